This is an optimization exercise on Yosys and OpenROAD, whose aim is small area and a short achievable clock period, not a production implementation.
In this exercise RTL edits were held to simulation tests only and were not proved equivalent to the original.
Order is by start time. A run may have started before the one above it ended, and the first run may already hold edits.
The series may have gaps, and a smaller design here may also do less where the tests do not look.

--- config.mk ---
export PLATFORM = sky130hd
export DESIGN_NAME = vecDatapath
export DESIGN_NICKNAME = vecDatapath
export VERILOG_FILES = /design/flow/design.v
export SDC_FILE = /design/flow/constraint.sdc
export NUM_CORES = 4
export LEC_CHECK = 0
export CAP_MARGIN = 20
export CORE_MARGIN = 2
export CORE_UTILIZATION = 30
export PLACE_DENSITY = 0.45
export SETUP_SLACK_MARGIN = 4.5
export SLEW_MARGIN = 40
--- design.v ---
`timescale 1ns/1ps
module vecDecoder (
	input  logic [31:0] instr,
	output logic [9:0]  ctrl
);
	localparam logic [4:0] opNop   = 5'd0;
	localparam logic [4:0] opAdd   = 5'd1;
	localparam logic [4:0] opSub   = 5'd2;
	localparam logic [4:0] opMul   = 5'd3;
	localparam logic [4:0] opRelu  = 5'd4;
	localparam logic [4:0] opBcast = 5'd5;
	localparam logic [1:0] fuAlu   = 2'd0;
	localparam logic [1:0] fuMul   = 2'd1;
	localparam logic [1:0] fuRelu  = 2'd2;
	localparam logic [1:0] fuBcast = 2'd3;
	logic       regWrite;
	logic [1:0] fuSel;
	logic       subtract;
	always_comb begin
		regWrite = 1'b0;
		fuSel    = fuAlu;
		subtract = 1'b0;
		case (instr[7:3])
			opAdd: begin
				regWrite = 1'b1;
				fuSel    = fuAlu;
			end
			opSub: begin
				regWrite = 1'b1;
				fuSel    = fuAlu;
				subtract = 1'b1;
			end
			opMul: begin
				regWrite = 1'b1;
				fuSel    = fuMul;
			end
			opRelu: begin
				regWrite = 1'b1;
				fuSel    = fuRelu;
			end
			opBcast: begin
				regWrite = 1'b1;
				fuSel    = fuBcast;
			end
			default: begin
				regWrite = 1'b0;
			end
		endcase
	end
	assign ctrl = {regWrite, fuSel, subtract, instr[13], instr[28:24]};
endmodule
`timescale 1ns/1ps
module vecRegFile (
	input  logic        clk,
	input  logic        rstN,
	input  logic [4:0]  rdAddrA,
	input  logic [4:0]  rdAddrB,
	output logic [63:0] rdDataA,
	output logic [63:0] rdDataB,
	input  logic        wrEn,
	input  logic [4:0]  wrAddr,
	input  logic [63:0] wrData
);
	localparam int regCount = 32;
	logic [regCount-1:0][63:0] regs;
	logic [regCount-1:0]       regValid;
	logic [regCount-1:0]       wrSel;
	logic [regCount-1:0]       selA;
	logic [regCount-1:0]       selB;
	logic                      wtA;
	logic                      wtB;
	always_comb begin
		for (int i = 0; i < regCount; i++) begin
			wrSel[i] = wrEn && (wrAddr == 5'(i));
		end
	end
	always_ff @(posedge clk or negedge rstN) begin
		if (!rstN) begin
			regValid <= '0;
		end else begin
			regValid <= regValid | wrSel;
		end
	end
	always_ff @(posedge clk) begin
		for (int i = 0; i < regCount; i++) begin
			if (wrSel[i]) regs[i] <= wrData;
		end
	end
	assign wtA = wrEn && (wrAddr == rdAddrA);
	assign wtB = wrEn && (wrAddr == rdAddrB);
	always_comb begin
		for (int i = 0; i < regCount; i++) begin
			selA[i] = (rdAddrA == 5'(i)) && regValid[i] && !wtA;
			selB[i] = (rdAddrB == 5'(i)) && regValid[i] && !wtB;
		end
		rdDataA = wtA ? wrData : '0;
		rdDataB = wtB ? wrData : '0;
		for (int i = 0; i < regCount; i++) begin
			rdDataA = rdDataA | (regs[i] & {64{selA[i]}});
			rdDataB = rdDataB | (regs[i] & {64{selB[i]}});
		end
	end
endmodule
`timescale 1ns/1ps
module vecExecUnit (
	input  logic [1:0]  fuSel,
	input  logic        subtract,
	input  logic        sat,
	input  logic [63:0] opA,
	input  logic [63:0] opB,
	output logic [63:0] result
);
	localparam int laneCount = 4;
	localparam int laneWidth = 16;
	localparam logic [1:0] fuAlu   = 2'd0;
	localparam logic [1:0] fuMul   = 2'd1;
	localparam logic [1:0] fuRelu  = 2'd2;
	localparam logic [1:0] fuBcast = 2'd3;
	logic [63:0] mulVec;
	for (genvar g = 0; g < laneCount; g++) begin : gLane
		vecMul16 mul (
			.a (opA[g*laneWidth +: laneWidth]),
			.b (opB[g*laneWidth +: laneWidth]),
			.p (mulVec[g*laneWidth +: laneWidth])
		);
	end
	logic [laneWidth:0] sumWide [laneCount];
	logic [laneWidth:0] aExt;
	logic [laneWidth:0] bExt;
	logic [laneWidth-1:0] aluLane;
	logic [laneWidth-1:0] otherLane;
	always_comb begin
		for (int i = 0; i < laneCount; i++) begin
			aExt = {opA[i*laneWidth+laneWidth-1], opA[i*laneWidth +: laneWidth]};
			bExt = {opB[i*laneWidth+laneWidth-1], opB[i*laneWidth +: laneWidth]};
			if (subtract) begin
				sumWide[i] = aExt - bExt;
			end else begin
				sumWide[i] = aExt + bExt;
			end
			if (sat && (sumWide[i][laneWidth] != sumWide[i][laneWidth-1])) begin
				aluLane = sumWide[i][laneWidth] ? {1'b1, {(laneWidth-1){1'b0}}}
				                                : {1'b0, {(laneWidth-1){1'b1}}};
			end else begin
				aluLane = sumWide[i][laneWidth-1:0];
			end
			case (fuSel)
				fuAlu:   otherLane = aluLane;
				fuRelu:  otherLane = opA[i*laneWidth+laneWidth-1] ? '0 : opA[i*laneWidth +: laneWidth];
				default: otherLane = opB[0 +: laneWidth];
			endcase
			result[i*laneWidth +: laneWidth] = (fuSel == fuMul) ? mulVec[i*laneWidth +: laneWidth] : otherLane;
		end
	end
endmodule
module vecMul16 (
	input  logic [15:0] a,
	input  logic [15:0] b,
	output logic [15:0] p
);
	logic [16:0] bx;
	assign bx = {b, 1'b0};
	logic one0, two0, neg0;
	assign one0 = bx[1] ^ bx[0];
	assign two0 = (bx[2] ^ bx[1]) & ~one0;
	assign neg0 = bx[2];
	logic [15:0] pp0;
	assign pp0[0] = ((one0 & a[0]) | (two0 & 1'b0)) ^ neg0;
	assign pp0[1] = ((one0 & a[1]) | (two0 & a[0])) ^ neg0;
	assign pp0[2] = ((one0 & a[2]) | (two0 & a[1])) ^ neg0;
	assign pp0[3] = ((one0 & a[3]) | (two0 & a[2])) ^ neg0;
	assign pp0[4] = ((one0 & a[4]) | (two0 & a[3])) ^ neg0;
	assign pp0[5] = ((one0 & a[5]) | (two0 & a[4])) ^ neg0;
	assign pp0[6] = ((one0 & a[6]) | (two0 & a[5])) ^ neg0;
	assign pp0[7] = ((one0 & a[7]) | (two0 & a[6])) ^ neg0;
	assign pp0[8] = ((one0 & a[8]) | (two0 & a[7])) ^ neg0;
	assign pp0[9] = ((one0 & a[9]) | (two0 & a[8])) ^ neg0;
	assign pp0[10] = ((one0 & a[10]) | (two0 & a[9])) ^ neg0;
	assign pp0[11] = ((one0 & a[11]) | (two0 & a[10])) ^ neg0;
	assign pp0[12] = ((one0 & a[12]) | (two0 & a[11])) ^ neg0;
	assign pp0[13] = ((one0 & a[13]) | (two0 & a[12])) ^ neg0;
	assign pp0[14] = ((one0 & a[14]) | (two0 & a[13])) ^ neg0;
	assign pp0[15] = ((one0 & a[15]) | (two0 & a[14])) ^ neg0;
	logic one1, two1, neg1;
	assign one1 = bx[3] ^ bx[2];
	assign two1 = (bx[4] ^ bx[3]) & ~one1;
	assign neg1 = bx[4];
	logic [13:0] pp1;
	assign pp1[0] = ((one1 & a[0]) | (two1 & 1'b0)) ^ neg1;
	assign pp1[1] = ((one1 & a[1]) | (two1 & a[0])) ^ neg1;
	assign pp1[2] = ((one1 & a[2]) | (two1 & a[1])) ^ neg1;
	assign pp1[3] = ((one1 & a[3]) | (two1 & a[2])) ^ neg1;
	assign pp1[4] = ((one1 & a[4]) | (two1 & a[3])) ^ neg1;
	assign pp1[5] = ((one1 & a[5]) | (two1 & a[4])) ^ neg1;
	assign pp1[6] = ((one1 & a[6]) | (two1 & a[5])) ^ neg1;
	assign pp1[7] = ((one1 & a[7]) | (two1 & a[6])) ^ neg1;
	assign pp1[8] = ((one1 & a[8]) | (two1 & a[7])) ^ neg1;
	assign pp1[9] = ((one1 & a[9]) | (two1 & a[8])) ^ neg1;
	assign pp1[10] = ((one1 & a[10]) | (two1 & a[9])) ^ neg1;
	assign pp1[11] = ((one1 & a[11]) | (two1 & a[10])) ^ neg1;
	assign pp1[12] = ((one1 & a[12]) | (two1 & a[11])) ^ neg1;
	assign pp1[13] = ((one1 & a[13]) | (two1 & a[12])) ^ neg1;
	logic one2, two2, neg2;
	assign one2 = bx[5] ^ bx[4];
	assign two2 = (bx[6] ^ bx[5]) & ~one2;
	assign neg2 = bx[6];
	logic [11:0] pp2;
	assign pp2[0] = ((one2 & a[0]) | (two2 & 1'b0)) ^ neg2;
	assign pp2[1] = ((one2 & a[1]) | (two2 & a[0])) ^ neg2;
	assign pp2[2] = ((one2 & a[2]) | (two2 & a[1])) ^ neg2;
	assign pp2[3] = ((one2 & a[3]) | (two2 & a[2])) ^ neg2;
	assign pp2[4] = ((one2 & a[4]) | (two2 & a[3])) ^ neg2;
	assign pp2[5] = ((one2 & a[5]) | (two2 & a[4])) ^ neg2;
	assign pp2[6] = ((one2 & a[6]) | (two2 & a[5])) ^ neg2;
	assign pp2[7] = ((one2 & a[7]) | (two2 & a[6])) ^ neg2;
	assign pp2[8] = ((one2 & a[8]) | (two2 & a[7])) ^ neg2;
	assign pp2[9] = ((one2 & a[9]) | (two2 & a[8])) ^ neg2;
	assign pp2[10] = ((one2 & a[10]) | (two2 & a[9])) ^ neg2;
	assign pp2[11] = ((one2 & a[11]) | (two2 & a[10])) ^ neg2;
	logic one3, two3, neg3;
	assign one3 = bx[7] ^ bx[6];
	assign two3 = (bx[8] ^ bx[7]) & ~one3;
	assign neg3 = bx[8];
	logic [9:0] pp3;
	assign pp3[0] = ((one3 & a[0]) | (two3 & 1'b0)) ^ neg3;
	assign pp3[1] = ((one3 & a[1]) | (two3 & a[0])) ^ neg3;
	assign pp3[2] = ((one3 & a[2]) | (two3 & a[1])) ^ neg3;
	assign pp3[3] = ((one3 & a[3]) | (two3 & a[2])) ^ neg3;
	assign pp3[4] = ((one3 & a[4]) | (two3 & a[3])) ^ neg3;
	assign pp3[5] = ((one3 & a[5]) | (two3 & a[4])) ^ neg3;
	assign pp3[6] = ((one3 & a[6]) | (two3 & a[5])) ^ neg3;
	assign pp3[7] = ((one3 & a[7]) | (two3 & a[6])) ^ neg3;
	assign pp3[8] = ((one3 & a[8]) | (two3 & a[7])) ^ neg3;
	assign pp3[9] = ((one3 & a[9]) | (two3 & a[8])) ^ neg3;
	logic one4, two4, neg4;
	assign one4 = bx[9] ^ bx[8];
	assign two4 = (bx[10] ^ bx[9]) & ~one4;
	assign neg4 = bx[10];
	logic [7:0] pp4;
	assign pp4[0] = ((one4 & a[0]) | (two4 & 1'b0)) ^ neg4;
	assign pp4[1] = ((one4 & a[1]) | (two4 & a[0])) ^ neg4;
	assign pp4[2] = ((one4 & a[2]) | (two4 & a[1])) ^ neg4;
	assign pp4[3] = ((one4 & a[3]) | (two4 & a[2])) ^ neg4;
	assign pp4[4] = ((one4 & a[4]) | (two4 & a[3])) ^ neg4;
	assign pp4[5] = ((one4 & a[5]) | (two4 & a[4])) ^ neg4;
	assign pp4[6] = ((one4 & a[6]) | (two4 & a[5])) ^ neg4;
	assign pp4[7] = ((one4 & a[7]) | (two4 & a[6])) ^ neg4;
	logic one5, two5, neg5;
	assign one5 = bx[11] ^ bx[10];
	assign two5 = (bx[12] ^ bx[11]) & ~one5;
	assign neg5 = bx[12];
	logic [5:0] pp5;
	assign pp5[0] = ((one5 & a[0]) | (two5 & 1'b0)) ^ neg5;
	assign pp5[1] = ((one5 & a[1]) | (two5 & a[0])) ^ neg5;
	assign pp5[2] = ((one5 & a[2]) | (two5 & a[1])) ^ neg5;
	assign pp5[3] = ((one5 & a[3]) | (two5 & a[2])) ^ neg5;
	assign pp5[4] = ((one5 & a[4]) | (two5 & a[3])) ^ neg5;
	assign pp5[5] = ((one5 & a[5]) | (two5 & a[4])) ^ neg5;
	logic one6, two6, neg6;
	assign one6 = bx[13] ^ bx[12];
	assign two6 = (bx[14] ^ bx[13]) & ~one6;
	assign neg6 = bx[14];
	logic [3:0] pp6;
	assign pp6[0] = ((one6 & a[0]) | (two6 & 1'b0)) ^ neg6;
	assign pp6[1] = ((one6 & a[1]) | (two6 & a[0])) ^ neg6;
	assign pp6[2] = ((one6 & a[2]) | (two6 & a[1])) ^ neg6;
	assign pp6[3] = ((one6 & a[3]) | (two6 & a[2])) ^ neg6;
	logic one7, two7, neg7;
	assign one7 = bx[15] ^ bx[14];
	assign two7 = (bx[16] ^ bx[15]) & ~one7;
	assign neg7 = bx[16];
	logic [1:0] pp7;
	assign pp7[0] = ((one7 & a[0]) | (two7 & 1'b0)) ^ neg7;
	assign pp7[1] = ((one7 & a[1]) | (two7 & a[0])) ^ neg7;
	logic t1, s2, c3;
	assign t1 = neg1 ^ pp0[2];
	assign s2 = t1 ^ pp1[0];
	assign c3 = t1 ? pp1[0] : neg1;
	logic t4, s5, c6;
	assign t4 = pp0[3] ^ pp1[1];
	assign s5 = t4 ^ c3;
	assign c6 = t4 ? c3 : pp0[3];
	logic t7, s8, c9;
	assign t7 = neg2 ^ pp0[4];
	assign s8 = t7 ^ pp1[2];
	assign c9 = t7 ? pp1[2] : neg2;
	logic t10, s11, c12;
	assign t10 = pp2[0] ^ s8;
	assign s11 = t10 ^ c6;
	assign c12 = t10 ? c6 : pp2[0];
	logic t13, s14, c15;
	assign t13 = pp0[5] ^ pp1[3];
	assign s14 = t13 ^ pp2[1];
	assign c15 = t13 ? pp2[1] : pp0[5];
	logic t16, s17, c18;
	assign t16 = c9 ^ s14;
	assign s17 = t16 ^ c12;
	assign c18 = t16 ? c12 : c9;
	logic t19, s20, c21;
	assign t19 = neg3 ^ pp0[6];
	assign s20 = t19 ^ pp1[4];
	assign c21 = t19 ? pp1[4] : neg3;
	logic t22, s23, c24;
	assign t22 = pp2[2] ^ pp3[0];
	assign s23 = t22 ^ c15;
	assign c24 = t22 ? c15 : pp2[2];
	logic t25, s26, c27;
	assign t25 = s20 ^ s23;
	assign s26 = t25 ^ c18;
	assign c27 = t25 ? c18 : s20;
	logic t28, s29, c30;
	assign t28 = pp0[7] ^ pp1[5];
	assign s29 = t28 ^ pp2[3];
	assign c30 = t28 ? pp2[3] : pp0[7];
	logic t31, s32, c33;
	assign t31 = pp3[1] ^ c21;
	assign s32 = t31 ^ s29;
	assign c33 = t31 ? s29 : pp3[1];
	logic t34, s35, c36;
	assign t34 = c24 ^ s32;
	assign s35 = t34 ^ c27;
	assign c36 = t34 ? c27 : c24;
	logic t37, s38, c39;
	assign t37 = neg4 ^ pp0[8];
	assign s38 = t37 ^ pp1[6];
	assign c39 = t37 ? pp1[6] : neg4;
	logic t40, s41, c42;
	assign t40 = pp2[4] ^ pp3[2];
	assign s41 = t40 ^ pp4[0];
	assign c42 = t40 ? pp4[0] : pp2[4];
	logic t43, s44, c45;
	assign t43 = c30 ^ s38;
	assign s44 = t43 ^ s41;
	assign c45 = t43 ? s41 : c30;
	logic t46, s47, c48;
	assign t46 = c33 ^ s44;
	assign s47 = t46 ^ c36;
	assign c48 = t46 ? c36 : c33;
	logic t49, s50, c51;
	assign t49 = pp0[9] ^ pp1[7];
	assign s50 = t49 ^ pp2[5];
	assign c51 = t49 ? pp2[5] : pp0[9];
	logic t52, s53, c54;
	assign t52 = pp3[3] ^ pp4[1];
	assign s53 = t52 ^ c39;
	assign c54 = t52 ? c39 : pp3[3];
	logic t55, s56, c57;
	assign t55 = c42 ^ s50;
	assign s56 = t55 ^ s53;
	assign c57 = t55 ? s53 : c42;
	logic t58, s59, c60;
	assign t58 = c45 ^ s56;
	assign s59 = t58 ^ c48;
	assign c60 = t58 ? c48 : c45;
	logic t61, s62, c63;
	assign t61 = neg5 ^ pp0[10];
	assign s62 = t61 ^ pp1[8];
	assign c63 = t61 ? pp1[8] : neg5;
	logic t64, s65, c66;
	assign t64 = pp2[6] ^ pp3[4];
	assign s65 = t64 ^ pp4[2];
	assign c66 = t64 ? pp4[2] : pp2[6];
	logic t67, s68, c69;
	assign t67 = pp5[0] ^ c51;
	assign s68 = t67 ^ s62;
	assign c69 = t67 ? s62 : pp5[0];
	logic t70, s71, c72;
	assign t70 = s65 ^ c54;
	assign s71 = t70 ^ c57;
	assign c72 = t70 ? c57 : s65;
	logic t73, s74, c75;
	assign t73 = s68 ^ s71;
	assign s74 = t73 ^ c60;
	assign c75 = t73 ? c60 : s68;
	logic t76, s77, c78;
	assign t76 = pp0[11] ^ pp1[9];
	assign s77 = t76 ^ pp2[7];
	assign c78 = t76 ? pp2[7] : pp0[11];
	logic t79, s80, c81;
	assign t79 = pp3[5] ^ pp4[3];
	assign s80 = t79 ^ pp5[1];
	assign c81 = t79 ? pp5[1] : pp3[5];
	logic t82, s83, c84;
	assign t82 = c63 ^ c66;
	assign s83 = t82 ^ s77;
	assign c84 = t82 ? s77 : c63;
	logic t85, s86, c87;
	assign t85 = s80 ^ c69;
	assign s86 = t85 ^ s83;
	assign c87 = t85 ? s83 : s80;
	logic t88, s89, c90;
	assign t88 = c72 ^ s86;
	assign s89 = t88 ^ c75;
	assign c90 = t88 ? c75 : c72;
	logic t91, s92, c93;
	assign t91 = neg6 ^ pp0[12];
	assign s92 = t91 ^ pp1[10];
	assign c93 = t91 ? pp1[10] : neg6;
	logic t94, s95, c96;
	assign t94 = pp2[8] ^ pp3[6];
	assign s95 = t94 ^ pp4[4];
	assign c96 = t94 ? pp4[4] : pp2[8];
	logic t97, s98, c99;
	assign t97 = pp5[2] ^ pp6[0];
	assign s98 = t97 ^ c78;
	assign c99 = t97 ? c78 : pp5[2];
	logic t100, s101, c102;
	assign t100 = c81 ^ s92;
	assign s101 = t100 ^ s95;
	assign c102 = t100 ? s95 : c81;
	logic t103, s104, c105;
	assign t103 = s98 ^ c84;
	assign s104 = t103 ^ s101;
	assign c105 = t103 ? s101 : s98;
	logic t106, s107, c108;
	assign t106 = c87 ^ s104;
	assign s107 = t106 ^ c90;
	assign c108 = t106 ? c90 : c87;
	logic t109, s110, c111;
	assign t109 = pp0[13] ^ pp1[11];
	assign s110 = t109 ^ pp2[9];
	assign c111 = t109 ? pp2[9] : pp0[13];
	logic t112, s113, c114;
	assign t112 = pp3[7] ^ pp4[5];
	assign s113 = t112 ^ pp5[3];
	assign c114 = t112 ? pp5[3] : pp3[7];
	logic t115, s116, c117;
	assign t115 = pp6[1] ^ c93;
	assign s116 = t115 ^ c96;
	assign c117 = t115 ? c96 : pp6[1];
	logic t118, s119, c120;
	assign t118 = s110 ^ s113;
	assign s119 = t118 ^ c99;
	assign c120 = t118 ? c99 : s110;
	logic t121, s122, c123;
	assign t121 = c102 ^ s116;
	assign s122 = t121 ^ s119;
	assign c123 = t121 ? s119 : c102;
	logic t124, s125, c126;
	assign t124 = c105 ^ s122;
	assign s125 = t124 ^ c108;
	assign c126 = t124 ? c108 : c105;
	logic t127, s128, c129;
	assign t127 = neg7 ^ pp0[14];
	assign s128 = t127 ^ pp1[12];
	assign c129 = t127 ? pp1[12] : neg7;
	logic t130, s131, c132;
	assign t130 = pp2[10] ^ pp3[8];
	assign s131 = t130 ^ pp4[6];
	assign c132 = t130 ? pp4[6] : pp2[10];
	logic t133, s134, c135;
	assign t133 = pp5[4] ^ pp6[2];
	assign s134 = t133 ^ pp7[0];
	assign c135 = t133 ? pp7[0] : pp5[4];
	logic t136, s137, c138;
	assign t136 = c111 ^ c114;
	assign s137 = t136 ^ s128;
	assign c138 = t136 ? s128 : c111;
	logic t139, s140, c141;
	assign t139 = s131 ^ s134;
	assign s140 = t139 ^ c117;
	assign c141 = t139 ? c117 : s131;
	logic t142, s143, c144;
	assign t142 = c120 ^ s137;
	assign s143 = t142 ^ s140;
	assign c144 = t142 ? s140 : c120;
	logic t145, s146, c147;
	assign t145 = c123 ^ s143;
	assign s146 = t145 ^ c126;
	assign c147 = t145 ? c126 : c123;
	logic x148;
	assign x148 = pp0[15] ^ pp1[13];
	logic x149;
	assign x149 = pp2[11] ^ pp3[9];
	logic x150;
	assign x150 = pp4[7] ^ pp5[5];
	logic x151;
	assign x151 = pp6[3] ^ pp7[1];
	logic x152;
	assign x152 = x148 ^ x149;
	logic x153;
	assign x153 = x150 ^ x151;
	logic x154;
	assign x154 = c129 ^ c132;
	logic x155;
	assign x155 = c135 ^ x152;
	logic x156;
	assign x156 = x153 ^ x154;
	logic x157;
	assign x157 = x155 ^ c138;
	logic x158;
	assign x158 = x156 ^ c141;
	logic x159;
	assign x159 = x157 ^ c144;
	logic x160;
	assign x160 = x158 ^ x159;
	logic [15:0] g, pr;
	logic [15:0] cy;
	assign pr[0] = neg0 ^ pp0[0];
	assign g[0] = neg0 & pp0[0];
	assign pr[1] = pp0[1];
	assign g[1] = 1'b0;
	assign pr[2] = s2;
	assign g[2] = 1'b0;
	assign pr[3] = s5;
	assign g[3] = 1'b0;
	assign pr[4] = s11;
	assign g[4] = 1'b0;
	assign pr[5] = s17;
	assign g[5] = 1'b0;
	assign pr[6] = s26;
	assign g[6] = 1'b0;
	assign pr[7] = s35;
	assign g[7] = 1'b0;
	assign pr[8] = s47;
	assign g[8] = 1'b0;
	assign pr[9] = s59;
	assign g[9] = 1'b0;
	assign pr[10] = s74;
	assign g[10] = 1'b0;
	assign pr[11] = s89;
	assign g[11] = 1'b0;
	assign pr[12] = s107;
	assign g[12] = 1'b0;
	assign pr[13] = s125;
	assign g[13] = 1'b0;
	assign pr[14] = s146;
	assign g[14] = 1'b0;
	assign pr[15] = x160 ^ c147;
	assign g[15] = x160 & c147;
	logic G161, P162;
	assign G161 = g[1] | (pr[1] & g[0]);
	assign P162 = pr[1] & pr[0];
	logic G163, P164;
	assign G163 = g[3] | (pr[3] & g[2]);
	assign P164 = pr[3] & pr[2];
	logic G165, P166;
	assign G165 = g[5] | (pr[5] & g[4]);
	assign P166 = pr[5] & pr[4];
	logic G167, P168;
	assign G167 = g[7] | (pr[7] & g[6]);
	assign P168 = pr[7] & pr[6];
	logic G169, P170;
	assign G169 = g[9] | (pr[9] & g[8]);
	assign P170 = pr[9] & pr[8];
	logic G171, P172;
	assign G171 = g[11] | (pr[11] & g[10]);
	assign P172 = pr[11] & pr[10];
	logic G173, P174;
	assign G173 = g[13] | (pr[13] & g[12]);
	assign P174 = pr[13] & pr[12];
	logic G175, P176;
	assign G175 = g[2] | (pr[2] & G161);
	assign P176 = pr[2] & P162;
	logic G177, P178;
	assign G177 = G163 | (P164 & G161);
	assign P178 = P164 & P162;
	logic G179, P180;
	assign G179 = g[6] | (pr[6] & G165);
	assign P180 = pr[6] & P166;
	logic G181, P182;
	assign G181 = G167 | (P168 & G165);
	assign P182 = P168 & P166;
	logic G183, P184;
	assign G183 = g[10] | (pr[10] & G169);
	assign P184 = pr[10] & P170;
	logic G185, P186;
	assign G185 = G171 | (P172 & G169);
	assign P186 = P172 & P170;
	logic G187, P188;
	assign G187 = g[14] | (pr[14] & G173);
	assign P188 = pr[14] & P174;
	logic G189, P190;
	assign G189 = g[4] | (pr[4] & G177);
	assign P190 = pr[4] & P178;
	logic G191, P192;
	assign G191 = G165 | (P166 & G177);
	assign P192 = P166 & P178;
	logic G193, P194;
	assign G193 = G179 | (P180 & G177);
	assign P194 = P180 & P178;
	logic G195, P196;
	assign G195 = G181 | (P182 & G177);
	assign P196 = P182 & P178;
	logic G197, P198;
	assign G197 = g[12] | (pr[12] & G185);
	assign P198 = pr[12] & P186;
	logic G199, P200;
	assign G199 = G173 | (P174 & G185);
	assign P200 = P174 & P186;
	logic G201, P202;
	assign G201 = G187 | (P188 & G185);
	assign P202 = P188 & P186;
	logic G203, P204;
	assign G203 = g[8] | (pr[8] & G195);
	assign P204 = pr[8] & P196;
	logic G205, P206;
	assign G205 = G169 | (P170 & G195);
	assign P206 = P170 & P196;
	logic G207, P208;
	assign G207 = G183 | (P184 & G195);
	assign P208 = P184 & P196;
	logic G209, P210;
	assign G209 = G185 | (P186 & G195);
	assign P210 = P186 & P196;
	logic G211, P212;
	assign G211 = G197 | (P198 & G195);
	assign P212 = P198 & P196;
	logic G213, P214;
	assign G213 = G199 | (P200 & G195);
	assign P214 = P200 & P196;
	logic G215, P216;
	assign G215 = G201 | (P202 & G195);
	assign P216 = P202 & P196;
	assign cy[0] = 1'b0;
	assign cy[1] = g[0];
	assign cy[2] = G161;
	assign cy[3] = G175;
	assign cy[4] = G177;
	assign cy[5] = G189;
	assign cy[6] = G191;
	assign cy[7] = G193;
	assign cy[8] = G195;
	assign cy[9] = G203;
	assign cy[10] = G205;
	assign cy[11] = G207;
	assign cy[12] = G209;
	assign cy[13] = G211;
	assign cy[14] = G213;
	assign cy[15] = G215;
	assign p[0] = pr[0] ^ cy[0];
	assign p[1] = pr[1] ^ cy[1];
	assign p[2] = pr[2] ^ cy[2];
	assign p[3] = pr[3] ^ cy[3];
	assign p[4] = pr[4] ^ cy[4];
	assign p[5] = pr[5] ^ cy[5];
	assign p[6] = pr[6] ^ cy[6];
	assign p[7] = pr[7] ^ cy[7];
	assign p[8] = pr[8] ^ cy[8];
	assign p[9] = pr[9] ^ cy[9];
	assign p[10] = pr[10] ^ cy[10];
	assign p[11] = pr[11] ^ cy[11];
	assign p[12] = pr[12] ^ cy[12];
	assign p[13] = pr[13] ^ cy[13];
	assign p[14] = pr[14] ^ cy[14];
	assign p[15] = pr[15] ^ cy[15];
endmodule
`timescale 1ns/1ps
module vecDatapath (
	input  logic        clk,
	input  logic        rstN,
	input  logic        hold,
	input  logic [95:0] fifoRdData,
	input  logic        fifoDataValid,
	output logic        fifoRead,
	output logic        wbValid,
	output logic [4:0]  wbAddr,
	output logic [63:0] wbData
);
	localparam int laneWidth = 16;
	localparam logic [1:0] fuBcast = 2'd3;
	logic        consume;
	logic        ifIdValid;
	logic [95:0] ifIdEntry;
	logic [31:0] ifIdInstr;
	logic [9:0]  idCtrl;
	logic        idWrite;
	logic        idBcast;
	logic [4:0]  idSrc1;
	logic [4:0]  idSrc2;
	logic [63:0] rdDataA;
	logic [63:0] rdDataB;
	logic        fwdA;
	logic        fwdB;
	logic [63:0] opANext;
	logic [63:0] opBNext;
	logic        idExWrite;
	logic [4:0]  idExCtrl;
	logic [4:0]  idExDst;
	logic [63:0] idExOpA;
	logic [63:0] idExOpB;
	logic        exWbWrite;
	logic [4:0]  exWbDst;
	logic [63:0] exWbResult;
	logic [63:0] exResult;
	assign fifoRead = ~hold;
	assign consume  = fifoRead & fifoDataValid;
	always_ff @(posedge clk or negedge rstN) begin
		if (!rstN) begin
			ifIdValid <= 1'b0;
		end else if (!hold) begin
			ifIdValid <= consume;
		end
	end
	always_ff @(posedge clk) begin
		if (consume) begin
			ifIdEntry <= fifoRdData;
		end
	end
	assign ifIdInstr = ifIdEntry[31:0];
	assign idSrc1    = ifIdInstr[23:19];
	assign idSrc2    = ifIdInstr[18:14];
	vecDecoder decoder (
		.instr (ifIdInstr),
		.ctrl  (idCtrl)
	);
	assign idWrite = ifIdValid & idCtrl[9];
	assign idBcast = (idCtrl[8:7] == fuBcast);
	vecRegFile regFile (
		.clk     (clk),
		.rstN    (rstN),
		.rdAddrA (idSrc1),
		.rdAddrB (idSrc2),
		.rdDataA (rdDataA),
		.rdDataB (rdDataB),
		.wrEn    (exWbWrite),
		.wrAddr  (exWbDst),
		.wrData  (exWbResult)
	);
	assign fwdA = idExWrite && (idExDst == idSrc1);
	assign fwdB = idExWrite && (idExDst == idSrc2) && !idBcast;
	assign opANext = fwdA ? exResult : rdDataA;
	assign opBNext = fwdB ? exResult :
	                 idBcast ? {48'b0, ifIdEntry[32 +: laneWidth]} : rdDataB;
	always_ff @(posedge clk or negedge rstN) begin
		if (!rstN) begin
			idExWrite <= 1'b0;
		end else if (!hold) begin
			idExWrite <= idWrite;
		end
	end
	always_ff @(posedge clk) begin
		if (!hold) begin
			idExCtrl <= idCtrl[9:5];
			idExDst  <= idCtrl[4:0];
			idExOpA  <= opANext;
			idExOpB  <= opBNext;
		end
	end
	vecExecUnit execUnit (
		.fuSel    (idExCtrl[3:2]),
		.subtract (idExCtrl[1]),
		.sat      (idExCtrl[0]),
		.opA      (idExOpA),
		.opB      (idExOpB),
		.result   (exResult)
	);
	always_ff @(posedge clk or negedge rstN) begin
		if (!rstN) begin
			exWbWrite <= 1'b0;
		end else if (!hold) begin
			exWbWrite <= idExWrite;
		end
	end
	always_ff @(posedge clk) begin
		if (!hold) begin
			exWbDst    <= idExDst;
			exWbResult <= exResult;
		end
	end
	assign wbValid = exWbWrite & ~hold;
	assign wbAddr  = exWbDst;
	assign wbData  = exWbResult;
endmodule
--- constraint.sdc ---
create_clock -name core_clock -period 8.5 [get_ports {clk}]
set_input_delay 1.7000 -clock core_clock [delete_from_list [all_inputs] [get_ports {clk}]]
set_output_delay 1.7000 -clock core_clock [all_outputs]
set_load 0.01 [all_outputs]
--- run.sh ---
#!/bin/bash
# synth_recipe.tcl (not shown) runs the flow's synth.tcl, then flattens the netlist and writes it again
# the make line also repeats each setting of config.mk as NAME=value (left out here)
make -C /OpenROAD-flow-scripts/flow DESIGN_CONFIG=/design/flow/config.mk WORK_HOME=/design/flow/orfs CLKGATE_MAP_FILE= SYNTH_SCRIPT=/design/flow/synth_recipe.tcl finish
==> run summary, run 1 <==
min cycle time layout 5.411 ns; endpoints failing setup 0; Slew Limit Headroom 0.3118; first drt pass iteration count 13; R2R cell count 22; CP arrival 6.13 ns; Chip Height 629.2 um; Clock Path Buffers 4; Synth cell types 101; CTS HTree Levels 4; Root Driver clkbuf_16; top cell family by delay on the critical path compound AO/OA/AOI/OAI gates; I/O Buffers 111; Critical Path RT 9.21 ns; leading area contributor after synthesis edfxtp_1; unrepaired setup endpoints after global routing true; via count 103600; final worst path period share 0.6366; Synth area leaders edfxtp_1 59%, a22oi_1 5.4%, a221oi_1 4.7%; Final nets 10090; Worst path slowest cell edfxtp_1; Post-Syn Instances 9262; Setup TNS 0 ns; Routed Antenna Nets 0; crit path capture type flip-flop; IO Pins 171; CTS tree done; Post-DP HPWL 357300 um; clk sinks 2326; GRT Util Overall 0.3218; initial antenna violation count 43; worst reg2reg path startpoint idExOpB[33]; total CTS buffers 232; Area Overhead vs Synth 24.10%; Max Slew Vio Count 0; Rows 229; maxcap violations 0; crit path to idExOpB[47]; Crit path depth 22; post-synthesis sequential area ratio 0.5941; DIE AREA 395900 sq um; first-pass GRT wire length 875000 um; core area 389100 sq um; Crit path largest cell delay 0.41 ns; Avg Cell Area, Syn 12.66 sq um; worst skew pair latency 0.96 ns; Synth top area share 0.5866; run status no timing/DRC/antenna violations; Layout fillers 36910; hold path start ifIdEntry[13]; vias per inst 6.796; initial cell density of the core 0.3014; FMAX 184.8 MHz; ys flop type edfxtp_1; commonest cells after routing, fill and taps aside 2291 x edfxtp_1, 819 x a22oi_1, 626 x a221oi_1, 618 x buf_4, 549 x a22o_1; fraction of layout cells with a size suffix above 1 0.2304; maximum number of pins on one net before global-route repair 130; Syn. warnings 5; Post-synth EDFFs 2291; final wirelength 668600 um; commonest non-fill, non-tap cell in the layout edfxtp_1; register bit total from synthesis 2326; grt total ovfl 0; CP Max Fanout 6; Hold-fix buffers, CTS 0; Worst Tran Pin Value 1.024 ns; WL/cell 43.88 um; Final Skew 0.08144 ns; Remaining DRCs 0; Synth Cell Area 117300 sq um; clk slew on worst S/H paths 0.07 ns; Final Wtd Congestion 0.9387; Worst Path Buf+Inv 4; vias in the first global route 96250; FF-to-FF setup slack 3.09 ns; Hold Crit Depth 0; Final Util 0.3740; r2r endpoint idExOpB[47]; worst setup path startpoint idExOpB[33]; critical path type flip-flop to flip-flop; synthesized net count 9517; DR iter-0 viols 21680; final hold vios 0; ys async rst share 0.01505; crit path cell chain buf_12 > buf_12 > ha_4 > buf_6 > a22oi_2 > xnor2_2 > buf_4 > nor4_4 > o21bai_4 > xor3_2 > a211o_1 > a311oi_2 > o31ai_2 > a21oi_2 > mux2_4 > or2_4 > o221a_1 > a311o_1 > a221oi_2 > xnor2_2 > o211ai_2 > mux2_4; Die W 629.2 um; CP startpoint kind flip-flop; Hold Path Class flip-flop to flip-flop
-- logic make-up after synthesis --
group / Yosys count / share of synthesized area
fa+ha+maj: 263 / 0.02608
simple gates: 1877 / 0.07914
mux: 67 / 0.006039
xor+xnor: 794 / 0.06563
flops: 2326 / 0.5941
compound gates: 3059 / 0.2000
buf+inv: 876 / 0.02905
-- worst min path at each step --
stage,end
after CTS,idExCtrl[0]
after global routing,idExCtrl[0]
after floorplan,idExCtrl[0]
final,idExCtrl[0]
after detailed placement,idExDst[0]
after global placement,idExCtrl[0]
-- through the flow --
stage	setup WS, ns	cells	area [sq um]	hold slack [ns]
floorplan	2.849	9262	118700	0.4003
global placement	1.861	14180	126900	0.4084
detailed placement	1.834	14220	128000	0.4170
CTS	3.136	15070	142700	0.4244
global route	2.912	15220	145500	0.4267
finish	3.089	15240	145500	0.4216
-- worst register-to-register path, cell delays in order (launching register included) --
cell      delay, ns
edfxtp_1       0.41
buf_12         0.16
buf_12         0.13
ha_4           0.19
buf_6          0.13
a22oi_2        0.19
xnor2_2        0.17
buf_4          0.16
nor4_4         0.03
o21bai_4       0.17
xor3_2         0.41
a211o_1        0.31
a311oi_2       0.32
o31ai_2        0.12
a21oi_2        0.24
mux2_4         0.34
or2_4          0.24
o221a_1        0.24
a311o_1        0.29
a221oi_2       0.25
xnor2_2        0.20
o211ai_2       0.18
mux2_4         0.33
-- repair_timing --
item,in CTS,in global routing
pin swaps,344,280
resized for setup,835,333
endpoints found under the setup margin,240,201
gates cloned,14,2
setup buffers,421,138
-- cell type report --
type | count | area, sq um | share of cell area
sequential | 2326 | 69670 | 0.4787
timing repair buffer | 1024 | 10550 | 0.07249
antenna | 25 | 62.56 | 0.0004299
multi-input combinational | 6068 | 50340 | 0.3459
clock buffer | 277 | 6101 | 0.04192
clock inverter | 136 | 1405 | 0.009655
tap | 5197 | 6502 | 0.04468
inverter | 186 | 902.1 | 0.006199
-- sequential cells by signal, summed over array words and instances, names as in the netlist, 4 cells and up --
name              cells
idExOpA              64
exWbResult           64
idExCtrl              4
regFile.regs       2048
idExDst               5
regFile.regValid     32
exWbDst               5
idExOpB              64
ifIdEntry            37
-- routing by layer --
metal  up-vias  share of wire  track usage
met5         -        0.00072     0.003865
met2      9927           0.42       0.4787
met4        39          0.079       0.2014
met1     52110           0.36       0.3975
li1      38760              -            -
met3      2739           0.14       0.1130
-- cell usage after synthesis, types with 60 or more instances --
cell type / number
edfxtp_1: 2291
a22oi_1: 838
a221oi_1: 633
xnor2_1: 610
a22o_1: 549
nand2_1: 522
clkbuf_1: 424
nor2_1: 330
o21ai_0: 311
nand3_1: 296
a21oi_1: 260
nand4_1: 213
buf_1: 196
inv_1: 161
ha_1: 151
xor2_1: 130
a222oi_1: 128
nor3_1: 110
maj3_1: 102
and3_1: 101
or2_2: 60
Power of run 1 is not shown: the default activity estimate is doubtful for this run.
==> inputs of run 2 (changes only) <==
==> design.v (replaced) <==
`timescale 1ns/1ps
module vecDecoder (
	input  logic [31:0] instr,
	output logic [9:0]  ctrl
);
	localparam logic [4:0] opNop   = 5'd0;
	localparam logic [4:0] opAdd   = 5'd1;
	localparam logic [4:0] opSub   = 5'd2;
	localparam logic [4:0] opMul   = 5'd3;
	localparam logic [4:0] opRelu  = 5'd4;
	localparam logic [4:0] opBcast = 5'd5;
	localparam logic [1:0] fuAlu   = 2'd0;
	localparam logic [1:0] fuMul   = 2'd1;
	localparam logic [1:0] fuRelu  = 2'd2;
	localparam logic [1:0] fuBcast = 2'd3;
	logic       regWrite;
	logic [1:0] fuSel;
	logic       subtract;
	always_comb begin
		regWrite = 1'b0;
		fuSel    = fuAlu;
		subtract = 1'b0;
		case (instr[7:3])
			opAdd: begin
				regWrite = 1'b1;
				fuSel    = fuAlu;
			end
			opSub: begin
				regWrite = 1'b1;
				fuSel    = fuAlu;
				subtract = 1'b1;
			end
			opMul: begin
				regWrite = 1'b1;
				fuSel    = fuMul;
			end
			opRelu: begin
				regWrite = 1'b1;
				fuSel    = fuRelu;
			end
			opBcast: begin
				regWrite = 1'b1;
				fuSel    = fuBcast;
			end
			default: begin
				regWrite = 1'b0;
			end
		endcase
	end
	assign ctrl = {regWrite, fuSel, subtract, instr[13], instr[28:24]};
endmodule
`timescale 1ns/1ps
module vecRegFile (
	input  logic        clk,
	input  logic        rstN,
	input  logic [4:0]  rdAddrA,
	input  logic [4:0]  rdAddrB,
	output logic [63:0] rdDataA,
	output logic [63:0] rdDataB,
	input  logic        wrEn,
	input  logic [4:0]  wrAddr,
	input  logic [63:0] wrData
);
	localparam int regCount = 32;
	logic [regCount-1:0][63:0] regs;
	logic [regCount-1:0]       regValid;
	logic [regCount-1:0]       wrSel;
	logic [regCount-1:0]       selA;
	logic [regCount-1:0]       selB;
	logic                      wtA;
	logic                      wtB;
	always_comb begin
		for (int i = 0; i < regCount; i++) begin
			wrSel[i] = wrEn && (wrAddr == 5'(i));
		end
	end
	always_ff @(posedge clk or negedge rstN) begin
		if (!rstN) begin
			regValid <= '0;
		end else begin
			regValid <= regValid | wrSel;
		end
	end
	always_ff @(posedge clk) begin
		for (int i = 0; i < regCount; i++) begin
			if (wrSel[i]) regs[i] <= wrData;
		end
	end
	assign wtA = wrEn && (wrAddr == rdAddrA);
	assign wtB = wrEn && (wrAddr == rdAddrB);
	always_comb begin
		for (int i = 0; i < regCount; i++) begin
			selA[i] = (rdAddrA == 5'(i)) && regValid[i] && !wtA;
			selB[i] = (rdAddrB == 5'(i)) && regValid[i] && !wtB;
		end
		rdDataA = wtA ? wrData : '0;
		rdDataB = wtB ? wrData : '0;
		for (int i = 0; i < regCount; i++) begin
			rdDataA = rdDataA | (regs[i] & {64{selA[i]}});
			rdDataB = rdDataB | (regs[i] & {64{selB[i]}});
		end
	end
endmodule
`timescale 1ns/1ps
module vecExecUnit (
	input  logic [1:0]  fuSel,
	input  logic        subtract,
	input  logic        sat,
	input  logic [63:0] opA,
	input  logic [63:0] opB,
	output logic [63:0] result,
	output logic        isMul,
	output logic [63:0] mulVec,
	output logic [63:0] otherVec
);
	localparam int laneCount = 4;
	localparam int laneWidth = 16;
	localparam logic [1:0] fuAlu   = 2'd0;
	localparam logic [1:0] fuMul   = 2'd1;
	localparam logic [1:0] fuRelu  = 2'd2;
	localparam logic [1:0] fuBcast = 2'd3;
	for (genvar g = 0; g < laneCount; g++) begin : gLane
		vecMul16 mul (
			.a (opA[g*laneWidth +: laneWidth]),
			.b (opB[g*laneWidth +: laneWidth]),
			.p (mulVec[g*laneWidth +: laneWidth])
		);
	end
	logic [laneWidth:0] sumWide [laneCount];
	logic [laneWidth:0] aExt;
	logic [laneWidth:0] bExt;
	logic [laneWidth-1:0] aluLane;
	logic [laneWidth-1:0] otherLane;
	assign isMul  = (fuSel == fuMul);
	assign result = isMul ? mulVec : otherVec;
	always_comb begin
		for (int i = 0; i < laneCount; i++) begin
			aExt = {opA[i*laneWidth+laneWidth-1], opA[i*laneWidth +: laneWidth]};
			bExt = {opB[i*laneWidth+laneWidth-1], opB[i*laneWidth +: laneWidth]};
			if (subtract) begin
				sumWide[i] = aExt - bExt;
			end else begin
				sumWide[i] = aExt + bExt;
			end
			if (sat && (sumWide[i][laneWidth] != sumWide[i][laneWidth-1])) begin
				aluLane = sumWide[i][laneWidth] ? {1'b1, {(laneWidth-1){1'b0}}}
				                                : {1'b0, {(laneWidth-1){1'b1}}};
			end else begin
				aluLane = sumWide[i][laneWidth-1:0];
			end
			case (fuSel)
				fuAlu:   otherLane = aluLane;
				fuRelu:  otherLane = opA[i*laneWidth+laneWidth-1] ? '0 : opA[i*laneWidth +: laneWidth];
				default: otherLane = opB[0 +: laneWidth];
			endcase
			otherVec[i*laneWidth +: laneWidth] = otherLane;
		end
	end
endmodule
module vecMul16 (
	input  logic [15:0] a,
	input  logic [15:0] b,
	output logic [15:0] p
);
	logic s1, c2;
	assign s1 = (a[13] & b[0]) ^ (a[12] & b[1]);
	assign c2 = (a[13] & b[0]) & (a[12] & b[1]);
	logic t3, s4, c5;
	assign t3 = (a[14] & b[0]) ^ (a[13] & b[1]);
	assign s4 = t3 ^ (a[12] & b[2]);
	assign c5 = t3 ? (a[12] & b[2]) : (a[14] & b[0]);
	logic s6, c7;
	assign s6 = (a[11] & b[3]) ^ (a[10] & b[4]);
	assign c7 = (a[11] & b[3]) & (a[10] & b[4]);
	logic x8;
	assign x8 = (a[15] & b[0]) ^ (a[14] & b[1]);
	logic x9;
	assign x9 = (a[13] & b[2]) ^ (a[12] & b[3]);
	logic x10;
	assign x10 = (a[11] & b[4]) ^ (a[10] & b[5]);
	logic x11;
	assign x11 = (a[9] & b[6]) ^ (a[8] & b[7]);
	logic x12;
	assign x12 = (a[7] & b[8]) ^ (a[6] & b[9]);
	logic s13, c14;
	assign s13 = (a[9] & b[0]) ^ (a[8] & b[1]);
	assign c14 = (a[9] & b[0]) & (a[8] & b[1]);
	logic t15, s16, c17;
	assign t15 = (a[10] & b[0]) ^ (a[9] & b[1]);
	assign s16 = t15 ^ (a[8] & b[2]);
	assign c17 = t15 ? (a[8] & b[2]) : (a[10] & b[0]);
	logic s18, c19;
	assign s18 = (a[7] & b[3]) ^ (a[6] & b[4]);
	assign c19 = (a[7] & b[3]) & (a[6] & b[4]);
	logic t20, s21, c22;
	assign t20 = (a[11] & b[0]) ^ (a[10] & b[1]);
	assign s21 = t20 ^ (a[9] & b[2]);
	assign c22 = t20 ? (a[9] & b[2]) : (a[11] & b[0]);
	logic t23, s24, c25;
	assign t23 = (a[8] & b[3]) ^ (a[7] & b[4]);
	assign s24 = t23 ^ (a[6] & b[5]);
	assign c25 = t23 ? (a[6] & b[5]) : (a[8] & b[3]);
	logic s26, c27;
	assign s26 = (a[5] & b[6]) ^ (a[4] & b[7]);
	assign c27 = (a[5] & b[6]) & (a[4] & b[7]);
	logic t28, s29, c30;
	assign t28 = (a[12] & b[0]) ^ (a[11] & b[1]);
	assign s29 = t28 ^ (a[10] & b[2]);
	assign c30 = t28 ? (a[10] & b[2]) : (a[12] & b[0]);
	logic t31, s32, c33;
	assign t31 = (a[9] & b[3]) ^ (a[8] & b[4]);
	assign s32 = t31 ^ (a[7] & b[5]);
	assign c33 = t31 ? (a[7] & b[5]) : (a[9] & b[3]);
	logic t34, s35, c36;
	assign t34 = (a[6] & b[6]) ^ (a[5] & b[7]);
	assign s35 = t34 ^ (a[4] & b[8]);
	assign c36 = t34 ? (a[4] & b[8]) : (a[6] & b[6]);
	logic s37, c38;
	assign s37 = (a[3] & b[9]) ^ (a[2] & b[10]);
	assign c38 = (a[3] & b[9]) & (a[2] & b[10]);
	logic t39, s40, c41;
	assign t39 = (a[11] & b[2]) ^ (a[10] & b[3]);
	assign s40 = t39 ^ (a[9] & b[4]);
	assign c41 = t39 ? (a[9] & b[4]) : (a[11] & b[2]);
	logic t42, s43, c44;
	assign t42 = (a[8] & b[5]) ^ (a[7] & b[6]);
	assign s43 = t42 ^ (a[6] & b[7]);
	assign c44 = t42 ? (a[6] & b[7]) : (a[8] & b[5]);
	logic t45, s46, c47;
	assign t45 = (a[5] & b[8]) ^ (a[4] & b[9]);
	assign s46 = t45 ^ (a[3] & b[10]);
	assign c47 = t45 ? (a[3] & b[10]) : (a[5] & b[8]);
	logic t48, s49, c50;
	assign t48 = (a[2] & b[11]) ^ (a[1] & b[12]);
	assign s49 = t48 ^ (a[0] & b[13]);
	assign c50 = t48 ? (a[0] & b[13]) : (a[2] & b[11]);
	logic t51, s52, c53;
	assign t51 = (a[9] & b[5]) ^ (a[8] & b[6]);
	assign s52 = t51 ^ (a[7] & b[7]);
	assign c53 = t51 ? (a[7] & b[7]) : (a[9] & b[5]);
	logic t54, s55, c56;
	assign t54 = (a[6] & b[8]) ^ (a[5] & b[9]);
	assign s55 = t54 ^ (a[4] & b[10]);
	assign c56 = t54 ? (a[4] & b[10]) : (a[6] & b[8]);
	logic t57, s58, c59;
	assign t57 = (a[3] & b[11]) ^ (a[2] & b[12]);
	assign s58 = t57 ^ (a[1] & b[13]);
	assign c59 = t57 ? (a[1] & b[13]) : (a[3] & b[11]);
	logic t60, s61, c62;
	assign t60 = (a[0] & b[14]) ^ s4;
	assign s61 = t60 ^ s6;
	assign c62 = t60 ? s6 : (a[0] & b[14]);
	logic x63;
	assign x63 = (a[5] & b[10]) ^ (a[4] & b[11]);
	logic x64;
	assign x64 = (a[3] & b[12]) ^ (a[2] & b[13]);
	logic x65;
	assign x65 = (a[1] & b[14]) ^ (a[0] & b[15]);
	logic x66;
	assign x66 = x8 ^ x9;
	logic x67;
	assign x67 = x10 ^ x11;
	logic x68;
	assign x68 = x12 ^ c5;
	logic s69, c70;
	assign s69 = (a[6] & b[0]) ^ (a[5] & b[1]);
	assign c70 = (a[6] & b[0]) & (a[5] & b[1]);
	logic t71, s72, c73;
	assign t71 = (a[7] & b[0]) ^ (a[6] & b[1]);
	assign s72 = t71 ^ (a[5] & b[2]);
	assign c73 = t71 ? (a[5] & b[2]) : (a[7] & b[0]);
	logic s74, c75;
	assign s74 = (a[4] & b[3]) ^ (a[3] & b[4]);
	assign c75 = (a[4] & b[3]) & (a[3] & b[4]);
	logic t76, s77, c78;
	assign t76 = (a[8] & b[0]) ^ (a[7] & b[1]);
	assign s77 = t76 ^ (a[6] & b[2]);
	assign c78 = t76 ? (a[6] & b[2]) : (a[8] & b[0]);
	logic t79, s80, c81;
	assign t79 = (a[5] & b[3]) ^ (a[4] & b[4]);
	assign s80 = t79 ^ (a[3] & b[5]);
	assign c81 = t79 ? (a[3] & b[5]) : (a[5] & b[3]);
	logic s82, c83;
	assign s82 = (a[2] & b[6]) ^ (a[1] & b[7]);
	assign c83 = (a[2] & b[6]) & (a[1] & b[7]);
	logic t84, s85, c86;
	assign t84 = (a[7] & b[2]) ^ (a[6] & b[3]);
	assign s85 = t84 ^ (a[5] & b[4]);
	assign c86 = t84 ? (a[5] & b[4]) : (a[7] & b[2]);
	logic t87, s88, c89;
	assign t87 = (a[4] & b[5]) ^ (a[3] & b[6]);
	assign s88 = t87 ^ (a[2] & b[7]);
	assign c89 = t87 ? (a[2] & b[7]) : (a[4] & b[5]);
	logic t90, s91, c92;
	assign t90 = (a[1] & b[8]) ^ (a[0] & b[9]);
	assign s91 = t90 ^ s13;
	assign c92 = t90 ? s13 : (a[1] & b[8]);
	logic t93, s94, c95;
	assign t93 = (a[5] & b[5]) ^ (a[4] & b[6]);
	assign s94 = t93 ^ (a[3] & b[7]);
	assign c95 = t93 ? (a[3] & b[7]) : (a[5] & b[5]);
	logic t96, s97, c98;
	assign t96 = (a[2] & b[8]) ^ (a[1] & b[9]);
	assign s97 = t96 ^ (a[0] & b[10]);
	assign c98 = t96 ? (a[0] & b[10]) : (a[2] & b[8]);
	logic t99, s100, c101;
	assign t99 = s16 ^ s18;
	assign s100 = t99 ^ c14;
	assign c101 = t99 ? c14 : s16;
	logic t102, s103, c104;
	assign t102 = (a[3] & b[8]) ^ (a[2] & b[9]);
	assign s103 = t102 ^ (a[1] & b[10]);
	assign c104 = t102 ? (a[1] & b[10]) : (a[3] & b[8]);
	logic t105, s106, c107;
	assign t105 = (a[0] & b[11]) ^ s21;
	assign s106 = t105 ^ s24;
	assign c107 = t105 ? s24 : (a[0] & b[11]);
	logic t108, s109, c110;
	assign t108 = s26 ^ c17;
	assign s109 = t108 ^ c19;
	assign c110 = t108 ? c19 : s26;
	logic t111, s112, c113;
	assign t111 = (a[1] & b[11]) ^ (a[0] & b[12]);
	assign s112 = t111 ^ s29;
	assign c113 = t111 ? s29 : (a[1] & b[11]);
	logic t114, s115, c116;
	assign t114 = s32 ^ s35;
	assign s115 = t114 ^ s37;
	assign c116 = t114 ? s37 : s32;
	logic t117, s118, c119;
	assign t117 = c22 ^ c25;
	assign s118 = t117 ^ c27;
	assign c119 = t117 ? c27 : c22;
	logic t120, s121, c122;
	assign t120 = s1 ^ s40;
	assign s121 = t120 ^ s43;
	assign c122 = t120 ? s43 : s1;
	logic t123, s124, c125;
	assign t123 = s46 ^ s49;
	assign s124 = t123 ^ c30;
	assign c125 = t123 ? c30 : s46;
	logic t126, s127, c128;
	assign t126 = c33 ^ c36;
	assign s127 = t126 ^ c38;
	assign c128 = t126 ? c38 : c33;
	logic t129, s130, c131;
	assign t129 = c2 ^ s52;
	assign s130 = t129 ^ s55;
	assign c131 = t129 ? s55 : c2;
	logic t132, s133, c134;
	assign t132 = s58 ^ s61;
	assign s133 = t132 ^ c41;
	assign c134 = t132 ? c41 : s58;
	logic t135, s136, c137;
	assign t135 = c44 ^ c47;
	assign s136 = t135 ^ c50;
	assign c137 = t135 ? c50 : c44;
	logic x138;
	assign x138 = c7 ^ x63;
	logic x139;
	assign x139 = x64 ^ x65;
	logic x140;
	assign x140 = x66 ^ x67;
	logic x141;
	assign x141 = x68 ^ c53;
	logic x142;
	assign x142 = c56 ^ c59;
	logic s143, c144;
	assign s143 = (a[4] & b[0]) ^ (a[3] & b[1]);
	assign c144 = (a[4] & b[0]) & (a[3] & b[1]);
	logic t145, s146, c147;
	assign t145 = (a[5] & b[0]) ^ (a[4] & b[1]);
	assign s146 = t145 ^ (a[3] & b[2]);
	assign c147 = t145 ? (a[3] & b[2]) : (a[5] & b[0]);
	logic s148, c149;
	assign s148 = (a[2] & b[3]) ^ (a[1] & b[4]);
	assign c149 = (a[2] & b[3]) & (a[1] & b[4]);
	logic t150, s151, c152;
	assign t150 = (a[4] & b[2]) ^ (a[3] & b[3]);
	assign s151 = t150 ^ (a[2] & b[4]);
	assign c152 = t150 ? (a[2] & b[4]) : (a[4] & b[2]);
	logic t153, s154, c155;
	assign t153 = (a[1] & b[5]) ^ (a[0] & b[6]);
	assign s154 = t153 ^ s69;
	assign c155 = t153 ? s69 : (a[1] & b[5]);
	logic t156, s157, c158;
	assign t156 = (a[2] & b[5]) ^ (a[1] & b[6]);
	assign s157 = t156 ^ (a[0] & b[7]);
	assign c158 = t156 ? (a[0] & b[7]) : (a[2] & b[5]);
	logic t159, s160, c161;
	assign t159 = s72 ^ s74;
	assign s160 = t159 ^ c70;
	assign c161 = t159 ? c70 : s72;
	logic t162, s163, c164;
	assign t162 = (a[0] & b[8]) ^ s77;
	assign s163 = t162 ^ s80;
	assign c164 = t162 ? s80 : (a[0] & b[8]);
	logic t165, s166, c167;
	assign t165 = s82 ^ c73;
	assign s166 = t165 ^ c75;
	assign c167 = t165 ? c75 : s82;
	logic t168, s169, c170;
	assign t168 = s85 ^ s88;
	assign s169 = t168 ^ s91;
	assign c170 = t168 ? s91 : s85;
	logic t171, s172, c173;
	assign t171 = c78 ^ c81;
	assign s172 = t171 ^ c83;
	assign c173 = t171 ? c83 : c78;
	logic t174, s175, c176;
	assign t174 = s94 ^ s97;
	assign s175 = t174 ^ s100;
	assign c176 = t174 ? s100 : s94;
	logic t177, s178, c179;
	assign t177 = c86 ^ c89;
	assign s178 = t177 ^ c92;
	assign c179 = t177 ? c92 : c86;
	logic t180, s181, c182;
	assign t180 = s103 ^ s106;
	assign s181 = t180 ^ s109;
	assign c182 = t180 ? s109 : s103;
	logic t183, s184, c185;
	assign t183 = c95 ^ c98;
	assign s184 = t183 ^ c101;
	assign c185 = t183 ? c101 : c95;
	logic t186, s187, c188;
	assign t186 = s112 ^ s115;
	assign s187 = t186 ^ s118;
	assign c188 = t186 ? s118 : s112;
	logic t189, s190, c191;
	assign t189 = c104 ^ c107;
	assign s190 = t189 ^ c110;
	assign c191 = t189 ? c110 : c104;
	logic t192, s193, c194;
	assign t192 = s121 ^ s124;
	assign s193 = t192 ^ s127;
	assign c194 = t192 ? s127 : s121;
	logic t195, s196, c197;
	assign t195 = c113 ^ c116;
	assign s196 = t195 ^ c119;
	assign c197 = t195 ? c119 : c113;
	logic t198, s199, c200;
	assign t198 = s130 ^ s133;
	assign s199 = t198 ^ s136;
	assign c200 = t198 ? s136 : s130;
	logic t201, s202, c203;
	assign t201 = c122 ^ c125;
	assign s202 = t201 ^ c128;
	assign c203 = t201 ? c128 : c122;
	logic x204;
	assign x204 = c62 ^ x138;
	logic x205;
	assign x205 = x139 ^ x140;
	logic x206;
	assign x206 = x141 ^ x142;
	logic x207;
	assign x207 = c131 ^ c134;
	logic s208, c209;
	assign s208 = (a[3] & b[0]) ^ (a[2] & b[1]);
	assign c209 = (a[3] & b[0]) & (a[2] & b[1]);
	logic t210, s211, c212;
	assign t210 = (a[2] & b[2]) ^ (a[1] & b[3]);
	assign s211 = t210 ^ (a[0] & b[4]);
	assign c212 = t210 ? (a[0] & b[4]) : (a[2] & b[2]);
	logic t213, s214, c215;
	assign t213 = (a[0] & b[5]) ^ s146;
	assign s214 = t213 ^ s148;
	assign c215 = t213 ? s148 : (a[0] & b[5]);
	logic t216, s217, c218;
	assign t216 = s151 ^ s154;
	assign s217 = t216 ^ c147;
	assign c218 = t216 ? c147 : s151;
	logic t219, s220, c221;
	assign t219 = s157 ^ s160;
	assign s220 = t219 ^ c152;
	assign c221 = t219 ? c152 : s157;
	logic t222, s223, c224;
	assign t222 = s163 ^ s166;
	assign s223 = t222 ^ c158;
	assign c224 = t222 ? c158 : s163;
	logic t225, s226, c227;
	assign t225 = s169 ^ s172;
	assign s226 = t225 ^ c164;
	assign c227 = t225 ? c164 : s169;
	logic t228, s229, c230;
	assign t228 = s175 ^ s178;
	assign s229 = t228 ^ c170;
	assign c230 = t228 ? c170 : s175;
	logic t231, s232, c233;
	assign t231 = s181 ^ s184;
	assign s232 = t231 ^ c176;
	assign c233 = t231 ? c176 : s181;
	logic t234, s235, c236;
	assign t234 = s187 ^ s190;
	assign s235 = t234 ^ c182;
	assign c236 = t234 ? c182 : s187;
	logic t237, s238, c239;
	assign t237 = s193 ^ s196;
	assign s238 = t237 ^ c188;
	assign c239 = t237 ? c188 : s193;
	logic t240, s241, c242;
	assign t240 = s199 ^ s202;
	assign s241 = t240 ^ c194;
	assign c242 = t240 ? c194 : s199;
	logic x243;
	assign x243 = c137 ^ x204;
	logic x244;
	assign x244 = x205 ^ x206;
	logic x245;
	assign x245 = x207 ^ c200;
	logic s246, c247;
	assign s246 = (a[2] & b[0]) ^ (a[1] & b[1]);
	assign c247 = (a[2] & b[0]) & (a[1] & b[1]);
	logic t248, s249, c250;
	assign t248 = (a[1] & b[2]) ^ (a[0] & b[3]);
	assign s249 = t248 ^ s208;
	assign c250 = t248 ? s208 : (a[1] & b[2]);
	logic t251, s252, c253;
	assign t251 = s143 ^ s211;
	assign s252 = t251 ^ c209;
	assign c253 = t251 ? c209 : s143;
	logic t254, s255, c256;
	assign t254 = c144 ^ s214;
	assign s255 = t254 ^ c212;
	assign c256 = t254 ? c212 : c144;
	logic t257, s258, c259;
	assign t257 = c149 ^ s217;
	assign s258 = t257 ^ c215;
	assign c259 = t257 ? c215 : c149;
	logic t260, s261, c262;
	assign t260 = c155 ^ s220;
	assign s261 = t260 ^ c218;
	assign c262 = t260 ? c218 : c155;
	logic t263, s264, c265;
	assign t263 = c161 ^ s223;
	assign s264 = t263 ^ c221;
	assign c265 = t263 ? c221 : c161;
	logic t266, s267, c268;
	assign t266 = c167 ^ s226;
	assign s267 = t266 ^ c224;
	assign c268 = t266 ? c224 : c167;
	logic t269, s270, c271;
	assign t269 = c173 ^ s229;
	assign s270 = t269 ^ c227;
	assign c271 = t269 ? c227 : c173;
	logic t272, s273, c274;
	assign t272 = c179 ^ s232;
	assign s273 = t272 ^ c230;
	assign c274 = t272 ? c230 : c179;
	logic t275, s276, c277;
	assign t275 = c185 ^ s235;
	assign s276 = t275 ^ c233;
	assign c277 = t275 ? c233 : c185;
	logic t278, s279, c280;
	assign t278 = c191 ^ s238;
	assign s279 = t278 ^ c236;
	assign c280 = t278 ? c236 : c191;
	logic t281, s282, c283;
	assign t281 = c197 ^ s241;
	assign s282 = t281 ^ c239;
	assign c283 = t281 ? c239 : c197;
	logic x284;
	assign x284 = c203 ^ x243;
	logic x285;
	assign x285 = x244 ^ x245;
	logic x286;
	assign x286 = c242 ^ x284;
	logic x287;
	assign x287 = x285 ^ c283;
	logic [15:0] g, pr;
	logic [15:0] cy;
	assign pr[0] = (a[0] & b[0]);
	assign g[0] = 1'b0;
	assign pr[1] = (a[1] & b[0]) ^ (a[0] & b[1]);
	assign g[1] = (a[1] & b[0]) & (a[0] & b[1]);
	assign pr[2] = (a[0] & b[2]) ^ s246;
	assign g[2] = (a[0] & b[2]) & s246;
	assign pr[3] = s249 ^ c247;
	assign g[3] = s249 & c247;
	assign pr[4] = s252 ^ c250;
	assign g[4] = s252 & c250;
	assign pr[5] = s255 ^ c253;
	assign g[5] = s255 & c253;
	assign pr[6] = s258 ^ c256;
	assign g[6] = s258 & c256;
	assign pr[7] = s261 ^ c259;
	assign g[7] = s261 & c259;
	assign pr[8] = s264 ^ c262;
	assign g[8] = s264 & c262;
	assign pr[9] = s267 ^ c265;
	assign g[9] = s267 & c265;
	assign pr[10] = s270 ^ c268;
	assign g[10] = s270 & c268;
	assign pr[11] = s273 ^ c271;
	assign g[11] = s273 & c271;
	assign pr[12] = s276 ^ c274;
	assign g[12] = s276 & c274;
	assign pr[13] = s279 ^ c277;
	assign g[13] = s279 & c277;
	assign pr[14] = s282 ^ c280;
	assign g[14] = s282 & c280;
	assign pr[15] = x286 ^ x287;
	assign g[15] = x286 & x287;
	logic G288, P289;
	assign G288 = g[1] | (pr[1] & g[0]);
	assign P289 = pr[1] & pr[0];
	logic G290, P291;
	assign G290 = g[3] | (pr[3] & g[2]);
	assign P291 = pr[3] & pr[2];
	logic G292, P293;
	assign G292 = g[5] | (pr[5] & g[4]);
	assign P293 = pr[5] & pr[4];
	logic G294, P295;
	assign G294 = g[7] | (pr[7] & g[6]);
	assign P295 = pr[7] & pr[6];
	logic G296, P297;
	assign G296 = g[9] | (pr[9] & g[8]);
	assign P297 = pr[9] & pr[8];
	logic G298, P299;
	assign G298 = g[11] | (pr[11] & g[10]);
	assign P299 = pr[11] & pr[10];
	logic G300, P301;
	assign G300 = g[13] | (pr[13] & g[12]);
	assign P301 = pr[13] & pr[12];
	logic G302, P303;
	assign G302 = g[2] | (pr[2] & G288);
	assign P303 = pr[2] & P289;
	logic G304, P305;
	assign G304 = G290 | (P291 & G288);
	assign P305 = P291 & P289;
	logic G306, P307;
	assign G306 = g[6] | (pr[6] & G292);
	assign P307 = pr[6] & P293;
	logic G308, P309;
	assign G308 = G294 | (P295 & G292);
	assign P309 = P295 & P293;
	logic G310, P311;
	assign G310 = g[10] | (pr[10] & G296);
	assign P311 = pr[10] & P297;
	logic G312, P313;
	assign G312 = G298 | (P299 & G296);
	assign P313 = P299 & P297;
	logic G314, P315;
	assign G314 = g[14] | (pr[14] & G300);
	assign P315 = pr[14] & P301;
	logic G316, P317;
	assign G316 = g[4] | (pr[4] & G304);
	assign P317 = pr[4] & P305;
	logic G318, P319;
	assign G318 = G292 | (P293 & G304);
	assign P319 = P293 & P305;
	logic G320, P321;
	assign G320 = G306 | (P307 & G304);
	assign P321 = P307 & P305;
	logic G322, P323;
	assign G322 = G308 | (P309 & G304);
	assign P323 = P309 & P305;
	logic G324, P325;
	assign G324 = g[12] | (pr[12] & G312);
	assign P325 = pr[12] & P313;
	logic G326, P327;
	assign G326 = G300 | (P301 & G312);
	assign P327 = P301 & P313;
	logic G328, P329;
	assign G328 = G314 | (P315 & G312);
	assign P329 = P315 & P313;
	logic G330, P331;
	assign G330 = g[8] | (pr[8] & G322);
	assign P331 = pr[8] & P323;
	logic G332, P333;
	assign G332 = G296 | (P297 & G322);
	assign P333 = P297 & P323;
	logic G334, P335;
	assign G334 = G310 | (P311 & G322);
	assign P335 = P311 & P323;
	logic G336, P337;
	assign G336 = G312 | (P313 & G322);
	assign P337 = P313 & P323;
	logic G338, P339;
	assign G338 = G324 | (P325 & G322);
	assign P339 = P325 & P323;
	logic G340, P341;
	assign G340 = G326 | (P327 & G322);
	assign P341 = P327 & P323;
	logic G342, P343;
	assign G342 = G328 | (P329 & G322);
	assign P343 = P329 & P323;
	assign cy[0] = 1'b0;
	assign cy[1] = g[0];
	assign cy[2] = G288;
	assign cy[3] = G302;
	assign cy[4] = G304;
	assign cy[5] = G316;
	assign cy[6] = G318;
	assign cy[7] = G320;
	assign cy[8] = G322;
	assign cy[9] = G330;
	assign cy[10] = G332;
	assign cy[11] = G334;
	assign cy[12] = G336;
	assign cy[13] = G338;
	assign cy[14] = G340;
	assign cy[15] = G342;
	assign p[0] = pr[0] ^ cy[0];
	assign p[1] = pr[1] ^ cy[1];
	assign p[2] = pr[2] ^ cy[2];
	assign p[3] = pr[3] ^ cy[3];
	assign p[4] = pr[4] ^ cy[4];
	assign p[5] = pr[5] ^ cy[5];
	assign p[6] = pr[6] ^ cy[6];
	assign p[7] = pr[7] ^ cy[7];
	assign p[8] = pr[8] ^ cy[8];
	assign p[9] = pr[9] ^ cy[9];
	assign p[10] = pr[10] ^ cy[10];
	assign p[11] = pr[11] ^ cy[11];
	assign p[12] = pr[12] ^ cy[12];
	assign p[13] = pr[13] ^ cy[13];
	assign p[14] = pr[14] ^ cy[14];
	assign p[15] = pr[15] ^ cy[15];
endmodule
`timescale 1ns/1ps
module vecDatapath (
	input  logic        clk,
	input  logic        rstN,
	input  logic        hold,
	input  logic [95:0] fifoRdData,
	input  logic        fifoDataValid,
	output logic        fifoRead,
	output logic        wbValid,
	output logic [4:0]  wbAddr,
	output logic [63:0] wbData
);
	localparam int laneWidth = 16;
	localparam logic [1:0] fuBcast = 2'd3;
	logic        consume;
	logic        ifIdValid;
	logic [95:0] ifIdEntry;
	logic [31:0] ifIdInstr;
	logic [9:0]  idCtrl;
	logic        idWrite;
	logic        idBcast;
	logic [4:0]  idSrc1;
	logic [4:0]  idSrc2;
	logic [63:0] rdDataA;
	logic [63:0] rdDataB;
	logic        fwdA;
	logic        fwdB;
	logic [63:0] opANext;
	logic [63:0] opBNext;
	logic        idExWrite;
	logic [4:0]  idExCtrl;
	logic [4:0]  idExDst;
	logic [63:0] idExOpA;
	logic [63:0] idExOpB;
	logic        exWbWrite;
	logic [4:0]  exWbDst;
	logic [63:0] exWbResult;
	logic [63:0] exResult;
	logic        exIsMul;
	logic [63:0] exMul;
	logic [63:0] exOther;
	assign fifoRead = ~hold;
	assign consume  = fifoRead & fifoDataValid;
	always_ff @(posedge clk or negedge rstN) begin
		if (!rstN) begin
			ifIdValid <= 1'b0;
		end else if (!hold) begin
			ifIdValid <= consume;
		end
	end
	always_ff @(posedge clk) begin
		if (consume) begin
			ifIdEntry <= fifoRdData;
		end
	end
	assign ifIdInstr = ifIdEntry[31:0];
	assign idSrc1    = ifIdInstr[23:19];
	assign idSrc2    = ifIdInstr[18:14];
	vecDecoder decoder (
		.instr (ifIdInstr),
		.ctrl  (idCtrl)
	);
	assign idWrite = ifIdValid & idCtrl[9];
	assign idBcast = (idCtrl[8:7] == fuBcast);
	vecRegFile regFile (
		.clk     (clk),
		.rstN    (rstN),
		.rdAddrA (idSrc1),
		.rdAddrB (idSrc2),
		.rdDataA (rdDataA),
		.rdDataB (rdDataB),
		.wrEn    (exWbWrite),
		.wrAddr  (exWbDst),
		.wrData  (exWbResult)
	);
	assign fwdA = idExWrite && (idExDst == idSrc1);
	assign fwdB = idExWrite && (idExDst == idSrc2) && !idBcast;
	assign opANext = (fwdA && exIsMul) ? exMul :
	                 fwdA ? exOther : rdDataA;
	assign opBNext = (fwdB && exIsMul) ? exMul :
	                 fwdB ? exOther :
	                 idBcast ? {48'b0, ifIdEntry[32 +: laneWidth]} : rdDataB;
	always_ff @(posedge clk or negedge rstN) begin
		if (!rstN) begin
			idExWrite <= 1'b0;
		end else if (!hold) begin
			idExWrite <= idWrite;
		end
	end
	always_ff @(posedge clk) begin
		if (!hold) begin
			idExCtrl <= idCtrl[9:5];
			idExDst  <= idCtrl[4:0];
			idExOpA  <= opANext;
			idExOpB  <= opBNext;
		end
	end
	vecExecUnit execUnit (
		.fuSel    (idExCtrl[3:2]),
		.subtract (idExCtrl[1]),
		.sat      (idExCtrl[0]),
		.opA      (idExOpA),
		.opB      (idExOpB),
		.result   (exResult),
		.isMul    (exIsMul),
		.mulVec   (exMul),
		.otherVec (exOther)
	);
	always_ff @(posedge clk or negedge rstN) begin
		if (!rstN) begin
			exWbWrite <= 1'b0;
		end else if (!hold) begin
			exWbWrite <= idExWrite;
		end
	end
	always_ff @(posedge clk) begin
		if (!hold) begin
			exWbDst    <= idExDst;
			exWbResult <= exResult;
		end
	end
	assign wbValid = exWbWrite & ~hold;
	assign wbAddr  = exWbDst;
	assign wbData  = exWbResult;
endmodule
--- a/config.mk
+++ b/config.mk
@@ -5,9 +5,11 @@
 export SDC_FILE = /design/flow/constraint.sdc
 export NUM_CORES = 4
 export LEC_CHECK = 0
-export CAP_MARGIN = 20
+export CAP_MARGIN = 30
 export CORE_MARGIN = 2
 export CORE_UTILIZATION = 30
+export CTS_BUF_LIST = sky130_fd_sc_hd__clkbuf_8
 export PLACE_DENSITY = 0.45
 export SETUP_SLACK_MARGIN = 4.5
-export SLEW_MARGIN = 40
+export SLEW_MARGIN = 50
+export TNS_END_PERCENT = 5
==> run 2 against run 1 <==
Against the previous run:
- synthesized cell count down 0.25%
- core utilization down 1.1 points
- fmax up 11%
- still clean
- setup slack better by 0.53 ns
- area after synthesis up 0.84%
- global-route usage down 0.34 points
==> run summary, run 2 <==
via count 103300; initial antenna violation count 49; Clock Path Buffers 4; FF-to-FF setup slack 3.62 ns; Hold Path Class flip-flop to flip-flop; commonest cells after routing, fill and taps aside 2291 x edfxtp_1, 736 x a22oi_1, 598 x nand2_1, 566 x a221oi_1, 527 x a22o_1; Final Wtd Congestion 0.9177; clk sinks 2326; GRT Util Overall 0.3184; fraction of layout cells with a size suffix above 1 0.1841; IO Pins 171; final hold vios 0; Synth area leaders edfxtp_1 58%, a22oi_1 4.7%, a221oi_1 4.2%; Crit path largest cell delay 0.74 ns; CP Max Fanout 19; Slew Limit Headroom 0.2818; min cycle time layout 4.878 ns; CTS tree done; Critical Path RT 9.39 ns; Max Slew Vio Count 0; Worst path slowest cell and3_4; first-pass GRT wire length 871600 um; CP arrival 5.77 ns; core area 392500 sq um; Synth top area share 0.5817; CP most frequent cell and3_4; final worst path period share 0.5739; endpoints failing setup 0; unrepaired setup endpoints after global routing true; FMAX 205.0 MHz; post-synthesis sequential area ratio 0.5891; Final Skew 0.08059 ns; Post-synth EDFFs 2291; Avg Cell Area, Syn 12.80 sq um; Die W 631.9 um; initial cell density of the core 0.3013; critical path type flip-flop to flip-flop; top-count cell post-synth edfxtp_1; Root Driver clkbuf_8; Synth cell types 90; crit path capture type flip-flop; DR iter-0 viols 22010; Rows 230; CTS HTree Levels 5; Layout fillers 37890; WL/cell 43.10 um; crit path cell chain xor2_1 > nor4_4 > and3_4 > nand2b_1 > nor2_1 > and3_4 > buf_4 > a22o_1 > a221oi_1 > nand3_1 > nor3_1 > a21oi_1 > o2bb2ai_1; leading area contributor after synthesis edfxtp_1; worst skew pair latency 1.08 ns; Worst Tran Pin Value 1.076 ns; Synth Cell Area 118300 sq um; ys flop type edfxtp_1; final worst slack 3.622 ns; grt total ovfl 0; total CTS buffers 395; maximum number of pins on one net before global-route repair 86; Remaining DRCs 0; I/O Buffers 111; vias per inst 6.698; CP startpoint kind flip-flop; DIE AREA 399200 sq um; commonest non-fill, non-tap cell in the layout edfxtp_1; max reg flops 2048; Final nets 10160; Routed Antenna Nets 0; vias in the first global route 97900; synthesized net count 9535; Post-synth top cells 2291 x edfxtp_1, 741 x a22oi_1, 615 x nand2_1, 569 x a221oi_1, 529 x xnor2_1; Setup TNS 0 ns; Area Overhead vs Synth 20.54%; ys async rst share 0.01505; dpl ws 2.698 ns; maxcap violations 0; Biggest register regFile.regs; Chip Height 631.9 um; clk slew on worst S/H paths 0.07 ns; Post-Syn Instances 9239; Syn. warnings 5; final wirelength 664900 um; Post-DP HPWL 376600 um; register bit total from synthesis 2326; run status no timing/DRC/antenna violations; first drt pass iteration count 11
-- run 2: cell types whose count changed after synthesis, sizes merged, moves of 82 or more --
| cell | before | now |
|---|---|---|
| xnor2 | 613 | 531 |
| maj3 | 108 | 209 |
| and2 | 41 | 186 |
| a22oi | 842 | 741 |
| a222oi | 128 | 240 |
| o21ai | 323 | 224 |
| nand3 | 296 | 207 |
| nand2 | 522 | 616 |
-- run 2: layer usage --
metal  vias to the layer above  wire length [um]  track usage
li1                      38910                 -            -
met2                      9976            281400       0.4771
met5                         -               224            0
met3                      2574             93940       0.1124
met1                     51830            238900       0.3917
met4                        24             50380       0.1955
-- run 2: layout make-up --
type | count | area [sq um] | share of cell area
Clock buffer | 400 | 5505 | 0.03862
Multi-Input combinational cell | 6130 | 48850 | 0.3427
Clock inverter | 315 | 1979 | 0.01389
Antenna cell | 26 | 65.06 | 0.0004564
Inverter | 109 | 427.9 | 0.003002
Tap cell | 5220 | 6531 | 0.04582
Sequential cell | 2326 | 69670 | 0.4888
Timing Repair Buffer | 899 | 9523 | 0.06680
-- run 2: cells by family after synthesis --
group	after synthesis	share of synthesized area
AOI/OAI and AO/OA	2876	0.1904
DFF	2326	0.5891
and+or+nand+nor	2009	0.08335
xor gates and xnor gates	794	0.06837
buffers and inverters	792	0.02574
adders and majority gates	405	0.03952
muxes	37	0.003449
-- run 2: timing repair --
action	4_1_cts	5_1_grt
hold buffers	0	0
pin swaps	149	140
cloned	14	5
endpoints found under the setup margin	257	258
setup buffers	201	84
gates resized for setup	371	175
-- run 2: path summary, 6_finish.rpt --
check	start	end	cells past startpoint
worst min register to register	ifIdEntry[13]	idExCtrl[0]	0
worst max-delay path	ifIdEntry[19]	idExOpA[59]	13
min in group asynchronous	rstN	regFile.regValid[10]	1
worst max register to register	ifIdEntry[19]	idExOpA[59]	13
max in group asynchronous	rstN	regFile.regValid[30]	1
worst min-delay path	ifIdEntry[13]	idExCtrl[0]	0
-- run 2: worst max-delay path: cells and delay by family, from the launching register on --
family          cells  cell delay [ns]
compound gates      4             1.10
xor+xnor            1             0.28
buf+inv             1             0.64
flops               1             0.67
simple gates        7             1.88
-- run 2: metrics by stage --
stage	hold WS (ns)	std cells	utilization	area (sq um)
3_3_place_gp	0.4054	14260	0.3245	127400
4_1_cts	0.4118	15290	0.3579	140500
3_5_place_dp	0.4045	14360	0.3300	129500
2_1_floorplan	0.4003	9239	-	118300
6_report	0.4141	15430	0.3632	142600
5_1_grt	0.4290	15410	0.3630	142500
Power of run 2 is not shown: the default activity estimate is doubtful for this run.
==> inputs of run 3 (changes only) <==
--- a/design.v
+++ b/design.v
@@ -53,8 +53,12 @@
 module vecRegFile (
 	input  logic        clk,
 	input  logic        rstN,
-	input  logic [4:0]  rdAddrA,
-	input  logic [4:0]  rdAddrB,
+	input  logic [3:0]  rdLoA,
+	input  logic [7:0]  rdHiA,
+	input  logic        rdWtA,
+	input  logic [3:0]  rdLoB,
+	input  logic [7:0]  rdHiB,
+	input  logic        rdWtB,
 	output logic [63:0] rdDataA,
 	output logic [63:0] rdDataB,
 	input  logic        wrEn,
@@ -67,8 +71,6 @@
 	logic [regCount-1:0]       wrSel;
 	logic [regCount-1:0]       selA;
 	logic [regCount-1:0]       selB;
-	logic                      wtA;
-	logic                      wtB;
 	always_comb begin
 		for (int i = 0; i < regCount; i++) begin
 			wrSel[i] = wrEn && (wrAddr == 5'(i));
@@ -86,19 +88,19 @@
 			if (wrSel[i]) regs[i] <= wrData;
 		end
 	end
-	assign wtA = wrEn && (wrAddr == rdAddrA);
-	assign wtB = wrEn && (wrAddr == rdAddrB);
 	always_comb begin
 		for (int i = 0; i < regCount; i++) begin
-			selA[i] = (rdAddrA == 5'(i)) && regValid[i] && !wtA;
-			selB[i] = (rdAddrB == 5'(i)) && regValid[i] && !wtB;
+			selA[i] = rdLoA[i % 4] && rdHiA[i / 4] && regValid[i];
+			selB[i] = rdLoB[i % 4] && rdHiB[i / 4] && regValid[i];
 		end
-		rdDataA = wtA ? wrData : '0;
-		rdDataB = wtB ? wrData : '0;
+		rdDataA = '0;
+		rdDataB = '0;
 		for (int i = 0; i < regCount; i++) begin
 			rdDataA = rdDataA | (regs[i] & {64{selA[i]}});
 			rdDataB = rdDataB | (regs[i] & {64{selB[i]}});
 		end
+		if (rdWtA) rdDataA = wrData;
+		if (rdWtB) rdDataB = wrData;
 	end
 endmodule
 `timescale 1ns/1ps
@@ -739,8 +741,16 @@
 	logic [9:0]  idCtrl;
 	logic        idWrite;
 	logic        idBcast;
-	logic [4:0]  idSrc1;
-	logic [4:0]  idSrc2;
+	logic [4:0]  fifoSrc1;
+	logic [4:0]  fifoSrc2;
+	logic [3:0]  ifIdLoA;
+	logic [7:0]  ifIdHiA;
+	logic [3:0]  ifIdLoB;
+	logic [7:0]  ifIdHiB;
+	logic        ifIdFwdA;
+	logic        ifIdFwdB;
+	logic        ifIdWtA;
+	logic        ifIdWtB;
 	logic [63:0] rdDataA;
 	logic [63:0] rdDataB;
 	logic        fwdA;
@@ -768,14 +778,22 @@
 			ifIdValid <= consume;
 		end
 	end
+	assign fifoSrc1 = fifoRdData[23:19];
+	assign fifoSrc2 = fifoRdData[18:14];
 	always_ff @(posedge clk) begin
 		if (consume) begin
 			ifIdEntry <= fifoRdData;
+			ifIdLoA   <= 4'b1 << fifoSrc1[1:0];
+			ifIdHiA   <= 8'b1 << fifoSrc1[4:2];
+			ifIdLoB   <= 4'b1 << fifoSrc2[1:0];
+			ifIdHiB   <= 8'b1 << fifoSrc2[4:2];
+			ifIdFwdA  <= idWrite && (idCtrl[4:0] == fifoSrc1);
+			ifIdFwdB  <= idWrite && (idCtrl[4:0] == fifoSrc2);
+			ifIdWtA   <= idExWrite && (idExDst == fifoSrc1);
+			ifIdWtB   <= idExWrite && (idExDst == fifoSrc2);
 		end
 	end
 	assign ifIdInstr = ifIdEntry[31:0];
-	assign idSrc1    = ifIdInstr[23:19];
-	assign idSrc2    = ifIdInstr[18:14];
 	vecDecoder decoder (
 		.instr (ifIdInstr),
 		.ctrl  (idCtrl)
@@ -785,16 +803,20 @@
 	vecRegFile regFile (
 		.clk     (clk),
 		.rstN    (rstN),
-		.rdAddrA (idSrc1),
-		.rdAddrB (idSrc2),
+		.rdLoA   (ifIdLoA),
+		.rdHiA   (ifIdHiA),
+		.rdWtA   (ifIdWtA),
+		.rdLoB   (ifIdLoB),
+		.rdHiB   (ifIdHiB),
+		.rdWtB   (ifIdWtB),
 		.rdDataA (rdDataA),
 		.rdDataB (rdDataB),
 		.wrEn    (exWbWrite),
 		.wrAddr  (exWbDst),
 		.wrData  (exWbResult)
 	);
-	assign fwdA = idExWrite && (idExDst == idSrc1);
-	assign fwdB = idExWrite && (idExDst == idSrc2) && !idBcast;
+	assign fwdA = ifIdFwdA;
+	assign fwdB = ifIdFwdB && !idBcast;
 	assign opANext = (fwdA && exIsMul) ? exMul :
 	                 fwdA ? exOther : rdDataA;
 	assign opBNext = (fwdB && exIsMul) ? exMul :
==> run 3 against run 2 <==
Against the previous run:
- synthesized cell count grew 0.64%
- worst hold slack better by 0.012 ns
- clock-buffer cell count fell by 5
- die area rose by 0.33%
- highest routed layer unchanged
==> run summary, run 3 <==
Max Slew Vio Count 0; crit path capture type flip-flop; register bit total from synthesis 2344; Post-synth EDFFs 2309; clk slew on worst S/H paths 0.06 ns; grt total ovfl 0; r2r endpoint idExOpA[15]; Synth top area share 0.5844; Worst Tran Pin Value 0.8694 ns; maximum number of pins on one net before global-route repair 90; Setup TNS 0 ns; worst skew pair latency 1.07 ns; top-count cell post-synth edfxtp_1; Hold Path Class flip-flop to flip-flop; initial cell density of the core 0.3018; Crit path largest cell delay 0.52 ns; Synth cell types 82; first-pass GRT wire length 850900 um; R2R cell count 21; Final Wtd Congestion 0.9288; post-synthesis sequential area ratio 0.5918; Post-synth top cells 2309 x edfxtp_1, 654 x a22oi_1, 622 x a221oi_1, 595 x a22o_1, 589 x nand2_1; I/O Buffers 111; Post-Syn Instances 9298; Biggest register regFile.regs; hold path start ifIdEntry[13]; unrepaired setup endpoints after global routing true; final hold vios 0; vias per inst 6.659; crit path cell chain buf_6 > and2_4 > ha_4 > inv_4 > maj3_2 > xor2_2 > xnor2_2 > buf_4 > maj3_2 > xor2_1 > xnor2_1 > ha_2 > nor2_4 > a311oi_4 > a21oi_2 > o21bai_4 > a21o_1 > xnor2_4 > a2bb2oi_4 > buf_4 > a21o_1; DR iter-0 viols 21050; critical path type flip-flop to flip-flop; core area 393100 sq um; initial antenna violation count 33; Syn. warnings 5; max reg flops 2048; total CTS buffers 385; via count 102600; leading area contributor after synthesis edfxtp_1; Synth area leaders edfxtp_1 58%, a221oi_1 4.6%, a22o_1 4.4%; CTS HTree Levels 5; Chip Height 632.9 um; final worst path period share 0.5499; vias in the first global route 97140; ys flop type edfxtp_1; fraction of layout cells with a size suffix above 1 0.1831; CP startpoint kind flip-flop; ys async rst share 0.01493; Worst Path Buf+Inv 4; Post-DP HPWL 366800 um; IO Pins 171; WL/cell 42.02 um; top cell family by delay on the critical path adder cells; Worst path slowest cell edfxtp_1; worst reg2reg path startpoint idExOpB[1]; FF-to-FF setup slack 3.83 ns; Final Skew 0.1170 ns; CP Max Fanout 4; Remaining DRCs 0; Synth Cell Area 118600 sq um; commonest cells after routing, fill and taps aside 2309 x edfxtp_1, 649 x a22oi_1, 597 x a221oi_1, 595 x a22o_1, 564 x nand2_1; run status no timing/DRC/antenna violations; Root Driver clkbuf_8; CTS tree done; first drt pass iteration count 13; Routed Antenna Nets 0; Hold Path End idExCtrl[0]; clk sinks 2344; GRT Util Overall 0.3100; DIE AREA 400500 sq um; Avg Cell Area, Syn 12.76 sq um; maxcap violations 0; commonest non-fill, non-tap cell in the layout edfxtp_1; Slew Limit Headroom 0.4204; Die W 632.9 um; Hold Crit Depth 0; Rows 230; synthesized net count 9594; CP arrival 5.48 ns; Critical Path RT 9.30 ns; Final nets 10160; min cycle time layout 4.674 ns; Clock Path Buffers 4; endpoints failing setup 0; FMAX 213.9 MHz; Area Overhead vs Synth 20.49%; final wirelength 647700 um
## run 3: changes by cell type after synthesis, moves of 79 or more
cell      change
a21oi_1     +141
a222oi_1    -112
a22oi_1      -87
nand3_1      +97
nand4_1      -79
nor3_1       -94
## run 3: worst max path at each step
stage                     start          end  slack [ns]  cells past startpoint
floorplan                  hold     fifoRead        2.85                      1
global placement    idExOpB[33]  idExOpB[41]        2.55                     18
detailed placement  idExOpB[33]  idExOpB[41]        2.59                     18
CTS                  idExOpB[1]  idExOpB[15]        3.85                     21
global route        idExOpB[35]  idExOpB[47]        3.61                     22
finish               idExOpB[1]  idExOpA[15]        3.83                     21
## run 3: cells by family (layout without fill, tap and decap cells)
family,count (synthesis),count (layout),synth area share
simple gates,1902,1903,0.07717
other cells,0,17,0
flops,2344,2344,0.5918
mux,19,19,0.001666
compound gates,2998,3000,0.1945
fa+ha+maj,404,404,0.03925
buf+inv,825,1703,0.02628
xor+xnor,806,806,0.06935
## run 3: timing repair
item / 4_1_cts / 5_1_grt
setup buffers: 192 / 92
gates resized for setup: 320 / 261
hold buffers: 0 / 0
gates cloned: 10 / 2
setup endpoints to repair: 253 / 252
pin swaps: 137 / 166
## run 3: stage by stage
step	util	instance area (sq um)	instances	worst slack (ns)	hold WS, ns
after floorplan	-	118700	9298	2.849	0.4003
after global placement	0.3242	127400	14280	2.548	0.4111
after detailed placement	0.3307	130000	14390	2.587	0.4205
after CTS	0.3577	140600	15290	3.853	0.4334
after global routing	0.3636	142900	15400	3.610	0.4488
final	0.3637	143000	15420	3.826	0.4258
## run 3: area by class of cell
cell class,instances,area [sq um]
antenna,17,42.54
clock buffer,395,5436
clock inverter,303,1836
timing repair buffer,871,9442
multi-input combinational,6132,48950
fill,37930,250100
sequential,2344,70210
inverter,134,513.0
tap,5220,6531
## run 3: routing by layer
metal	routed length (um)	global-route usage	vias up
met3	95500	0.1161	2411
met4	43310	0.1723	29
met1	238200	0.3934	51570
met5	294	0.002536	-
met2	270400	0.4530	9860
li1	-	-	38780
Power of run 3 is not shown: the default activity estimate is doubtful for this run.
==> inputs of run 4 (changes only) <==
--- a/config.mk
+++ b/config.mk
@@ -9,7 +9,7 @@
 export CORE_MARGIN = 2
 export CORE_UTILIZATION = 30
 export CTS_BUF_LIST = sky130_fd_sc_hd__clkbuf_8
-export PLACE_DENSITY = 0.45
+export PLACE_DENSITY = 0.6
 export SETUP_SLACK_MARGIN = 4.5
 export SLEW_MARGIN = 50
 export TNS_END_PERCENT = 5
==> run 4 against run 3 <==
Against the previous run:
- wire length decreased by 6.0%
- still clean
- worst hold slack improved by 0.016 ns
- area after synthesis unchanged
- core utilization about the same
- setup slack improved by 0.0025 ns
- critical path depth decreased by 1
- critical endpoint is now idExOpB[12]
- first-iteration DRC count increased by 18%
- cell count decreased by 0.25%
- non-clock buffer count increased by 5
- design area about the same
==> run summary, run 4 <==
top-count cell post-synth edfxtp_1; final wirelength 608600 um; fraction of layout cells with a size suffix above 1 0.1884; CP startpoint kind flip-flop; first drt pass iteration count 14; Clock Path Buffers 4; max reg flops 2048; first-pass GRT wire length 808900 um; top cell family by delay on the critical path compound AO/OA/AOI/OAI gates; clk slew on worst S/H paths 0.07 ns; Final Wtd Congestion 0.9723; critical path type flip-flop to flip-flop; Worst Tran Pin Value 0.8753 ns; IO Pins 171; vias in the first global route 98630; Hold Path Class flip-flop to flip-flop; Synth cell types 82; crit path capture type flip-flop; run status no timing/DRC/antenna violations; CTS HTree Levels 5; CP arrival 5.37 ns; Chip Height 632.9 um; Post-DP HPWL 340100 um; Die W 632.9 um; Syn. warnings 5; commonest cells after routing, fill and taps aside 2309 x edfxtp_1, 650 x a22oi_1, 606 x a221oi_1, 595 x a22o_1, 560 x nand2_1; Setup TNS 0 ns; Critical Path RT 9.20 ns; Final Skew 0.1176 ns; DR iter-0 viols 24850; Multi-input gate area 49170 sq um; Synth area leaders edfxtp_1 58%, a221oi_1 4.6%, a22o_1 4.4%; ys flop type edfxtp_1; Synth top area share 0.5844; ys async rst share 0.01493; I/O Buffers 111; Root Driver clkbuf_8; Post-Syn Instances 9298; clk sinks 2344; DIE AREA 400500 sq um; CP most frequent cell xnor2_2; Slew Limit Headroom 0.4165; worst skew pair latency 1.06 ns; Biggest register regFile.regs; endpoints failing setup 0; Avg Cell Area, Syn 12.76 sq um; Area Overhead vs Synth 20.58%; post-synthesis sequential area ratio 0.5918; Post-synth EDFFs 2309; min cycle time layout 4.672 ns; Post-synth top cells 2309 x edfxtp_1, 654 x a22oi_1, 622 x a221oi_1, 595 x a22o_1, 589 x nand2_1; Final nets 10140; FMAX 214.1 MHz; Layout fillers 37430; Remaining DRCs 0; final hold vios 0; commonest non-fill, non-tap cell in the layout edfxtp_1; maximum number of pins on one net before global-route repair 76; unrepaired setup endpoints after global routing true; Hold-fix buffers, CTS 0; Worst path slowest cell xnor3_2; leading area contributor after synthesis edfxtp_1; Worst Path Buf+Inv 4; vias per inst 6.786; initial antenna violation count 42; Rows 230; total CTS buffers 360; core area 393100 sq um; register bit total from synthesis 2344; maxcap violations 0; GRT Util Overall 0.2885; grt total ovfl 0; Synth Cell Area 118600 sq um; CTS tree done; final worst path period share 0.5496; CP Max Fanout 5; via count 104400; Max Slew Vio Count 0; Final Util 0.3640; FF/Latch Area 70210 sq um; Crit path largest cell delay 0.48 ns; WL/cell 39.58 um; crit path cell chain buf_12 > and2_4 > ha_4 > inv_2 > xnor2_2 > buf_4 > xnor2_4 > xnor2_2 > xnor3_2 > maj3_2 > a21o_1 > ha_4 > nor3_2 > a311oi_2 > buf_4 > xnor2_2 > o21ai_1 > nand2_1 > o221ai_4 > a221o_1; Routed Antenna Nets 0; synthesized net count 9594; initial cell density of the core 0.3018
==> run 4: cell counts after synthesis <==
Identical to the previous run, type by type.
==> run 4: cells by family (layout without fill, tap and decap cells) <==
logic type / count (synthesis) / after routing / synth area share
fa+ha+maj: 404 / 404 / 0.03925
mux: 19 / 19 / 0.001666
buf+inv: 825 / 1654 / 0.02628
compound gates: 2998 / 3000 / 0.1945
other cells: 0 / 27 / 0
flops: 2344 / 2344 / 0.5918
simple gates: 1902 / 1903 / 0.07717
xor+xnor: 806 / 806 / 0.06935
==> run 4: path summary, 6_finish.rpt <==
path,startpoint,end,slack (ns),cells after the start
min reg2reg,ifIdEntry[13],idExCtrl[0],0.44,0
max reg2reg,idExOpB[0],idExOpB[12],3.83,20
max in group asynchronous,rstN,regFile.regValid[28],7.40,1
min,ifIdEntry[13],idExCtrl[0],0.44,0
min in group asynchronous,rstN,regFile.regValid[24],0.72,1
max,idExOpB[0],idExOpB[12],3.83,20
==> run 4: worst register-to-register path: stages (launching register included) <==
cell and delay (ns):
edfxtp_1 0.45, buf_12 0.18, and2_4 0.15, ha_4 0.25, inv_2 0.04, xnor2_2 0.13, buf_4 0.16, xnor2_4 0.18
xnor2_2 0.14, xnor3_2 0.48, maj3_2 0.33, a21o_1 0.20, ha_4 0.28, nor3_2 0.04, a311oi_2 0.27, buf_4 0.18
xnor2_2 0.11, o21ai_1 0.09, nand2_1 0.13, o221ai_4 0.14, a221o_1 0.42
==> run 4: final cells by class <==
| class | count | share of cell area |
|---|---|---|
| repair buffers | 876 | 0.06632 |
| diodes | 27 | 0.0004722 |
| clock buffers | 373 | 0.03588 |
| inverters | 134 | 0.003647 |
| well taps | 5220 | 0.04565 |
| multi-input cells | 6132 | 0.3437 |
| flip-flops and latches | 2344 | 0.4908 |
| clock inverters | 271 | 0.01361 |
==> run 4: routing by layer <==
layer	vias to the layer above	part of all wire	routed length, um	GRT usage
li1	38690	-	-	-
met1	50280	0.32	195200	0.3297
met2	11670	0.41	246900	0.4196
met3	3678	0.17	106100	0.1337
met4	36	0.099	60030	0.2168
met5	-	0.00052	318	0.001329
==> run 4: metrics by stage <==
stage               hold slack, ns  worst slack, ns  std cells  instance area, sq um
floorplan                   0.4003            2.849       9298                118700
global placement            0.4135            2.635      14230                127000
detailed placement          0.4345            2.790      14350                129400
CTS                         0.4504            3.863      15210                139900
global route                0.4511            3.716      15350                143000
finish                      0.4419            3.828      15380                143100
==> run 4: repair_timing <==
item / CTS / global route
gates cloned: 5 / 10
setup endpoints to repair: 241 / 243
setup buffers: 214 / 116
resized for setup: 318 / 332
pin swaps: 141 / 193
Power of run 4 is not shown: the default activity estimate is doubtful for this run.
==> inputs of run 5 (changes only) <==
--- a/design.v
+++ b/design.v
@@ -111,9 +111,11 @@
 	input  logic [63:0] opA,
 	input  logic [63:0] opB,
 	output logic [63:0] result,
+	output logic        isAlu,
 	output logic        isMul,
+	output logic [63:0] aluVec,
 	output logic [63:0] mulVec,
-	output logic [63:0] otherVec
+	output logic [63:0] earlyVec
 );
 	localparam int laneCount = 4;
 	localparam int laneWidth = 16;
@@ -132,9 +134,10 @@
 	logic [laneWidth:0] aExt;
 	logic [laneWidth:0] bExt;
 	logic [laneWidth-1:0] aluLane;
-	logic [laneWidth-1:0] otherLane;
+	assign isAlu  = (fuSel == fuAlu);
 	assign isMul  = (fuSel == fuMul);
-	assign result = isMul ? mulVec : otherVec;
+	assign result = ({64{isAlu}} & aluVec) | ({64{isMul}} & mulVec) |
+	                ({64{!isAlu && !isMul}} & earlyVec);
 	always_comb begin
 		for (int i = 0; i < laneCount; i++) begin
 			aExt = {opA[i*laneWidth+laneWidth-1], opA[i*laneWidth +: laneWidth]};
@@ -150,12 +153,10 @@
 			end else begin
 				aluLane = sumWide[i][laneWidth-1:0];
 			end
-			case (fuSel)
-				fuAlu:   otherLane = aluLane;
-				fuRelu:  otherLane = opA[i*laneWidth+laneWidth-1] ? '0 : opA[i*laneWidth +: laneWidth];
-				default: otherLane = opB[0 +: laneWidth];
-			endcase
-			otherVec[i*laneWidth +: laneWidth] = otherLane;
+			aluVec[i*laneWidth +: laneWidth] = aluLane;
+			earlyVec[i*laneWidth +: laneWidth] = (fuSel == fuRelu) ?
+				(opA[i*laneWidth+laneWidth-1] ? '0 : opA[i*laneWidth +: laneWidth]) :
+				opB[0 +: laneWidth];
 		end
 	end
 endmodule
@@ -766,9 +767,12 @@
 	logic [4:0]  exWbDst;
 	logic [63:0] exWbResult;
 	logic [63:0] exResult;
+	logic        exIsAlu;
 	logic        exIsMul;
+	logic [63:0] exAlu;
 	logic [63:0] exMul;
-	logic [63:0] exOther;
+	logic [63:0] exEarly;
+	logic [63:0] rdOrBcastB;
 	assign fifoRead = ~hold;
 	assign consume  = fifoRead & fifoDataValid;
 	always_ff @(posedge clk or negedge rstN) begin
@@ -817,11 +821,15 @@
 	);
 	assign fwdA = ifIdFwdA;
 	assign fwdB = ifIdFwdB && !idBcast;
-	assign opANext = (fwdA && exIsMul) ? exMul :
-	                 fwdA ? exOther : rdDataA;
-	assign opBNext = (fwdB && exIsMul) ? exMul :
-	                 fwdB ? exOther :
-	                 idBcast ? {48'b0, ifIdEntry[32 +: laneWidth]} : rdDataB;
+	assign rdOrBcastB = idBcast ? {48'b0, ifIdEntry[32 +: laneWidth]} : rdDataB;
+	assign opANext = ({64{fwdA && exIsAlu}} & exAlu) |
+	                 ({64{fwdA && exIsMul}} & exMul) |
+	                 ({64{fwdA && !exIsAlu && !exIsMul}} & exEarly) |
+	                 ({64{!fwdA}} & rdDataA);
+	assign opBNext = ({64{fwdB && exIsAlu}} & exAlu) |
+	                 ({64{fwdB && exIsMul}} & exMul) |
+	                 ({64{fwdB && !exIsAlu && !exIsMul}} & exEarly) |
+	                 ({64{!fwdB}} & rdOrBcastB);
 	always_ff @(posedge clk or negedge rstN) begin
 		if (!rstN) begin
 			idExWrite <= 1'b0;
@@ -844,9 +852,11 @@
 		.opA      (idExOpA),
 		.opB      (idExOpB),
 		.result   (exResult),
+		.isAlu    (exIsAlu),
 		.isMul    (exIsMul),
+		.aluVec   (exAlu),
 		.mulVec   (exMul),
-		.otherVec (exOther)
+		.earlyVec (exEarly)
 	);
 	always_ff @(posedge clk or negedge rstN) begin
 		if (!rstN) begin
--- a/config.mk
+++ b/config.mk
@@ -9,7 +9,7 @@
 export CORE_MARGIN = 2
 export CORE_UTILIZATION = 30
 export CTS_BUF_LIST = sky130_fd_sc_hd__clkbuf_8
-export PLACE_DENSITY = 0.6
+export PLACE_DENSITY = 0.45
 export SETUP_SLACK_MARGIN = 4.5
 export SLEW_MARGIN = 50
 export TNS_END_PERCENT = 5
==> run 5 against run 4 <==
Against the previous run:
- register-to-register slack lost 0.19 ns
- still clean on timing, DRC and antenna
- non-clock buffer count decreased by 20
- critical path depth stayed put
==> run summary, run 5 <==
run status no timing/DRC/antenna violations; FF-to-FF setup slack 3.64 ns; Hold Crit Depth 1; WL/cell 42.42 um; Worst Tran Pin Value 0.8788 ns; Max Slew Vio Count 0; first-pass GRT wire length 862300 um; commonest non-fill, non-tap cell in the layout edfxtp_1; Root Driver clkbuf_8; Routed Antenna Nets 0; core area 392800 sq um; ys async rst share 0.01493; GRT Util Overall 0.3143; endpoints failing setup 0; CTS HTree Levels 5; fraction of layout cells with a size suffix above 1 0.1708; critical path type flip-flop to flip-flop; dpl ws 2.617 ns; worst reg2reg path startpoint idExOpB[0]; Clock Path Buffers 4; ys flop type edfxtp_1; Synth Cell Area 118600 sq um; register bit total from synthesis 2344; worst skew pair latency 1.07 ns; Layout fillers 37720; top-count cell post-synth edfxtp_1; DR iter-0 viols 22250; Hold Path Class flip-flop to flip-flop; commonest cells after routing, fill and taps aside 2309 x edfxtp_1, 663 x a22oi_1, 612 x a221oi_1, 589 x a22o_1, 574 x nand2_1; FMAX 205.8 MHz; Final Wtd Congestion 0.9115; Critical Path RT 9.30 ns; r2r endpoint idExOpB[5]; clk sinks 2344; Setup TNS 0 ns; clk slew on worst S/H paths 0.07 ns; via count 102900; CTS tree done; CP startpoint kind flip-flop; initial antenna violation count 45; Multi-input gate area 47750 sq um; Biggest register regFile.regs; maxcap violations 0; Rows 230; final hold vios 0; CP Max Fanout 5; Post-synth EDFFs 2309; DIE AREA 400200 sq um; synthesized net count 9613; R2R cell count 20; final worst slack 3.641 ns; final wirelength 654900 um; final worst path period share 0.5716; max reg flops 2048; grt total ovfl 0; Syn. warnings 5; Synth top area share 0.5849; total CTS buffers 392; Avg Cell Area, Syn 12.72 sq um; Final Skew 0.06042 ns; leading area contributor after synthesis edfxtp_1; Synth cell types 90; crit path capture type flip-flop; CP arrival 5.66 ns; Chip Height 632.6 um; Post-synth top cells 2309 x edfxtp_1, 666 x a22oi_1, 629 x a221oi_1, 594 x nand2_1, 589 x a22o_1; initial cell density of the core 0.3018; vias per inst 6.667; I/O Buffers 111; unrepaired setup endpoints after global routing true; Final nets 10180; Remaining DRCs 0; Hold Path End regFile.regValid[25]; IO Pins 171; Post-Syn Instances 9317; maximum number of pins on one net before global-route repair 87; first drt pass iteration count 10; min cycle time layout 4.859 ns; hold path start regFile.regValid[25]; post-synthesis sequential area ratio 0.5923; Die W 632.6 um; FF/Latch Area 70210 sq um; Synth area leaders edfxtp_1 58%, a221oi_1 4.6%, a22o_1 4.4%; Post-DP HPWL 370900 um; Slew Limit Headroom 0.4123; Area Overhead vs Synth 19.77%; vias in the first global route 96890
[run 5: cells by family after synthesis]
kind of cell,Yosys count,share of synthesized area
muxes,15,0.001288
and+or+nand+nor,1904,0.07743
DFF,2344,0.5923
AOI/OAI and AO/OA,2972,0.1930
adders and majority gates,397,0.03874
buffers and inverters,876,0.02862
xor gates and xnor gates,809,0.06871
[run 5: final cells by class]
class	count	share of cell area
clock buffer	411	0.03984
sequential	2344	0.4945
clock inverter	286	0.01075
antenna	26	0.0004582
tap	5220	0.04600
timing repair buffer	856	0.06698
multi-input combinational	6100	0.3363
inverter	194	0.005217
[run 5: stage by stage]
step | utilization | hold slack (ns) | cells | area, sq um
5_1_grt | 0.3613 | 0.5130 | 15410 | 141900
3_5_place_dp | 0.3310 | 0.4865 | 14420 | 130000
2_1_floorplan | - | 0.4003 | 9317 | 118600
6_report | 0.3615 | 0.5076 | 15440 | 142000
3_3_place_gp | 0.3244 | 0.4797 | 14310 | 127400
4_1_cts | 0.3571 | 0.5015 | 15330 | 140300
[run 5: routing by layer]
metal | up-vias | GRT usage | part of all wire
met4 | 32 | 0.1721 | 0.066
li1 | 38710 | - | -
met5 | - | 0 | 0.00034
met1 | 51790 | 0.3943 | 0.36
met2 | 10040 | 0.4679 | 0.42
met3 | 2360 | 0.1157 | 0.15
[run 5: worst max-delay path by stage]
stage	from	end	slack [ns]	cells past startpoint
2_1_floorplan	hold	fifoRead	2.85	1
3_3_place_gp	idExOpB[0]	idExOpB[15]	2.55	24
3_5_place_dp	idExOpB[35]	idExOpB[44]	2.62	18
4_1_cts	idExOpB[0]	idExOpB[15]	3.70	24
5_1_grt	idExOpB[50]	idExOpA[63]	3.46	20
6_report	idExOpB[0]	idExOpB[5]	3.64	20
[run 5: timing repair]
item	CTS	global route
pin swaps	149	79
resized for setup	264	164
cloned	6	4
hold buffers	0	0
setup endpoints to repair	254	254
setup buffers	207	64
[run 5: critical path: stages, from the launching register on]
cell and delay [ns]:
edfxtp_1 0.47, buf_6 0.19, inv_4 0.06, ha_4 0.19, mux2i_4 0.16, ha_1 0.25, nor2b_1 0.13, o21ai_1 0.17
a21boi_1 0.10, o21a_1 0.22, o21a_1 0.21, o2111a_1 0.29, o21a_1 0.20, o2111a_2 0.30, or3_4 0.43, a211oi_4 0.26
buf_6 0.16, bufbuf_16 0.26, o31a_1 0.16, a211oi_4 0.07, a221o_1 0.32
Power of run 5 is not shown: the default activity estimate is doubtful for this run.
==> inputs of run 6 (changes only) <==
==> design.v: back to that of run 3 <==
--- a/config.mk
+++ b/config.mk
@@ -9,7 +9,8 @@
 export CORE_MARGIN = 2
 export CORE_UTILIZATION = 30
 export CTS_BUF_LIST = sky130_fd_sc_hd__clkbuf_8
+export CTS_CLUSTER_SIZE = 25
 export PLACE_DENSITY = 0.45
 export SETUP_SLACK_MARGIN = 4.5
-export SLEW_MARGIN = 50
+export SLEW_MARGIN = 40
 export TNS_END_PERCENT = 5
==> run 6 against run 5 <==
Against the previous run:
- flip-flop and latch count unchanged
- design area decreased by 0.41%
- critical path depth up 1
- still clean on timing, DRC and antenna
- critical endpoint is now idExOpA[15]
- synthesized cell count fell by 0.20%
- non-clock buffer count decreased by 35
- first-iteration DRC count shrank 3.5%
- die area barely moved
- cell count shrank 0.60%
- clock-buffer cell count fell by 20
==> run summary, run 6 <==
IO Pins 171; Slew Limit Headroom 0.2861; final wirelength 649800 um; Post-Syn Instances 9298; Chip Height 632.9 um; Post-DP HPWL 350200 um; fraction of layout cells with a size suffix above 1 0.1764; grt total ovfl 0; ys flop type edfxtp_1; Avg Cell Area, Syn 12.76 sq um; worst skew pair latency 1.08 ns; Remaining DRCs 0; Final nets 10120; first-pass GRT wire length 851600 um; max reg flops 2048; Hold-fix buffers, CTS 0; Post-synth top cells 2309 x edfxtp_1, 654 x a22oi_1, 622 x a221oi_1, 595 x a22o_1, 589 x nand2_1; Critical Path RT 9.31 ns; FMAX 211.7 MHz; vias per inst 6.667; CTS HTree Levels 5; run status no timing/DRC/antenna violations; commonest non-fill, non-tap cell in the layout edfxtp_1; leading area contributor after synthesis edfxtp_1; Max Slew Vio Count 0; final worst path period share 0.5556; Clock Path Buffers 4; Routed Antenna Nets 0; Synth area leaders edfxtp_1 58%, a221oi_1 4.6%, a22o_1 4.4%; min cycle time layout 4.723 ns; maxcap violations 0; Hold Path Class flip-flop to flip-flop; initial cell density of the core 0.3018; Root Driver clkbuf_8; Rows 230; I/O Buffers 111; Die W 632.9 um; clk sinks 2344; Worst Tran Pin Value 1.071 ns; endpoints failing setup 0; Synth Cell Area 118600 sq um; Post-synth EDFFs 2309; DR iter-0 viols 21470; post-synthesis sequential area ratio 0.5918; maximum number of pins on one net before global-route repair 156; Setup TNS 0 ns; Final Skew 0.1024 ns; CP startpoint kind flip-flop; commonest cells after routing, fill and taps aside 2309 x edfxtp_1, 649 x a22oi_1, 600 x a221oi_1, 595 x a22o_1, 568 x nand2_1; vias in the first global route 97230; final hold vios 0; CP arrival 5.53 ns; Area Overhead vs Synth 19.18%; GRT Util Overall 0.3102; Synth top area share 0.5844; via count 102300; top-count cell post-synth edfxtp_1; Final Wtd Congestion 0.9288; Syn. warnings 5; unrepaired setup endpoints after global routing true; critical path type flip-flop to flip-flop; clk slew on worst S/H paths 0.06 ns; core area 393100 sq um; first drt pass iteration count 10; initial antenna violation count 33; WL/cell 42.34 um; DIE AREA 400500 sq um; Biggest register regFile.regs; crit path capture type flip-flop; Synth cell types 82; ys async rst share 0.01493; synthesized net count 9594; total CTS buffers 385; CTS tree done; register bit total from synthesis 2344; CP Max Fanout 4
[run 6: worst max-delay path, cell delays in order (launching register included)]
cell       delay [ns]
edfxtp_1         0.51
buf_6            0.17
and2_4           0.14
ha_4             0.27
inv_4            0.04
xnor2_2          0.13
xnor2_1          0.19
xnor2_1          0.17
xnor3_2          0.51
maj3_2           0.32
a21o_1           0.19
ha_4             0.26
nor3_4           0.16
a311oi_2         0.05
buf_4            0.17
a21oi_4          0.18
o21bai_4         0.09
a21o_1           0.24
xnor2_4          0.29
a2bb2oi_4        0.11
buf_6            0.14
a21o_1           0.17
[run 6: logic make-up (layout without fill, tap and decap cells)]
group | after synthesis | after routing | share of synthesized area
flops | 2344 | 2344 | 0.5918
compound gates | 2998 | 3000 | 0.1945
mux | 19 | 19 | 0.001666
other cells | 0 | 18 | 0
xor+xnor | 806 | 806 | 0.06935
simple gates | 1902 | 1904 | 0.07717
buf+inv | 825 | 1630 | 0.02628
fa+ha+maj | 404 | 404 | 0.03925
[run 6: worst paths after layout]
| check | endpoint | start | slack, ns | cells past startpoint |
|---|---|---|---|---|
| hold / removal | idExCtrl[0] | ifIdEntry[13] | 0.43 | 0 |
| max in group asynchronous | exWbWrite | rstN | 7.44 | 1 |
| setup / recovery | idExOpA[15] | idExOpB[1] | 3.78 | 21 |
| min in group asynchronous | regFile.regValid[31] | rstN | 0.61 | 1 |
| hold reg to reg | idExCtrl[0] | ifIdEntry[13] | 0.43 | 0 |
| setup reg to reg | idExOpA[15] | idExOpB[1] | 3.78 | 21 |
[run 6: metrics by stage]
stage	util	hold WS (ns)	std cells	area, sq um	worst slack [ns]
6_report	0.3597	0.4266	15350	141400	3.777
5_1_grt	0.3596	0.4499	15330	141400	3.592
4_1_cts	0.3533	0.4342	15200	138900	3.847
3_5_place_dp	0.3271	0.4205	14330	128600	2.468
3_3_place_gp	0.3242	0.4111	14280	127400	2.548
2_1_floorplan	-	0.4003	9298	118700	2.849
[run 6: area by class of cell]
type,instances,area [sq um]
clock inverter,284,1589
tap,5220,6531
multi-input combinational,6133,48800
sequential,2344,70210
fill,38030,251700
inverter,134,515.5
antenna,18,45.04
clock buffer,391,5381
timing repair buffer,821,8325
[run 6: timing repair]
action,in CTS,in global routing
setup endpoints to repair,251,251
pin swaps,129,183
endpoints found under the hold margin,0,0
cloned,9,6
gates resized for setup,326,284
setup buffers,187,113
[run 6: metal layers]
| layer | vias up | part of all wire | GRT usage |
|---|---|---|---|
| li1 | 38620 | - | - |
| met4 | 28 | 0.064 | 0.1665 |
| met2 | 9744 | 0.42 | 0.4550 |
| met5 | - | 0.00077 | 0.006643 |
| met3 | 2401 | 0.15 | 0.1176 |
| met1 | 51510 | 0.37 | 0.3932 |
Power of run 6 is not shown: the default activity estimate is doubtful for this run.
==> inputs of run 7 (changes only) <==
--- a/config.mk
+++ b/config.mk
@@ -9,8 +9,7 @@
 export CORE_MARGIN = 2
 export CORE_UTILIZATION = 30
 export CTS_BUF_LIST = sky130_fd_sc_hd__clkbuf_8
-export CTS_CLUSTER_SIZE = 25
 export PLACE_DENSITY = 0.45
 export SETUP_SLACK_MARGIN = 4.5
-export SLEW_MARGIN = 40
-export TNS_END_PERCENT = 5
+export SLEW_MARGIN = 50
+export TNS_END_PERCENT = 100
==> run 7 against run 6 <==
Against the previous run:
- still clean on timing, DRC and antenna
- worst hold slack worse by 0.0042 ns
- setup slack got worse by 0.027 ns
- fmax shrank 0.57%
- critical path type unchanged
==> run summary, run 7 <==
run status no timing/DRC/antenna violations; FF-to-FF setup slack 3.75 ns; vias per inst 6.681; total CTS buffers 403; DIE AREA 400500 sq um; final hold vios 0; Avg Cell Area, Syn 12.76 sq um; Root Driver clkbuf_8; endpoints failing setup 0; Final Wtd Congestion 0.9769; via count 104700; clk slew on worst S/H paths 0.06 ns; Final Util 0.3763; Synth area leaders edfxtp_1 58%, a221oi_1 4.6%, a22o_1 4.4%; Final Skew 0.1031 ns; initial cell density of the core 0.3018; worst setup path startpoint idExOpB[3]; Die W 632.9 um; Rows 230; crit path to idExOpB[13]; WL/cell 42.71 um; dpl ws 2.907 ns; Synth top area share 0.5844; top-count cell post-synth edfxtp_1; Chip Height 632.9 um; FMAX 210.5 MHz; Area Overhead vs Synth 24.68%; max reg flops 2048; Setup TNS 0 ns; min cycle time layout 4.750 ns; grt total ovfl 0; Post-DP HPWL 375300 um; FF/Latch Area 70210 sq um; Remaining DRCs 0; Max Slew Vio Count 0; vias in the first global route 99290; Multi-input gate area 51160 sq um; Post-synth EDFFs 2309; R2R cell count 22; first drt pass iteration count 10; Worst Tran Pin Value 0.8712 ns; final wirelength 669000 um; Hold-fix buffers, CTS 0; Clock Path Buffers 4; maximum number of pins on one net before global-route repair 104; initial antenna violation count 32; leading area contributor after synthesis edfxtp_1; Routed Antenna Nets 0; GRT Util Overall 0.3202; ys flop type edfxtp_1; ys async rst share 0.01493; Layout fillers 37500; CP startpoint kind flip-flop; maxcap violations 0; CTS tree done; Post-synth top cells 2309 x edfxtp_1, 654 x a22oi_1, 622 x a221oi_1, 595 x a22o_1, 589 x nand2_1; core area 393100 sq um; final worst slack 3.750 ns; I/O Buffers 111; Hold Path Class flip-flop to flip-flop; first-pass GRT wire length 879400 um; final worst path period share 0.5588; Slew Limit Headroom 0.4192; commonest cells after routing, fill and taps aside 2309 x edfxtp_1, 649 x a22oi_1, 604 x a221oi_1, 595 x a22o_1, 552 x buf_4; post-synthesis sequential area ratio 0.5918; Syn. warnings 5; crit path capture type flip-flop; commonest non-fill, non-tap cell in the layout edfxtp_1; CP Max Fanout 6; register bit total from synthesis 2344; IO Pins 171; fraction of layout cells with a size suffix above 1 0.2290; Synth cell types 82; Hold Crit Depth 0; Synth Cell Area 118600 sq um; Post-Syn Instances 9298; Final nets 10410; worst reg2reg path startpoint idExOpB[3]; CP arrival 5.60 ns; CTS HTree Levels 5; synthesized net count 9594; r2r endpoint idExOpB[13]; critical path type flip-flop to flip-flop; worst skew pair latency 1.08 ns; unrepaired setup endpoints after global routing true; Critical Path RT 9.35 ns; Biggest register regFile.regs; clk sinks 2344; DR iter-0 viols 20950
## run 7: cell counts after synthesis
Identical to the previous run, type by type.
## run 7: area by class of cell
cell class                 instances  area share
tap                             5220     0.04415
clock buffer                     412     0.03833
inverter                         134    0.003671
sequential                      2344      0.4746
antenna                           17   0.0002876
timing repair buffer            1099     0.08222
multi-input combinational       6130      0.3459
clock inverter                   308     0.01088
## run 7: worst max-delay path: stages, from the launching register on
cell and delay [ns]:
edfxtp_1 0.45, buf_4 0.19, clkbuf_16 0.15, buf_4 0.13
nor4_4 0.30, nor4b_4 0.33, buf_4 0.17, and2_4 0.14
buf_4 0.11, a21oi_2 0.05, xnor2_1 0.13, ha_1 0.34
buf_4 0.12, buf_6 0.09, o21ai_0 0.07, nand2b_1 0.11
a21oi_2 0.08, or3_4 0.38, and2_4 0.18, a31o_4 0.29
buf_4 0.15, o211a_4 0.27, o41ai_2 0.33
## run 7: cell families (layout without fill, tap and decap cells)
family | Yosys count | count (layout) | synth area share
compound gates | 2998 | 2999 | 0.1945
xor+xnor | 806 | 806 | 0.06935
fa+ha+maj | 404 | 404 | 0.03925
buf+inv | 825 | 1953 | 0.02628
flops | 2344 | 2344 | 0.5918
mux | 19 | 19 | 0.001666
other cells | 0 | 17 | 0
simple gates | 1902 | 1902 | 0.07717
## run 7: worst min path at each step
stage	start	slack, ns	end
floorplan	ifIdEntry[13]	0.40	idExCtrl[0]
CTS	ifIdEntry[13]	0.43	idExCtrl[0]
detailed placement	ifIdEntry[13]	0.41	idExCtrl[0]
global route	ifIdEntry[13]	0.44	idExCtrl[0]
global placement	ifIdEntry[13]	0.41	idExCtrl[0]
finish	ifIdEntry[13]	0.42	idExCtrl[0]
## run 7: stage by stage
step / hold slack (ns) / cells / area, sq um
after floorplan: 0.4003 / 9298 / 119900
after global placement: 0.4098 / 14270 / 128300
after detailed placement: 0.4075 / 14390 / 130900
after CTS: 0.4291 / 15490 / 145000
after global routing: 0.4399 / 15650 / 147900
final: 0.4224 / 15660 / 147900
## run 7: metal layers
| metal | wire length, um | global-route usage |
|---|---|---|
| met2 | 285000 | 0.4785 |
| met1 | 244200 | 0.4041 |
| met4 | 43980 | 0.1734 |
| met3 | 95600 | 0.1126 |
| met5 | 125 | 0 |
## run 7: timing repair
item | CTS | global route
endpoints found under the setup margin | 255 | 198
resized for setup | 854 | 283
gates cloned | 8 | 4
setup buffers | 371 | 139
pin swaps | 357 | 260
Power of run 7 is not shown: the default activity estimate is doubtful for this run.
==> inputs of run 8 (changes only) <==
--- a/config.mk
+++ b/config.mk
@@ -9,7 +9,8 @@
 export CORE_MARGIN = 2
 export CORE_UTILIZATION = 30
 export CTS_BUF_LIST = sky130_fd_sc_hd__clkbuf_8
+export CTS_CLUSTER_SIZE = 25
 export PLACE_DENSITY = 0.45
 export SETUP_SLACK_MARGIN = 4.5
-export SLEW_MARGIN = 50
-export TNS_END_PERCENT = 100
+export SLEW_MARGIN = 30
+export TNS_END_PERCENT = 5
==> run 8 against run 7 <==
Against the previous run:
- still clean
- design area down 5.1%
- sequential share of layout area increased by 2.5 points
- flip-flop and latch count is the same
- critical path depth shrank 8
- worst hold slack improved by 0.0030 ns
- via count shrank 2.3%
- fmax up 0.12%
- core utilization down 1.9 points
- critical endpoint is now idExOpB[47]
- largest cell class unchanged
==> run summary, run 8 <==
run status no timing/DRC/antenna violations; Synth top area share 0.5844; Syn. warnings 5; CP Max Fanout 9; Die W 632.9 um; endpoints failing setup 0; Post-Syn Instances 9298; Remaining DRCs 0; I/O Buffers 111; Synth area leaders edfxtp_1 58%, a221oi_1 4.6%, a22o_1 4.4%; fraction of layout cells with a size suffix above 1 0.1640; DR iter-0 viols 21890; FF/Latch Area 70210 sq um; crit path capture type flip-flop; IO Pins 171; Synth cell types 82; CTS HTree Levels 5; top-count cell post-synth edfxtp_1; FMAX 210.8 MHz; Final Wtd Congestion 0.9288; Hold-fix buffers, CTS 0; Max Slew Vio Count 0; max reg flops 2048; total CTS buffers 386; ys async rst share 0.01493; hold path start ifIdEntry[13]; worst skew pair latency 1.09 ns; final wirelength 647300 um; Post-synth EDFFs 2309; Layout fillers 38130; Multi-input gate area 48390 sq um; WL/cell 42.36 um; initial antenna violation count 48; worst reg2reg path startpoint idExOpA[43]; via count 102300; final hold vios 0; vias per inst 6.692; grt total ovfl 0; synthesized net count 9594; Worst Tran Pin Value 1.179 ns; register bit total from synthesis 2344; unrepaired setup endpoints after global routing true; first-pass GRT wire length 849500 um; CTS tree done; initial cell density of the core 0.3018; CP startpoint kind flip-flop; Rows 230; first drt pass iteration count 13; Routed Antenna Nets 0; Hold Path Class flip-flop to flip-flop; Final nets 10040; Setup TNS 0 ns; Final Skew 0.1049 ns; Chip Height 632.9 um; Synth Cell Area 118600 sq um; GRT Util Overall 0.3095; final worst path period share 0.5581; ys flop type edfxtp_1; clk sinks 2344; Avg Cell Area, Syn 12.76 sq um; Critical Path RT 9.31 ns; Slew Limit Headroom 0.2139; Biggest register regFile.regs; clk slew on worst S/H paths 0.06 ns; maximum number of pins on one net before global-route repair 156; Root Driver clkbuf_8; min cycle time layout 4.744 ns; Post-synth top cells 2309 x edfxtp_1, 654 x a22oi_1, 622 x a221oi_1, 595 x a22o_1, 589 x nand2_1; CP arrival 5.56 ns; vias in the first global route 96650; maxcap violations 0; commonest non-fill, non-tap cell in the layout edfxtp_1; DIE AREA 400500 sq um; Clock Path Buffers 4; commonest cells after routing, fill and taps aside 2309 x edfxtp_1, 650 x a22oi_1, 607 x a221oi_1, 595 x a22o_1, 572 x nand2_1; Post-DP HPWL 344800 um; core area 393100 sq um; leading area contributor after synthesis edfxtp_1; post-synthesis sequential area ratio 0.5918; worst setup path startpoint idExOpA[43]; Area Overhead vs Synth 18.33%; critical path type flip-flop to flip-flop
run 8: cell counts after synthesis:
No cell type changed its count.
run 8: cells by family (layout without fill, tap and decap cells):
family          count (synthesis)  after routing  share of synthesized area
compound gates               2998           3000                     0.1945
xor+xnor                      806            806                    0.06935
fa+ha+maj                     404            404                    0.03925
buf+inv                       825           1555                    0.02628
flops                        2344           2344                     0.5918
mux                            19             19                   0.001666
other cells                     0             30                          0
simple gates                 1902           1903                    0.07717
run 8: worst paths after layout:
| path | end | slack, ns | cells after the start |
|---|---|---|---|
| min in group asynchronous | regFile.regValid[10] | 0.63 | 1 |
| max in group asynchronous | ifIdValid | 7.44 | 1 |
| min reg2reg | idExCtrl[0] | 0.43 | 0 |
| max reg2reg | idExOpB[47] | 3.76 | 14 |
| max | idExOpB[47] | 3.76 | 14 |
| min | idExCtrl[0] | 0.43 | 0 |
run 8: cell type report:
class,instances,share of cell area
flip-flops and latches,2344,0.5001
diodes,30,0.0005347
inverters,134,0.003761
multi-input cells,6132,0.3446
clock buffers,393,0.03852
clock inverters,285,0.01387
repair buffers,743,0.05210
well taps,5220,0.04652
run 8: repair_timing:
item	CTS	global route
gates cloned	8	3
pin swaps	132	129
setup buffers	185	61
endpoints found under the setup margin	254	255
gates resized for setup	309	219
run 8: worst max-delay path: stages (launching register included):
cell and delay [ns]:
edfxtp_1 0.71, nand2_1 0.19, maj3_1 0.42, maj3_1 0.40
xor3_1 0.42, maj3_1 0.41, xnor2_1 0.20, xnor2_1 0.13
ha_1 0.40, nand3_1 0.11, o2111ai_2 0.23, xnor3_2 0.34
o22ai_4 0.25, mux2_4 0.20, nor2_1 0.04
run 8: routing by layer:
metal,share of wire,track usage,vias to the layer above
met1,0.37,0.3918,51240
met2,0.42,0.4542,9956
met3,0.15,0.1187,2505
li1,-,-,38530
met5,0.00039,0.001570,-
met4,0.067,0.1656,33
run 8: stage by stage:
step	instance area [sq um]	instances	setup slack [ns]	util	hold slack (ns)
final	140400	15280	3.756	0.3572	0.4254
after global routing	140300	15250	3.559	0.3570	0.4487
after CTS	138500	15180	3.835	0.3524	0.4331
after detailed placement	128000	14310	2.479	0.3256	0.4205
after global placement	127400	14280	2.548	0.3242	0.4111
after floorplan	118700	9298	2.849	-	0.4003
Power of run 8 is not shown: the default activity estimate is doubtful for this run.
==> inputs of run 9 (changes only) <==
--- a/config.mk
+++ b/config.mk
@@ -11,6 +11,6 @@
 export CTS_BUF_LIST = sky130_fd_sc_hd__clkbuf_8
 export CTS_CLUSTER_SIZE = 25
 export PLACE_DENSITY = 0.45
-export SETUP_SLACK_MARGIN = 4.5
-export SLEW_MARGIN = 30
+export SETUP_SLACK_MARGIN = 4.0
+export SLEW_MARGIN = 40
 export TNS_END_PERCENT = 5
==> run 9 against run 8 <==
Against the previous run:
- still clean
- wire length grew 0.13%
- register-to-register slack better by 0.04 ns
- first-iteration DRC count shrank 1.4%
- clock skew is 0.0019 ns lower
==> run summary, run 9 <==
run status no timing/DRC/antenna violations; maxcap violations 0; Die W 632.9 um; Synth cell types 82; final worst path period share 0.5530; Post-synth top cells 2309 x edfxtp_1, 654 x a22oi_1, 622 x a221oi_1, 595 x a22o_1, 589 x nand2_1; IO Pins 171; fin area 140600 sq um; WL/cell 42.36 um; initial antenna violation count 33; commonest cells after routing, fill and taps aside 2309 x edfxtp_1, 649 x a22oi_1, 600 x a221oi_1, 595 x a22o_1, 574 x nand2_1; Final nets 10070; Root Driver clkbuf_8; vias in the first global route 97220; initial cell density of the core 0.3018; top cell family by delay on the critical path compound AO/OA/AOI/OAI gates; Crit path largest cell delay 0.47 ns; Clock Path Buffers 4; final wirelength 648100 um; register bit total from synthesis 2344; FMAX 212.7 MHz; grt total ovfl 0; Syn. warnings 5; Avg Cell Area, Syn 12.76 sq um; Post-Syn Instances 9298; DR iter-0 viols 21590; GRT Util Overall 0.3102; vias per inst 6.653; Slew Limit Headroom 0.2816; fraction of layout cells with a size suffix above 1 0.1681; Max Slew Vio Count 0; CP Max Fanout 7; first drt pass iteration count 10; Biggest register regFile.regs; Final Skew 0.1030 ns; Hold Path Class flip-flop to flip-flop; DIE AREA 400500 sq um; Critical Path RT 9.30 ns; synthesized net count 9594; max reg flops 2048; leading area contributor after synthesis edfxtp_1; Chip Height 632.9 um; Worst Path Buf+Inv 3; clk slew on worst S/H paths 0.06 ns; Remaining DRCs 0; Area Overhead vs Synth 18.54%; Final Wtd Congestion 0.9288; maximum number of pins on one net before global-route repair 156; Setup TNS 0 ns; min cycle time layout 4.700 ns; I/O Buffers 111; unrepaired setup endpoints after global routing true; crit path capture type flip-flop; critical path type flip-flop to flip-flop; commonest non-fill, non-tap cell in the layout edfxtp_1; CTS HTree Levels 5; DP Area 128600 sq um; Synth top area share 0.5844; via count 101800; Worst path slowest cell a221o_2; final hold vios 0; worst skew pair latency 1.08 ns; crit path cell chain buf_12 > or3_4 > nor4_2 > buf_4 > a21oi_1 > xnor2_1 > ha_1 > and3_4 > and3_1 > and3_1 > a211oi_2 > o21ai_2 > a21o_1 > a21oi_2 > xor2_1 > a31oi_2 > buf_6 > a221o_2 > a21o_1; clk sinks 2344; CP startpoint kind flip-flop; Rows 230; Post-DP HPWL 350200 um; endpoints failing setup 0; CP arrival 5.50 ns; Synth area leaders edfxtp_1 58%, a221oi_1 4.6%, a22o_1 4.4%; Worst Tran Pin Value 1.078 ns; total CTS buffers 385; first-pass GRT wire length 851600 um; Synth Cell Area 118600 sq um; CTS tree done; Routed Antenna Nets 0; top-count cell post-synth edfxtp_1; ys async rst share 0.01493; post-synthesis sequential area ratio 0.5918; Hold-fix buffers, CTS 0; Post-synth EDFFs 2309; core area 393100 sq um; ys flop type edfxtp_1
[run 9: changes by cell type in the layout (fill, tap and decap cells not counted), moves of 7 or more]
cell,before,now
a221oi_1,607,600
buf_12,64,77
buf_6,57,89
diode_2,30,17
clkinv_1,75,87
bufinv_16,27,14
[run 9: cell type report]
cell class / instances / area, sq um
inverter: 134 / 515.5
clock buffer: 391 / 5381
antenna: 17 / 42.54
clock inverter: 284 / 1589
timing repair buffer: 779 / 7850
sequential: 2344 / 70210
multi-input combinational: 6132 / 48520
tap: 5220 / 6531
fill: 38070 / 252500
[run 9: cell families after synthesis]
group                      Yosys count  share of synthesized area
AOI/OAI and AO/OA                 2998                     0.1945
xor gates and xnor gates           806                    0.06935
adders and majority gates          404                    0.03925
buffers and inverters              825                    0.02628
DFF                               2344                     0.5918
muxes                               19                   0.001666
and+or+nand+nor                   1902                    0.07717
[run 9: path summary, 6_finish.rpt]
kind	cells after the start	slack, ns	end	start
max	19	3.80	idExOpA[21]	idExOpB[18]
min	0	0.43	idExCtrl[0]	ifIdEntry[13]
max reg2reg	19	3.80	idExOpA[21]	idExOpB[18]
min reg2reg	0	0.43	idExCtrl[0]	ifIdEntry[13]
max in group asynchronous	1	7.43	exWbWrite	rstN
min in group asynchronous	1	0.61	regFile.regValid[31]	rstN
[run 9: routing by layer]
metal  vias up  GRT usage  part of all wire  routed length (um)
li1      38550          -                 -                   -
met1     51100     0.3932              0.37              237800
met4        28     0.1669             0.064               41540
met5         -   0.006643           0.00077                 497
met3      2398     0.1178              0.15               97170
met2      9729     0.4547              0.42              271100
[run 9: worst register-to-register path, delay by kind of cell, from the launching register on]
| family | cells | cell delay [ns] |
|---|---|---|
| compound gates | 8 | 1.58 |
| xor+xnor | 2 | 0.39 |
| fa+ha+maj | 1 | 0.34 |
| buf+inv | 3 | 0.53 |
| flops | 1 | 0.43 |
| simple gates | 5 | 1.21 |
[run 9: repair_timing]
item	in CTS	in global routing
resized for setup	324	201
endpoints found under the setup margin	196	196
pin swaps	127	128
cloned	9	2
setup buffers	187	74
[run 9: metrics by stage]
stage / utilization / cells / hold WS (ns) / worst slack (ns)
after floorplan: - / 9298 / 0.4003 / 2.849
after global placement: 0.3242 / 14280 / 0.4111 / 2.548
after detailed placement: 0.3271 / 14330 / 0.4205 / 2.468
after CTS: 0.3533 / 15200 / 0.4342 / 3.847
after global routing: 0.3577 / 15290 / 0.4499 / 3.597
final: 0.3578 / 15300 / 0.4265 / 3.800
Power of run 9 is not shown: the default activity estimate is doubtful for this run.

-- static timing again, ports no longer ideal --
Ports are ideal in the flow. The routed layouts listed here were re-timed in OpenROAD. Step 1 (the two cells are an assumption about what drives the block):
set clk [get_ports {clk}]
set_driving_cell -lib_cell sky130_fd_sc_hd__clkbuf_16 $clk
set_driving_cell -lib_cell sky130_fd_sc_hd__buf_2 [delete_from_list [all_inputs] $clk]
Step 2 times the ports against the registers' clock, not the clock port: input delays grow and output delays shrink by t, the midpoint of the rising clock arrivals with the driver on. a / b / c = no drivers / after step 1 / after step 2; a / b = the first two.
run | shift t [ns] | slack for setup (ns) | worst slew at a driven data input, ns
run 1 | 1.025 | 3.089 / 3.089 / 3.089 | 0.08
run 2 | 1.151 | 3.622 / 3.622 / 3.622 | 0.04
run 3 | 1.109 | 3.826 / 3.826 / 3.826 | 0.09
run 4 | 1.108 | 3.828 / 3.797 / 3.828 | 0.08
run 5 | 1.151 | 3.641 / 3.641 / 3.641 | 0.07
run 6 | 1.131 | 3.777 / 3.777 / 3.777 | 0.09
run 7 | 1.143 | 3.750 / 3.750 / 3.750 | 0.05
run 8 | 1.138 | 3.756 / 3.756 / 3.756 | 0.08
run 9 | 1.133 | 3.800 / 3.800 / 3.800 | 0.09
After both steps setup and hold are still met in every run listed.
